This design comes from an exercise in tuning for small area on the open sky130 flow, not from production work.
Function was checked by simulation only, so behaviour that the tests miss may differ from the original.
Order is by start time. A run may have started before the one above it ended, and the first run may already hold edits.
Some runs may be left out. An edit can pass the tests and still lose a function that they never use.
Power and IR drop assume default switching activity.

## flow/run.sh

```bash
#!/bin/bash
# synth_recipe.tcl (not shown) runs the flow's synth.tcl, then flattens the netlist and writes it again
# the make line also repeats each setting of config.mk as NAME=value (left out here)
make -C /OpenROAD-flow-scripts/flow DESIGN_CONFIG=/design/flow/config.mk WORK_HOME=/design/flow/orfs CLKGATE_MAP_FILE= SYNTH_SCRIPT=/design/flow/synth_recipe.tcl finish
```

## flow/config.mk

```make
export PLATFORM = sky130hd
export DESIGN_NAME = rs_branch
export DESIGN_NICKNAME = rs_branch
export VERILOG_FILES = /design/flow/design.v
export SDC_FILE = /design/flow/constraint.sdc
export NUM_CORES = 4
export LEC_CHECK = 0
export CAP_MARGIN = 20
export CORE_MARGIN = 2
export CORE_UTILIZATION = 40
export SLEW_MARGIN = 20
```

## flow/constraint.sdc

```tcl
create_clock -name core_clock -period 7.0 [get_ports {clk}]
set_input_delay 1.4000 -clock core_clock [delete_from_list [all_inputs] [get_ports {clk}]]
set_output_delay 1.4000 -clock core_clock [all_outputs]
set_load 0.01 [all_outputs]
```

## flow/design.v

```verilog
`timescale 1ns/1ps
module rs_branch_slots #(
  parameter int ENT_NUM = 4,
  parameter int ENT_SEL = 2,
  parameter int DATA_LEN = 32,
  parameter int RRF_SEL = 6,
  parameter int PL_LEN = 87,
  parameter int EX_PORTS = 2
) (
  input  logic                         clk,
  input  logic                         reset,
  input  logic                         we1,
  input  logic                         we2,
  input  logic [ENT_SEL-1:0]           waddr1,
  input  logic [ENT_SEL-1:0]           waddr2,
  input  logic [PL_LEN-1:0]            wpayload_1,
  input  logic [PL_LEN-1:0]            wpayload_2,
  input  logic [DATA_LEN-1:0]          wsrc1_1,
  input  logic [DATA_LEN-1:0]          wsrc2_1,
  input  logic [DATA_LEN-1:0]          wsrc1_2,
  input  logic [DATA_LEN-1:0]          wsrc2_2,
  input  logic                         wvalid1_1,
  input  logic                         wvalid2_1,
  input  logic                         wvalid1_2,
  input  logic                         wvalid2_2,
  input  logic [EX_PORTS*DATA_LEN-1:0] exrslt,
  input  logic [EX_PORTS*RRF_SEL-1:0]  exdst,
  input  logic [EX_PORTS-1:0]          kill_spec,
  output logic [ENT_NUM-1:0]           valid1,    
  output logic [ENT_NUM-1:0]           valid2,
  output logic [ENT_NUM*DATA_LEN-1:0]  fwd_src1,  
  output logic [ENT_NUM*DATA_LEN-1:0]  fwd_src2,
  output logic [ENT_NUM*PL_LEN-1:0]    payload
);
  logic [DATA_LEN-1:0] src1 [ENT_NUM];   
  logic [DATA_LEN-1:0] src2 [ENT_NUM];
  logic [PL_LEN-1:0]   pl   [ENT_NUM];
  logic [DATA_LEN-1:0] nxt_src1 [ENT_NUM];
  logic [DATA_LEN-1:0] nxt_src2 [ENT_NUM];
  logic [ENT_NUM-1:0]  nxt_valid1;
  logic [ENT_NUM-1:0]  nxt_valid2;
  logic [ENT_NUM-1:0]  wr1;   
  logic [ENT_NUM-1:0]  wr2;
  always_comb begin
    for (int i = 0; i < ENT_NUM; i++) begin
      wr1[i] = we1 && (waddr1 == i[ENT_SEL-1:0]);
      wr2[i] = we2 && (waddr2 == i[ENT_SEL-1:0]) && !wr1[i];   
    end
  end
  always_comb begin
    for (int i = 0; i < ENT_NUM; i++) begin
      nxt_valid1[i] = valid1[i];
      nxt_src1[i]   = src1[i];
      nxt_valid2[i] = valid2[i];
      nxt_src2[i]   = src2[i];
      for (int b = EX_PORTS - 1; b >= 0; b--) begin
        if (!valid1[i] && !kill_spec[b] && src1[i][RRF_SEL-1:0] == exdst[b*RRF_SEL +: RRF_SEL]) begin
          nxt_valid1[i] = 1'b1;
          nxt_src1[i]   = exrslt[b*DATA_LEN +: DATA_LEN];
        end
        if (!valid2[i] && !kill_spec[b] && src2[i][RRF_SEL-1:0] == exdst[b*RRF_SEL +: RRF_SEL]) begin
          nxt_valid2[i] = 1'b1;
          nxt_src2[i]   = exrslt[b*DATA_LEN +: DATA_LEN];
        end
      end
    end
  end
  always_ff @(posedge clk) begin
    for (int i = 0; i < ENT_NUM; i++) begin
      if (wr1[i]) begin
        pl[i]   <= wpayload_1;
        src1[i] <= wsrc1_1;
        src2[i] <= wsrc2_1;
      end else if (wr2[i]) begin
        pl[i]   <= wpayload_2;
        src1[i] <= wsrc1_2;
        src2[i] <= wsrc2_2;
      end else begin
        src1[i] <= nxt_src1[i];   
        src2[i] <= nxt_src2[i];
      end
    end
  end
  always_ff @(posedge clk) begin
    if (reset) begin
      valid1 <= '0;
      valid2 <= '0;
    end else begin
      for (int i = 0; i < ENT_NUM; i++) begin
        if (wr1[i]) begin
          valid1[i] <= wvalid1_1;
          valid2[i] <= wvalid2_1;
        end else if (wr2[i]) begin
          valid1[i] <= wvalid1_2;
          valid2[i] <= wvalid2_2;
        end else begin
          valid1[i] <= nxt_valid1[i];
          valid2[i] <= nxt_valid2[i];
        end
      end
    end
  end
  always_comb begin
    for (int i = 0; i < ENT_NUM; i++) begin
      fwd_src1[i*DATA_LEN +: DATA_LEN] = nxt_src1[i];   
      fwd_src2[i*DATA_LEN +: DATA_LEN] = nxt_src2[i];
      payload[i*PL_LEN +: PL_LEN]      = pl[i];
    end
  end
endmodule
`timescale 1ns/1ps
module rs_branch_tracker #(
  parameter int ENT_NUM = 4,
  parameter int ENT_SEL = 2,
  parameter int SPECTAG_LEN = 5,
  parameter int PL_LEN = 87,
  parameter int SPECTAG_LSB = 7    
) (
  input  logic                      clk,
  input  logic                      reset,
  input  logic                      we1,
  input  logic                      we2,
  input  logic [ENT_SEL-1:0]        waddr1,
  input  logic [ENT_SEL-1:0]        waddr2,
  input  logic [ENT_SEL-1:0]        issue_addr,
  input  logic                      wspecbit_1,
  input  logic                      wspecbit_2,
  input  logic                      clear_busy,
  input  logic                      prmiss,
  input  logic                      prsuccess,
  input  logic [SPECTAG_LEN-1:0]    prtag,
  input  logic [SPECTAG_LEN-1:0]    specfixtag,
  input  logic [ENT_NUM*PL_LEN-1:0] payload,
  output logic [ENT_NUM-1:0]        busyvec,
  output logic [ENT_NUM-1:0]        prbusyvec_next,
  output logic [ENT_NUM-1:0]        spec_live
);
  logic [ENT_NUM-1:0] specbitvec;
  logic [ENT_NUM-1:0] survive_miss;    
  logic [ENT_NUM-1:0] keep_spec;       
  logic [ENT_NUM-1:0] spec_success;
  logic [SPECTAG_LEN-1:0] tag [ENT_NUM];
  always_comb begin
    for (int i = 0; i < ENT_NUM; i++) begin
      tag[i]          = payload[i*PL_LEN + SPECTAG_LSB +: SPECTAG_LEN];
      survive_miss[i] = (tag[i] & specfixtag) == '0;
      keep_spec[i]    = tag[i] != prtag;
    end
  end
  assign spec_success   = specbitvec & keep_spec;
  assign prbusyvec_next = busyvec & survive_miss;
  assign spec_live      = prsuccess ? spec_success : specbitvec;
  always_ff @(posedge clk) begin
    if (reset) begin
      busyvec    <= '0;
      specbitvec <= '0;
    end else if (prmiss) begin
      busyvec    <= prbusyvec_next;
      specbitvec <= '0;
    end else if (prsuccess) begin
      specbitvec <= spec_success;   
      if (clear_busy) begin
        busyvec[issue_addr] <= 1'b0;
      end
    end else begin
      if (we2) begin
        busyvec[waddr2]    <= 1'b1;
        specbitvec[waddr2] <= wspecbit_2;
      end
      if (we1) begin
        busyvec[waddr1]    <= 1'b1;
        specbitvec[waddr1] <= wspecbit_1;
      end
      if (clear_busy) begin
        busyvec[issue_addr] <= 1'b0;
      end
    end
  end
endmodule
`timescale 1ns/1ps
module rs_branch_select #(
  parameter int ENT_NUM = 4,
  parameter int ENT_SEL = 2,
  parameter int DATA_LEN = 32,
  parameter int PL_LEN = 87
) (
  input  logic [ENT_SEL-1:0]          issue_addr,
  input  logic [ENT_NUM-1:0]          busyvec,
  input  logic [ENT_NUM-1:0]          spec_live,
  input  logic [ENT_NUM-1:0]          valid1,
  input  logic [ENT_NUM-1:0]          valid2,
  input  logic [ENT_NUM*DATA_LEN-1:0] fwd_src1,
  input  logic [ENT_NUM*DATA_LEN-1:0] fwd_src2,
  input  logic [ENT_NUM*PL_LEN-1:0]   payload_all,
  output logic [ENT_NUM-1:0]          ready,
  output logic [DATA_LEN-1:0]         ex_src1,
  output logic [DATA_LEN-1:0]         ex_src2,
  output logic [PL_LEN-1:0]           payload,
  output logic                        specbit
);
  assign ready = busyvec & valid1 & valid2;
  assign ex_src1 = fwd_src1[issue_addr*DATA_LEN +: DATA_LEN];
  assign ex_src2 = fwd_src2[issue_addr*DATA_LEN +: DATA_LEN];
  assign payload = payload_all[issue_addr*PL_LEN +: PL_LEN];
  assign specbit = spec_live[issue_addr];   
endmodule
`timescale 1ns/1ps
module rs_branch (
  input  logic        clk,
  input  logic        reset,
  input  logic        prmiss,
  input  logic        prsuccess,
  input  logic [4:0]  prtag,
  input  logic [4:0]  specfixtag,
  output logic [3:0]  busyvec,
  output logic [3:0]  prbusyvec_next,
  input  logic        clear_busy,
  input  logic [1:0]  issue_addr,
  output logic [3:0]  ready,
  output logic [31:0] ex_src1,
  output logic [31:0] ex_src2,
  output logic [86:0] payload,
  output logic        specbit,
  input  logic        we1,
  input  logic [1:0]  waddr1,
  input  logic [86:0] wpayload_1,
  input  logic [31:0] wsrc1_1,
  input  logic [31:0] wsrc2_1,
  input  logic        wvalid1_1,
  input  logic        wvalid2_1,
  input  logic        wspecbit_1,
  input  logic        we2,
  input  logic [1:0]  waddr2,
  input  logic [86:0] wpayload_2,
  input  logic [31:0] wsrc1_2,
  input  logic [31:0] wsrc2_2,
  input  logic        wvalid1_2,
  input  logic        wvalid2_2,
  input  logic        wspecbit_2,
  input  logic [63:0] exrslt,
  input  logic [11:0] exdst,
  input  logic [1:0]  kill_spec
);
  logic [3:0]     spec_live;
  logic [3:0]     valid1, valid2;
  logic [127:0]   fwd_src1, fwd_src2;
  logic [4*87-1:0] payload_all;
  rs_branch_slots u_slots (
    .clk        (clk),
    .reset      (reset),
    .we1        (we1),
    .we2        (we2),
    .waddr1     (waddr1),
    .waddr2     (waddr2),
    .wpayload_1 (wpayload_1),
    .wpayload_2 (wpayload_2),
    .wsrc1_1    (wsrc1_1),
    .wsrc2_1    (wsrc2_1),
    .wsrc1_2    (wsrc1_2),
    .wsrc2_2    (wsrc2_2),
    .wvalid1_1  (wvalid1_1),
    .wvalid2_1  (wvalid2_1),
    .wvalid1_2  (wvalid1_2),
    .wvalid2_2  (wvalid2_2),
    .exrslt     (exrslt),
    .exdst      (exdst),
    .kill_spec  (kill_spec),
    .valid1     (valid1),
    .valid2     (valid2),
    .fwd_src1   (fwd_src1),
    .fwd_src2   (fwd_src2),
    .payload    (payload_all)
  );
  rs_branch_tracker u_tracker (
    .clk            (clk),
    .reset          (reset),
    .we1            (we1),
    .we2            (we2),
    .waddr1         (waddr1),
    .waddr2         (waddr2),
    .issue_addr     (issue_addr),
    .wspecbit_1     (wspecbit_1),
    .wspecbit_2     (wspecbit_2),
    .clear_busy     (clear_busy),
    .prmiss         (prmiss),
    .prsuccess      (prsuccess),
    .prtag          (prtag),
    .specfixtag     (specfixtag),
    .payload        (payload_all),
    .busyvec        (busyvec),
    .prbusyvec_next (prbusyvec_next),
    .spec_live      (spec_live)
  );
  rs_branch_select u_select (
    .issue_addr  (issue_addr),
    .busyvec     (busyvec),
    .spec_live   (spec_live),
    .valid1      (valid1),
    .valid2      (valid2),
    .fwd_src1    (fwd_src1),
    .fwd_src2    (fwd_src2),
    .payload_all (payload_all),
    .ready       (ready),
    .ex_src1     (ex_src1),
    .ex_src2     (ex_src2),
    .payload     (payload),
    .specbit     (specbit)
  );
endmodule
```

==> impl_metrics.sql, run 1 <==
INSERT INTO impl_metrics (metric_group, metric, value, unit) VALUES
('timing', 'timing.setup.tns', '0', 'ns'),
('synthesis', 'mappedNetlistArea', '0.0395', 'mm²'),
('synthesis', 'synth-warning-count', '8', ''),
('clock_network', 'cts_resized', '0', ''),
('timing', 'setup_repair_after_global_routing_missed_its_margin', 'false', ''),
('placement', 'port-buffer-count', '572', ''),
('detailed_routing', 'vias', '38410', ''),
('synthesis', 'ys_async_sr_fraction', '0', ''),
('worst_setup_path', 'reg2reg_depth', '6', ''),
('synthesis', 'synth_seq_cells', '620', ''),
('die', 'floorplan.io_pins', '573', ''),
('final_layout', 'instances_no_fill', '5638', ''),
('timing', 'finalCritPeriodShare', '0.912', ''),
('detailed_routing', 'drt_iter0_drc', '5352', ''),
('die', 'rows', '115', ''),
('synthesis', 'synthCells', '4030', ''),
('final_layout', 'drive_gt1_frac', '0.166', ''),
('worst_setup_path', 'worstReg2RegEnd', 'u_slots.src1[3][12]', ''),
('timing', 'timing.final.max_slew_violations', '0', ''),
('grt', 'pin_count_of_the_biggest_net_entering_global_routing', '141', ''),
('timing', 'hold_slack_final', '0.537', 'ns'),
('worst_setup_path', 'cpMostUsedCell', 'sky130_fd_sc_hd__clkdlybuf4s50_1', ''),
('power_and_ir_drop', 'vdd.ir_drop.worst', '169', 'µV'),
('timing', 'timing.max_slew.rel_slack', '0.228', ''),
('synthesis', 'synth_sequential_area_ratio', '0.402', ''),
('grt', 'grt_overflow', '0', ''),
('clock_network', 'postCtsSetupBuffers', '0', ''),
('worst_setup_path', 'worst-endpoint-arrival', '4.99', 'ns'),
('detailed_routing', 'dr.pass1.iters', '7', ''),
('detailed_routing', 'drt-vias-per-instance', '6.81', ''),
('clock_network', 'clk_path_buf_depth', '3', ''),
('synthesis', 'synthDistinctLibCells', '59', ''),
('synthesis', 'synth_enable_flop_cells', '348', ''),
('grt', 'number_of_antenna_violations_at_the_first_check_in_global_routing', '42', ''),
('worst_setup_path', 'worst_r2r_startpoint', 'u_slots.src1[3][5]', ''),
('hold_path', 'worstHoldEndpoint', 'u_tracker.specbitvec[0]', ''),
('worst_setup_path', 'crit_required', '5.60', 'ns'),
('timing', 'timing.final.setup_violations', '0', ''),
('synthesis', 'syn_avg_cell_area', '9.81', 'µm²'),
('detailed_routing', 'detail_route.drc_violations', '0', ''),
('power_and_ir_drop', 'leakage', '15.3', 'nW'),
('detailed_routing', 'route.antenna.remaining_nets', '0', ''),
('outcome', 'status', 'timing/DRC/antenna clean', ''),
('timing', 'timing_worst_slew_pin_value', '1.16', 'ns'),
('grt', 'first_global_vias', '36835', ''),
('die', 'dieWidth', '318', 'µm'),
('placement', 'gpl.final_weighted_congestion', '0.957', ''),
('clock_network', 'cts_buffers', '77', ''),
('final_layout', 'nets', '4710', ''),
('grt', 'first_pass_grt_wire_length', '254', 'mm'),
('worst_setup_path', 'timing_worst_setup_path_type', 'input port to output pin', ''),
('die', 'dieArea', '0.101', 'mm²'),
('die', 'die_height', '318', 'µm'),
('die', 'placeableCoreArea', '0.0981', 'mm²'),
('clock_network', 'clock_latency', '0.68', 'ns'),
('detailed_routing', 'postRouteWirelength', '176', 'mm'),
('clock_network', 'cts.hold.buffers_added', '0', ''),
('die', 'start_util', '0.403', ''),
('grt', 'globalRouteTotalUtil', '0.334', ''),
('worst_setup_path', 'worstSetupEndpointType', 'output pin', ''),
('worst_setup_path', 'critical_path.startpoint_type', 'input port', ''),
('synthesis', 'ys.flop_type', 'sky130_fd_sc_hd__edfxtp_1', ''),
('clock_network', 'cts.root.buffer_cell', 'sky130_fd_sc_hd__clkbuf_16', ''),
('worst_setup_path', 'critPathMaxFanout', '14', ''),
('placement', 'placed_wire_length_estimate', '111', 'mm'),
('timing', 'fin_crit', '6.39', 'ns'),
('power_and_ir_drop', 'power_density', '261', 'mW/mm²'),
('timing', 'max_freq', '157', 'MHz'),
('hold_path', 'min_path_cells', '2', ''),
('hold_path', 'hold_path.class', 'register to register', ''),
('placement', 'placed_cells', '5493', '');
==> stage by stage <==
step / setup WS, ns / utilization / instance area [µm²] / power, mW
after global placement: 0.784 / 0.465 / 45600 / 8.42
after detailed placement: 0.749 / 0.465 / 45600 / 8.46
after floorplan: 2.43 / - / 39500 / 6.89
final: 0.614 / 0.491 / 48100 / 12.6
after CTS: 0.745 / 0.490 / 48100 / 12.5
after global routing: 0.548 / 0.490 / 48100 / 12.9
==> sequential cells by signal (all words and copies together), names as in the netlist <==
register / flops
u_slots.src2: 128
u_tracker.busyvec: 4
u_slots.valid1: 4
u_slots.pl: 348
u_slots.src1: 128
u_slots.valid2: 4
u_tracker.specbitvec: 4
==> metal layers <==
metal / global-route usage / up-vias / routed length, µm / part of all wire
met5: 0 / - / 384 / 0.0022
met4: 0.175 / 62 / 10100 / 0.057
met3: 0.130 / 592 / 23900 / 0.14
met2: 0.512 / 2746 / 77600 / 0.44
met1: 0.406 / 18559 / 64400 / 0.36
li1: - / 16451 / - / -
==> worst max path at each step <==
stage	startpoint	to	slack (ns)	cells after the start
after floorplan	waddr2[0]	u_slots.pl[0][0]	2.43	5
after global placement	kill_spec[1]	ex_src1[16]	0.78	8
after detailed placement	exdst[6]	ex_src1[10]	0.75	8
after CTS	exdst[6]	ex_src1[10]	0.75	8
after global routing	exdst[6]	ex_src1[23]	0.55	8
final	exdst[6]	ex_src1[8]	0.61	8
==> cell type report <==
cell class	count	area (µm²)
antenna	7	17.5
clock inverter	31	338
sequential	620	15900
tap	1287	1610
fill	9000	50000
timing repair buffer	683	6810
inverter	7	26.3
clock buffer	107	2170
multi-input combinational	2896	21300
==> tightest hold or removal path, cell delays in order (launching register included) <==
cell and delay, ns:
sky130_fd_sc_hd__dfxtp_1 0.34, sky130_fd_sc_hd__o21ai_0 0.08, sky130_fd_sc_hd__a221oi_1 0.07
==> synthesized netlist by cell type, types with 28 or more instances <==
master | n | area, µm²
sky130_fd_sc_hd__buf_1 | 38 | 143
sky130_fd_sc_hd__o21ai_1 | 188 | 941
sky130_fd_sc_hd__a31oi_1 | 258 | 1610
sky130_fd_sc_hd__o21ai_0 | 47 | 235
sky130_fd_sc_hd__nor2_1 | 294 | 1100
sky130_fd_sc_hd__xnor2_1 | 107 | 937
sky130_fd_sc_hd__mux4_2 | 88 | 1980
sky130_fd_sc_hd__nand2_1 | 286 | 1070
sky130_fd_sc_hd__a311o_1 | 256 | 2560
sky130_fd_sc_hd__buf_6 | 28 | 315
sky130_fd_sc_hd__nand3_1 | 277 | 1390
sky130_fd_sc_hd__or4_1 | 64 | 480
sky130_fd_sc_hd__o21ai_2 | 28 | 245
sky130_fd_sc_hd__dfxtp_1 | 272 | 5450
sky130_fd_sc_hd__mux2_2 | 348 | 3920
sky130_fd_sc_hd__nor3_1 | 259 | 1300
sky130_fd_sc_hd__buf_2 | 113 | 566
sky130_fd_sc_hd__clkbuf_1 | 304 | 1140
sky130_fd_sc_hd__edfxtp_1 | 348 | 10500
sky130_fd_sc_hd__a311oi_1 | 266 | 2330
==> logic make-up after synthesis <==
logic type | count (synthesis) | share of synthesized area
compound gates | 1080 | 0.208
xor+xnor | 116 | 0.0263
fa+ha+maj | 16 | 0.00506
buf+inv | 514 | 0.0619
flops | 620 | 0.402
mux | 437 | 0.150
simple gates | 1247 | 0.148
==> report_power, final <==
part	total, mW	switching (mW)	internal (mW)	leakage [nW]
clock network	4.04	1.74	2.29	1.22
logic	3.83	2.19	1.64	8.51
registers	4.69	0.248	4.44	5.55
total	12.6	4.18	8.37	15.3
==> run 2, diff against run 1 <==
==> flow/design.v (replaced) <==
`timescale 1ns/1ps
module rs_branch_ao3 (
  input  logic s0, d0,
  input  logic s1, d1,
  input  logic s2, d2,
  output logic y
);
  assign y = (s0 & d0) | (s1 & d1) | (s2 & d2);
endmodule
module rs_branch_ao5 (
  input  logic s0, d0,
  input  logic s1, d1,
  input  logic s2, d2,
  input  logic s3, d3,
  input  logic s4, d4,
  output logic y
);
  assign y = (s0 & d0) | (s1 & d1) | (s2 & d2) | (s3 & d3) | (s4 & d4);
endmodule
`timescale 1ns/1ps
module rs_branch_ao4 (
  input  logic s0, d0,
  input  logic s1, d1,
  input  logic s2, d2,
  input  logic s3, d3,
  output logic y
);
  assign y = (s0 & d0) | (s1 & d1) | (s2 & d2) | (s3 & d3);
endmodule
module rs_branch_ao6 (
  input  logic s0, d0,
  input  logic s1, d1,
  input  logic s2, d2,
  input  logic s3, d3,
  input  logic s4, d4,
  input  logic s5, d5,
  output logic y
);
  assign y = (s0 & d0) | (s1 & d1) | (s2 & d2) | (s3 & d3) | (s4 & d4) | (s5 & d5);
endmodule
`timescale 1ns/1ps
module rs_branch (
  input  logic        clk,
  input  logic        reset,
  input  logic        prmiss,
  input  logic        prsuccess,
  input  logic [4:0]  prtag,
  input  logic [4:0]  specfixtag,
  output logic [3:0]  busyvec,
  output logic [3:0]  prbusyvec_next,
  input  logic        clear_busy,
  input  logic [1:0]  issue_addr,
  output logic [3:0]  ready,
  output logic [31:0] ex_src1,
  output logic [31:0] ex_src2,
  output logic [86:0] payload,
  output logic        specbit,
  input  logic        we1,
  input  logic [1:0]  waddr1,
  input  logic [86:0] wpayload_1,
  input  logic [31:0] wsrc1_1,
  input  logic [31:0] wsrc2_1,
  input  logic        wvalid1_1,
  input  logic        wvalid2_1,
  input  logic        wspecbit_1,
  input  logic        we2,
  input  logic [1:0]  waddr2,
  input  logic [86:0] wpayload_2,
  input  logic [31:0] wsrc1_2,
  input  logic [31:0] wsrc2_2,
  input  logic        wvalid1_2,
  input  logic        wvalid2_2,
  input  logic        wspecbit_2,
  input  logic [63:0] exrslt,
  input  logic [11:0] exdst,
  input  logic [1:0]  kill_spec
);
  logic [86:0] pl   [4];
  logic [31:0] src1 [4];
  logic [31:0] src2 [4];
  logic [3:0]  valid1, valid2, busy, spec;
  logic [31:0] rslt0, rslt1;
  logic [5:0]  dst0, dst1;
  assign rslt0 = exrslt[31:0];
  assign rslt1 = exrslt[63:32];
  assign dst0  = exdst[5:0];
  assign dst1  = exdst[11:6];
  logic [3:0] isel;       
  logic [3:0] wr1, wr2;   
  logic [3:0] take1;      
  logic [3:0] ld1, ld2;   
  logic [3:0] w0_1, w1_1, w0_2, w1_2;   
  logic [3:0] k0_1, k1_1, h_1, k0_2, k1_2, h_2;   
  logic [3:0] g_1, g_2;   
  logic [3:0] survive, hit;
  always_comb begin
    for (int i = 0; i < 4; i++) begin
      isel[i]  = issue_addr == i[1:0];
      wr1[i]   = we1 && waddr1 == i[1:0];
      wr2[i]   = we2 && waddr2 == i[1:0];
      take1[i] = wr1[i];
      ld1[i]   = !busy[i] && take1[i];
      ld2[i]   = !busy[i] && !take1[i];
      w0_1[i] = !valid1[i] && !kill_spec[0] && src1[i][5:0] == dst0;
      w1_1[i] = !valid1[i] && !kill_spec[1] && src1[i][5:0] == dst1 && !w0_1[i];
      w0_2[i] = !valid2[i] && !kill_spec[0] && src2[i][5:0] == dst0;
      w1_2[i] = !valid2[i] && !kill_spec[1] && src2[i][5:0] == dst1 && !w0_2[i];
      k0_1[i] = busy[i] && w0_1[i];
      k1_1[i] = busy[i] && w1_1[i];
      h_1[i]  = busy[i] && !w0_1[i] && !w1_1[i];
      k0_2[i] = busy[i] && w0_2[i];
      k1_2[i] = busy[i] && w1_2[i];
      h_2[i]  = busy[i] && !w0_2[i] && !w1_2[i];
      g_1[i] = isel[i] && !w0_1[i] && !w1_1[i];
      g_2[i] = isel[i] && !w0_2[i] && !w1_2[i];
      survive[i] = (pl[i][11:7] & specfixtag) == 5'b0;
      hit[i]     = pl[i][11:7] == prtag;
    end
  end
  logic [86:0] pl_d   [4];
  logic [31:0] src1_d [4];
  logic [31:0] src2_d [4];
  for (genvar i = 0; i < 4; i++) begin : g_ent
    for (genvar j = 0; j < 87; j++) begin : g_pl
      rs_branch_ao3 u_d (
        .s0(busy[i]), .d0(pl[i][j]),
        .s1(ld1[i]),  .d1(wpayload_1[j]),
        .s2(ld2[i]),  .d2(wpayload_2[j]),
        .y (pl_d[i][j])
      );
    end
    for (genvar j = 0; j < 32; j++) begin : g_src
      rs_branch_ao5 u_d1 (
        .s0(h_1[i]),  .d0(src1[i][j]),
        .s1(k0_1[i]), .d1(rslt0[j]),
        .s2(k1_1[i]), .d2(rslt1[j]),
        .s3(ld1[i]),  .d3(wsrc1_1[j]),
        .s4(ld2[i]),  .d4(wsrc1_2[j]),
        .y (src1_d[i][j])
      );
      rs_branch_ao5 u_d2 (
        .s0(h_2[i]),  .d0(src2[i][j]),
        .s1(k0_2[i]), .d1(rslt0[j]),
        .s2(k1_2[i]), .d2(rslt1[j]),
        .s3(ld1[i]),  .d3(wsrc2_1[j]),
        .s4(ld2[i]),  .d4(wsrc2_2[j]),
        .y (src2_d[i][j])
      );
    end
  end
  always_ff @(posedge clk) begin
    for (int i = 0; i < 4; i++) begin
      pl[i]   <= pl_d[i];
      src1[i] <= src1_d[i];
      src2[i] <= src2_d[i];
      valid1[i] <= (busy[i] && (valid1[i] || w0_1[i] || w1_1[i]))
                 || (ld1[i] && wvalid1_1) || (ld2[i] && wvalid1_2);
      valid2[i] <= (busy[i] && (valid2[i] || w0_2[i] || w1_2[i]))
                 || (ld1[i] && wvalid2_1) || (ld2[i] && wvalid2_2);
      spec[i]   <= (busy[i] && spec[i] && !prmiss && !(prsuccess && hit[i]))
                 || (ld1[i] && wspecbit_1) || (ld2[i] && wspecbit_2);
    end
  end
  always_ff @(posedge clk) begin
    for (int i = 0; i < 4; i++) begin
      if (reset)
        busy[i] <= 1'b0;
      else if (prmiss)
        busy[i] <= busy[i] && survive[i];
      else
        busy[i] <= (busy[i] || ((wr1[i] || wr2[i]) && !prsuccess))
                && !(clear_busy && isel[i]);
    end
  end
  assign busyvec        = busy;
  assign prbusyvec_next = busy & survive;
  assign ready          = busy & valid1 & valid2;
  logic f0_1, f1_1, f0_2, f1_2;
  assign f0_1 = |(isel & w0_1);
  assign f1_1 = |(isel & w1_1);
  assign f0_2 = |(isel & w0_2);
  assign f1_2 = |(isel & w1_2);
  for (genvar j = 0; j < 87; j++) begin : g_rpl
    rs_branch_ao4 u_rd (
      .s0(isel[0]), .d0(pl[0][j]),
      .s1(isel[1]), .d1(pl[1][j]),
      .s2(isel[2]), .d2(pl[2][j]),
      .s3(isel[3]), .d3(pl[3][j]),
      .y (payload[j])
    );
  end
  for (genvar j = 0; j < 32; j++) begin : g_rsrc
    rs_branch_ao6 u_rd1 (
      .s0(g_1[0]), .d0(src1[0][j]),
      .s1(g_1[1]), .d1(src1[1][j]),
      .s2(g_1[2]), .d2(src1[2][j]),
      .s3(g_1[3]), .d3(src1[3][j]),
      .s4(f0_1),   .d4(rslt0[j]),
      .s5(f1_1),   .d5(rslt1[j]),
      .y (ex_src1[j])
    );
    rs_branch_ao6 u_rd2 (
      .s0(g_2[0]), .d0(src2[0][j]),
      .s1(g_2[1]), .d1(src2[1][j]),
      .s2(g_2[2]), .d2(src2[2][j]),
      .s3(g_2[3]), .d3(src2[3][j]),
      .s4(f0_2),   .d4(rslt0[j]),
      .s5(f1_2),   .d5(rslt1[j]),
      .y (ex_src2[j])
    );
  end
  assign specbit = |(isel & spec & ~({4{prsuccess}} & hit));
endmodule
--- a/flow/config.mk
+++ b/flow/config.mk
@@ -10,2 +10,3 @@
 export CORE_UTILIZATION = 40
 export SLEW_MARGIN = 20
+export SYNTH_HIERARCHICAL = 1
==> run 2 against run 1 <==
  * Final cell count down 17%
  * Die area fell by 27%
  * Worst hold slack lost 0.050 ns
  * Flip-flop and latch count stayed put
  * Utilization up 5.5 points
  * Worst setup slack gained 0.052 ns
  * First-iteration DRC count increased by 29%
  * Global-route usage grew 4.6 points
  * Clock skew fell by 0.0057 ns
  * Sequential share of layout area is 0.98 points lower
  * Via count fell by 12%
  * Clock power is 5.4% lower
  * Critical endpoint is now ex_src1[9]
  * Largest cell class unchanged
==> impl_metrics.sql, run 2 <==
INSERT INTO impl_metrics (metric_group, metric, value, unit) VALUES
('hold_path', 'min_from', 'pl[2][49]', ''),
('power_and_ir_drop', 'power_density', '251', 'mW/mm²'),
('clock_network', 'tritoncts', 'done', ''),
('synthesis', 'post-synth-top-count-cell', 'sky130_fd_sc_hd__a22oi_1', ''),
('detailed_routing', 'drt_iter0_drc', '6878', ''),
('detailed_routing', 'vias', '33644', ''),
('die', 'placeableCoreArea', '0.0711', 'mm²'),
('final_layout', 'nets', '4072', ''),
('die', 'start_util', '0.402', ''),
('grt', 'globalRouteTotalUtil', '0.381', ''),
('detailed_routing', 'route.antenna.remaining_nets', '0', ''),
('final_layout', 'drive_gt1_frac', '0.0670', ''),
('grt', 'number_of_antenna_violations_at_the_first_check_in_global_routing', '43', ''),
('timing', 'max_freq', '158', 'MHz'),
('timing', 'final_hold_viols', '0', ''),
('final_layout', 'flow.area_growth_from_synthesis', '35.5', '%'),
('placement', 'detailed_place.area', '0.0363', 'mm²'),
('worst_setup_path', 'worst_r2r_startpoint', 'src1[3][3]', ''),
('hold_path', 'hold_path.class', 'register to register', ''),
('placement', 'placed_cells', '4539', ''),
('detailed_routing', 'post_drt_wl_per_cell', '31.8', 'µm'),
('clock_network', 'htreeDepth', '3', ''),
('power_and_ir_drop', 'vdd.ir_drop.worst', '191', 'µV'),
('final_layout', 'layout_commonest_cell', 'sky130_fd_sc_hd__a22oi_1', ''),
('worst_setup_path', 'crit_required', '5.60', 'ns'),
('synthesis', 'synth_seq_cells', '620', ''),
('timing', 'timing_worst_slew_pin_value', '1.20', 'ns'),
('detailed_routing', 'drt-vias-per-instance', '7.16', ''),
('worst_setup_path', 'worstReg2RegEnd', 'src1[3][16]', ''),
('clock_network', 'clk_pin_slew_worst_paths', '0.06', 'ns'),
('synthesis', 'synth.top_cells.by_count', 'sky130_fd_sc_hd__a22oi_1 (627), sky130_fd_sc_hd__dfxtp_1 (620), sky130_fd_sc_hd__a222oi_1 (604)', ''),
('power_and_ir_drop', 'seq_power_share', '0.423', ''),
('timing', 'timing.max_slew.rel_slack', '0.198', ''),
('clock_network', 'postCtsSetupBuffers', '0', ''),
('timing', 'timing.final.setup_violations', '0', ''),
('placement', 'post-place-ws', '0.759', 'ns'),
('detailed_routing', 'postRouteWirelength', '149', 'mm'),
('final_layout', 'reg_top3', 'pl (348), src1 (128), src2 (128)', ''),
('synthesis', 'synth-warning-count', '16', ''),
('synthesis', 'synth_largest_type_area_fraction', '0.434', ''),
('power_and_ir_drop', 'power.internal', '6.92', 'mW'),
('timing', 'timing.final.max_slew_violations', '0', ''),
('final_layout', 'instances_no_fill', '4697', ''),
('worst_setup_path', 'timing_worst_setup_path_type', 'input port to output pin', ''),
('run', 'max_cap_violations', '0', ''),
('clock_network', 'clk_path_buf_depth', '3', ''),
('detailed_routing', 'detail_route.drc_violations', '0', ''),
('worst_setup_path', 'critical_path.slowest_cell', 'sky130_fd_sc_hd__clkdlybuf4s50_1', ''),
('synthesis', 'synth_sequential_area_ratio', '0.434', ''),
('synthesis', 'post-synth-top-area-cell', 'sky130_fd_sc_hd__dfxtp_1', ''),
('clock_network', 'cts.hold.buffers_added', '0', ''),
('worst_setup_path', 'critical_path.startpoint_type', 'input port', ''),
('final_layout', 'largest_register_ff_count', '348', ''),
('final_layout', 'ff_latch_area', '0.0124', 'mm²'),
('final_layout', 'leading_cell_types_in_the_layout_fill_and_taps_excluded', 'sky130_fd_sc_hd__a22oi_1 (627), sky130_fd_sc_hd__dfxtp_1 (616), sky130_fd_sc_hd__a222oi_1 (604)', ''),
('power_and_ir_drop', 'total_power', '9.73', 'mW'),
('die', 'dieArea', '0.0737', 'mm²'),
('clock_network', 'clkSinkCount', '620', ''),
('worst_setup_path', 'timing.critical_path.cells', 'clkdlybuf4s50_1 -> xnor2_1 -> nand4_1 -> nor4_4 -> a31oi_1 -> o221ai_4 -> buf_4 -> a22oi_1 -> nand3_1 -> clkdlybuf4s50_1', ''),
('power_and_ir_drop', 'share_comb_of_total_power', '0.185', ''),
('timing', 'hold_slack_final', '0.487', 'ns'),
('synthesis', 'synth_enable_flop_cells', '0', ''),
('clock_network', 'cts_resized', '0', ''),
('synthesis', 'syn_avg_cell_area', '9.68', 'µm²'),
('worst_setup_path', 'worstSetupEndpointType', 'output pin', ''),
('power_and_ir_drop', 'netSwitchingFraction', '0.289', ''),
('worst_setup_path', 'critPathMaxFanout', '20', ''),
('synthesis', 'synthCells', '2958', ''),
('grt', 'first_global_vias', '32836', ''),
('synthesis', 'mappedNetlistArea', '0.0286', 'mm²'),
('worst_setup_path', 'worst_path_max_stage_delay', '0.78', 'ns'),
('die', 'floorplan.io_pins', '573', ''),
('worst_setup_path', 'reg2reg_depth', '7', ''),
('grt', 'first_pass_grt_wire_length', '216', 'mm'),
('clock_network', 'cts_buffers', '72', ''),
('timing', 'finClkSkew', '0.0308', 'ns'),
('timing', 'fin_crit', '6.33', 'ns'),
('synthesis', 'ys_top_cells_by_area', 'sky130_fd_sc_hd__dfxtp_1 (43%), sky130_fd_sc_hd__a222oi_1 (21%), sky130_fd_sc_hd__a22oi_1 (16%), sky130_fd_sc_hd__inv_1 (4.7%), sky130_fd_sc_hd__nand2_1 (4.7%)', ''),
('power_and_ir_drop', 'total_switching_power', '2.81', 'mW'),
('die', 'rows', '98', ''),
('power_and_ir_drop', 'leakage', '16.0', 'nW'),
('outcome', 'status', 'timing/DRC/antenna clean', ''),
('placement', 'gpl.final_weighted_congestion', '0.970', ''),
('worst_setup_path', 'cpMostUsedCell', 'sky130_fd_sc_hd__clkdlybuf4s50_1', ''),
('grt', 'grt_overflow', '0', ''),
('timing', 'finalCritPeriodShare', '0.905', ''),
('detailed_routing', 'dr.pass1.iters', '11', ''),
('die', 'dieWidth', '272', 'µm'),
('placement', 'placed_wire_length_estimate', '88.2', 'mm'),
('synthesis', 'ys_async_sr_fraction', '0', ''),
('power_and_ir_drop', 'clockPowerShare', '0.392', ''),
('timing', 'setup_repair_after_global_routing_missed_its_margin', 'false', ''),
('grt', 'pin_count_of_the_biggest_net_entering_global_routing', '138', ''),
('hold_path', 'min_path_cells', '2', ''),
('timing', 'layout_setup_ws', '0.666', 'ns'),
('final_layout', 'largest_register', 'pl', ''),
('worst_setup_path', 'worst-endpoint-arrival', '4.93', 'ns'),
('die', 'die_height', '272', 'µm'),
('worst_setup_path', 'timing.reg2reg.setup_slack', '3.95', 'ns'),
('synthesis', 'synthDistinctLibCells', '47', ''),
('clock_network', 'clock_latency', '0.64', 'ns'),
('synthesis', 'synth.net_count', '3367', ''),
('final_layout', 'total_area_of_multi_input_combinational_cells', '0.0149', 'mm²'),
('synthesis', 'ys.flop_type', 'sky130_fd_sc_hd__dfxtp_1', ''),
('final_layout', 'fillers', '6419', ''),
('final_layout', 'final_cell_area', '0.0388', 'mm²'),
('hold_path', 'worstHoldEndpoint', 'pl[2][49]', ''),
('placement', 'port-buffer-count', '572', ''),
('clock_network', 'cts.root.buffer_cell', 'sky130_fd_sc_hd__clkbuf_16', '');
## run 2: cell count changes after synthesis, sizes merged, moves of 206 or more
cell / before / now
dfxtp: 272 / 620
a311oi: 266 / 2
a22oi: 8 / 627
inv: 7 / 362
a31oi: 258 / 4
nand3: 281 / 75
a222oi: 0 / 604
edfxtp: 348 / 0
clkbuf: 313 / 8
o21ai: 263 / 6
mux2: 348 / 7
nor2: 294 / 35
a311o: 256 / 0
nor3: 259 / 14
## run 2: cells by family after synthesis
kind of cell | Yosys count | synth area share
AO/OA/AOI/OAI | 1270 | 0.385
flip-flops | 620 | 0.434
XOR/XNOR | 116 | 0.0355
AND/OR/NAND/NOR | 555 | 0.0872
multiplexers | 14 | 0.00608
buffers and inverters | 383 | 0.0528
## run 2: per-module statistics from Yosys, one instance, submodules excluded
| module | flops+latches | cells inside |
|---|---|---|
| rs_branch | 620 | 977 |
| rs_branch_ao3 | 0 | 2 |
| rs_branch_ao4 | 0 | 3 |
| rs_branch_ao5 | 0 | 3 |
| rs_branch_ao6 | 0 | 4 |
## run 2: area by class of cell
cell class              instances  area share
repair buffers                652       0.167
clock buffers                 112      0.0553
diodes                         28     0.00181
flip-flops and latches        620       0.320
multi-input cells            1955       0.384
inverters                     362      0.0350
clock inverters                18     0.00587
well taps                     950      0.0307
## run 2: worst max-delay path by stage
stage,from,end,slack (ns)
detailed placement,exdst[7],ex_src1[28],0.76
global placement,exdst[3],ex_src2[9],0.70
floorplan,issue_addr[0],ex_src1[0],-0.20
global route,exdst[7],ex_src1[9],0.60
CTS,exdst[7],ex_src1[28],0.76
finish,exdst[7],ex_src1[9],0.67
## run 2: critical path: cells and delay by family
family                 cells  cell delay (ns)
XOR/XNOR                   1             0.19
AO/OA/AOI/OAI              3             0.55
AND/OR/NAND/NOR            3             0.99
buffers and inverters      3             1.78
## run 2: power groups by stage
stage	Sequential, mW	Clock [mW]	Combinational, mW
6_report	4.12	3.82	1.80
5_1_grt	4.14	3.99	1.91
4_1_cts	4.10	3.85	1.77
3_5_place_dp	4.18	0	1.76
3_3_place_gp	4.16	0	1.73
2_1_floorplan	4.10	0	0.823
## run 2: metal layers
layer	vias to the layer above	global-route usage	wire, µm
li1	14057	-	-
met1	16310	0.467	54700
met2	2689	0.604	68000
met3	552	0.114	19100
met4	36	0.195	7500
met5	-	0	217
## run 2: metrics by stage
step,TNS (ns),utilization
2_1_floorplan,-12.48,-
3_3_place_gp,0,0.511
3_5_place_dp,0,0.511
4_1_cts,0,0.544
5_1_grt,0,0.545
6_report,0,0.545
==> run 3, diff against run 2 <==
--- a/flow/design.v
+++ b/flow/design.v
@@ -28,14 +28,11 @@
   assign y = (s0 & d0) | (s1 & d1) | (s2 & d2) | (s3 & d3);
 endmodule
-module rs_branch_ao6 (
-  input  logic s0, d0,
-  input  logic s1, d1,
-  input  logic s2, d2,
-  input  logic s3, d3,
-  input  logic s4, d4,
-  input  logic s5, d5,
-  output logic y
-);
-  assign y = (s0 & d0) | (s1 & d1) | (s2 & d2) | (s3 & d3) | (s4 & d4) | (s5 & d5);
+module rs_branch_aoi3 (
+  input  logic s0, d0,
+  input  logic s1, d1,
+  input  logic s2, d2,
+  output logic y_n
+);
+  assign y_n = ~((s0 & d0) | (s1 & d1) | (s2 & d2));
 endmodule
 `timescale 1ns/1ps
@@ -94,27 +91,25 @@
   logic [3:0] g_1, g_2;   
   logic [3:0] survive, hit;
-  always_comb begin
-    for (int i = 0; i < 4; i++) begin
-      isel[i]  = issue_addr == i[1:0];
-      wr1[i]   = we1 && waddr1 == i[1:0];
-      wr2[i]   = we2 && waddr2 == i[1:0];
-      take1[i] = wr1[i];
-      ld1[i]   = !busy[i] && take1[i];
-      ld2[i]   = !busy[i] && !take1[i];
-      w0_1[i] = !valid1[i] && !kill_spec[0] && src1[i][5:0] == dst0;
-      w1_1[i] = !valid1[i] && !kill_spec[1] && src1[i][5:0] == dst1 && !w0_1[i];
-      w0_2[i] = !valid2[i] && !kill_spec[0] && src2[i][5:0] == dst0;
-      w1_2[i] = !valid2[i] && !kill_spec[1] && src2[i][5:0] == dst1 && !w0_2[i];
-      k0_1[i] = busy[i] && w0_1[i];
-      k1_1[i] = busy[i] && w1_1[i];
-      h_1[i]  = busy[i] && !w0_1[i] && !w1_1[i];
-      k0_2[i] = busy[i] && w0_2[i];
-      k1_2[i] = busy[i] && w1_2[i];
-      h_2[i]  = busy[i] && !w0_2[i] && !w1_2[i];
-      g_1[i] = isel[i] && !w0_1[i] && !w1_1[i];
-      g_2[i] = isel[i] && !w0_2[i] && !w1_2[i];
-      survive[i] = (pl[i][11:7] & specfixtag) == 5'b0;
-      hit[i]     = pl[i][11:7] == prtag;
-    end
+  for (genvar i = 0; i < 4; i++) begin : g_ctl
+    assign isel[i]  = issue_addr == i;
+    assign wr1[i]   = we1 && waddr1 == i;
+    assign wr2[i]   = we2 && waddr2 == i;
+    assign take1[i] = wr1[i];
+    assign ld1[i]   = !busy[i] && take1[i];
+    assign ld2[i]   = !busy[i] && !take1[i];
+    assign w0_1[i] = !valid1[i] && !kill_spec[0] && src1[i][5:0] == dst0;
+    assign w1_1[i] = !valid1[i] && !kill_spec[1] && src1[i][5:0] == dst1 && !w0_1[i];
+    assign w0_2[i] = !valid2[i] && !kill_spec[0] && src2[i][5:0] == dst0;
+    assign w1_2[i] = !valid2[i] && !kill_spec[1] && src2[i][5:0] == dst1 && !w0_2[i];
+    assign k0_1[i] = busy[i] && w0_1[i];
+    assign k1_1[i] = busy[i] && w1_1[i];
+    assign h_1[i]  = busy[i] && !w0_1[i] && !w1_1[i];
+    assign k0_2[i] = busy[i] && w0_2[i];
+    assign k1_2[i] = busy[i] && w1_2[i];
+    assign h_2[i]  = busy[i] && !w0_2[i] && !w1_2[i];
+    assign g_1[i] = isel[i] && !w0_1[i] && !w1_1[i];
+    assign g_2[i] = isel[i] && !w0_2[i] && !w1_2[i];
+    assign survive[i] = (pl[i][11:7] & specfixtag) == 5'b0;
+    assign hit[i]     = pl[i][11:7] == prtag;
   end
   logic [86:0] pl_d   [4];
@@ -123,10 +118,19 @@
   for (genvar i = 0; i < 4; i++) begin : g_ent
     for (genvar j = 0; j < 87; j++) begin : g_pl
-      rs_branch_ao3 u_d (
-        .s0(busy[i]), .d0(pl[i][j]),
-        .s1(ld1[i]),  .d1(wpayload_1[j]),
-        .s2(ld2[i]),  .d2(wpayload_2[j]),
-        .y (pl_d[i][j])
-      );
+      if (j >= 7 && j <= 11) begin : g_tag
+        rs_branch_ao3 u_d (
+          .s0(busy[i]), .d0(pl[i][j]),
+          .s1(ld1[i]),  .d1(wpayload_1[j]),
+          .s2(ld2[i]),  .d2(wpayload_2[j]),
+          .y (pl_d[i][j])
+        );
+      end else begin : g_inv
+        rs_branch_aoi3 u_d (
+          .s0(busy[i]), .d0(pl[i][j]),
+          .s1(ld1[i]),  .d1(wpayload_1[j]),
+          .s2(ld2[i]),  .d2(wpayload_2[j]),
+          .y_n(pl_d[i][j])
+        );
+      end
     end
     for (genvar j = 0; j < 32; j++) begin : g_src
@@ -149,6 +153,8 @@
     end
   end
+  logic [3:0] ph;
   always_ff @(posedge clk) begin
     for (int i = 0; i < 4; i++) begin
+      ph[i]   <= !(busy[i] && ph[i]);
       pl[i]   <= pl_d[i];
       src1[i] <= src1_d[i];
@@ -181,4 +187,7 @@
   assign f0_2 = |(isel & w0_2);
   assign f1_2 = |(isel & w1_2);
+  logic        ph_sel;
+  logic [86:0] pl_rd;
+  assign ph_sel = |(isel & ph);
   for (genvar j = 0; j < 87; j++) begin : g_rpl
     rs_branch_ao4 u_rd (
@@ -187,26 +196,40 @@
       .s2(isel[2]), .d2(pl[2][j]),
       .s3(isel[3]), .d3(pl[3][j]),
-      .y (payload[j])
-    );
+      .y (pl_rd[j])
+    );
+    if (j >= 7 && j <= 11) begin : g_tag
+      assign payload[j] = pl_rd[j];
+    end else begin : g_inv
+      assign payload[j] = pl_rd[j] ^ ph_sel;
+    end
   end
   for (genvar j = 0; j < 32; j++) begin : g_rsrc
-    rs_branch_ao6 u_rd1 (
+    logic a1_n, b1_n, a2_n, b2_n;
+    rs_branch_aoi3 u_a1 (
       .s0(g_1[0]), .d0(src1[0][j]),
       .s1(g_1[1]), .d1(src1[1][j]),
-      .s2(g_1[2]), .d2(src1[2][j]),
-      .s3(g_1[3]), .d3(src1[3][j]),
-      .s4(f0_1),   .d4(rslt0[j]),
-      .s5(f1_1),   .d5(rslt1[j]),
-      .y (ex_src1[j])
-    );
-    rs_branch_ao6 u_rd2 (
+      .s2(f0_1),   .d2(rslt0[j]),
+      .y_n(a1_n)
+    );
+    rs_branch_aoi3 u_b1 (
+      .s0(g_1[2]), .d0(src1[2][j]),
+      .s1(g_1[3]), .d1(src1[3][j]),
+      .s2(f1_1),   .d2(rslt1[j]),
+      .y_n(b1_n)
+    );
+    rs_branch_aoi3 u_a2 (
       .s0(g_2[0]), .d0(src2[0][j]),
       .s1(g_2[1]), .d1(src2[1][j]),
-      .s2(g_2[2]), .d2(src2[2][j]),
-      .s3(g_2[3]), .d3(src2[3][j]),
-      .s4(f0_2),   .d4(rslt0[j]),
-      .s5(f1_2),   .d5(rslt1[j]),
-      .y (ex_src2[j])
-    );
+      .s2(f0_2),   .d2(rslt0[j]),
+      .y_n(a2_n)
+    );
+    rs_branch_aoi3 u_b2 (
+      .s0(g_2[2]), .d0(src2[2][j]),
+      .s1(g_2[3]), .d1(src2[3][j]),
+      .s2(f1_2),   .d2(rslt1[j]),
+      .y_n(b2_n)
+    );
+    assign ex_src1[j] = ~(a1_n & b1_n);
+    assign ex_src2[j] = ~(a2_n & b2_n);
   end
   assign specbit = |(isel & spec & ~({4{prsuccess}} & hit));
==> flow/flow/run.sh (new file) <==
#!/bin/bash
# The standard ORFS layout (standard.sh, unchanged synthesis), with two
# layout options changed:
#  - port buffers are plain buf_1 cells instead of the delay buffers that
#    buffer_ports picks by default;
#  - the clock tree uses small clkbuf_4 cells on small sink clusters and no
#    dummy loads.
# make's full output goes to standard.log; ORFS keeps each step's log under
# orfs/logs/.
set -euo pipefail
bash standard.sh \
  BUFFER_PORTS_ARGS="-buffer_cell sky130_fd_sc_hd__buf_1" \
  CTS_ARGS="-sink_clustering_enable -repair_clock_nets -dont_use_dummy_load -buf_list sky130_fd_sc_hd__clkbuf_4 -sink_clustering_size 8 -sink_clustering_max_diameter 40" \
  finish > standard.log 2>&1
==> flow/standard.sh (new file) <==
#!/bin/bash
# synth_recipe.tcl (not shown) runs the flow's synth.tcl, then flattens the netlist and writes it again
# the make line also repeats each setting of config.mk as NAME=value (left out here)
make -C /OpenROAD-flow-scripts/flow DESIGN_CONFIG=/design/flow/config.mk WORK_HOME=/design/flow/orfs CLKGATE_MAP_FILE= SYNTH_SCRIPT=/design/flow/synth_recipe.tcl "${@:-finish}"
--- a/flow/config.mk
+++ b/flow/config.mk
@@ -7,6 +7,9 @@
 export LEC_CHECK = 0
 export CAP_MARGIN = 20
+export CELL_PAD_IN_SITES_DETAIL_PLACEMENT = 1
+export CELL_PAD_IN_SITES_GLOBAL_PLACEMENT = 1
 export CORE_MARGIN = 2
-export CORE_UTILIZATION = 40
+export CORE_UTILIZATION = 30
+export PLACE_DENSITY = 0.4
 export SLEW_MARGIN = 20
 export SYNTH_HIERARCHICAL = 1
removed: flow/run.sh
==> run 3 against run 2 <==
  * Maximum frequency is 5.0% higher
  * Critical path depth stayed put
  * Design area down 13%
  * Critical endpoint is now ex_src1[31]
  * Largest cell class unchanged
  * Largest power group unchanged
==> impl_metrics.sql, run 3 <==
INSERT INTO impl_metrics (metric_group, metric, value, unit) VALUES
('grt', 'groute.layer.met2.usage', '0.557', ''),
('timing', 'timing.final.max_slew_violations', '0', ''),
('grt', 'global_route.usage.met3', '0.0831', ''),
('clock_network', 'clock_latency', '1.05', 'ns'),
('synthesis', 'synthCells', '2669', ''),
('synthesis', 'synth-warning-count', '16', ''),
('final_layout', 'drive_gt1_frac', '0.0766', ''),
('worst_setup_path', 'timing.critical_path.buf_inv', '3', ''),
('die', 'dieArea', '0.0958', 'mm²'),
('clock_network', 'cts.hold.buffers_added', '0', ''),
('timing', 'timing.setup.tns', '0', 'ns'),
('detailed_routing', 'dr.pass1.iters', '11', ''),
('grt', 'first_global_vias', '34121', ''),
('timing', 'timing.max_slew.rel_slack', '0.194', ''),
('power_and_ir_drop', 'clockPowerShare', '0.286', ''),
('synthesis', 'synthDistinctLibCells', '40', ''),
('clock_network', 'cts.root.buffer_cell', 'sky130_fd_sc_hd__clkbuf_4', ''),
('synthesis', 'synth.net_count', '3078', ''),
('worst_setup_path', 'timing.critical_path.cells', 'buf_1 -> xnor2_1 -> nand4_1 -> nor4_4 -> nor2_1 -> mux4_2 -> buf_4 -> a222oi_1 -> nand2_1 -> buf_1', ''),
('grt', 'number_of_antenna_violations_at_the_first_check_in_global_routing', '57', ''),
('worst_setup_path', 'critPathMaxFanout', '22', ''),
('detailed_routing', 'drt_iter0_drc', '6168', ''),
('grt', 'grt_overflow', '0', ''),
('power_and_ir_drop', 'share_comb_of_total_power', '0.195', ''),
('placement', 'placed_cells', '4530', ''),
('power_and_ir_drop', 'netSwitchingFraction', '0.339', ''),
('outcome', 'status', 'timing/DRC/antenna clean', ''),
('worst_setup_path', 'critical_path.startpoint_type', 'input port', ''),
('die', 'floorplan.io_pins', '573', ''),
('clock_network', 'cts_resized', '0', ''),
('final_layout', 'nets', '3820', ''),
('die', 'start_util', '0.301', ''),
('placement', 'gpl.final_weighted_congestion', '0.907', ''),
('detailed_routing', 'detail_route.drc_violations', '0', ''),
('grt', 'pin_count_of_the_biggest_net_entering_global_routing', '123', ''),
('synthesis', 'synth_largest_type_area_fraction', '0.446', ''),
('worst_setup_path', 'worstSetupEndpointType', 'output pin', ''),
('final_layout', 'reg_top3', 'pl (348), src1 (128), src2 (128)', ''),
('final_layout', 'flow.area_growth_from_synthesis', '19.8', '%'),
('power_and_ir_drop', 'leakage', '12.4', 'nW'),
('die', 'die_height', '309', 'µm'),
('clock_network', 'tritoncts', 'done', ''),
('synthesis', 'synth_enable_flop_cells', '0', ''),
('synthesis', 'ys_top_cells_by_area', 'sky130_fd_sc_hd__dfxtp_1 (45%), sky130_fd_sc_hd__a222oi_1 (26%), sky130_fd_sc_hd__a22oi_1 (12%), sky130_fd_sc_hd__nand2_1 (5.7%), sky130_fd_sc_hd__xor2_1 (4.8%)', ''),
('final_layout', 'layout_commonest_cell', 'sky130_fd_sc_hd__a222oi_1', ''),
('synthesis', 'ys.flop_type', 'sky130_fd_sc_hd__dfxtp_1', ''),
('timing', 'hold_slack_final', '0.396', 'ns'),
('synthesis', 'synth.top_cells.by_count', 'sky130_fd_sc_hd__a222oi_1 (732), sky130_fd_sc_hd__dfxtp_1 (624), sky130_fd_sc_hd__a22oi_1 (435)', ''),
('timing', 'finClkSkew', '0.0981', 'ns'),
('grt', 'globalRouteTotalUtil', '0.342', ''),
('clock_network', 'clk_pin_slew_worst_paths', '0.06', 'ns'),
('synthesis', 'synth_seq_cells', '624', ''),
('final_layout', 'largest_register_ff_count', '348', ''),
('grt', 'first_pass_grt_wire_length', '242', 'mm'),
('synthesis', 'post-synth-top-count-cell', 'sky130_fd_sc_hd__a222oi_1', ''),
('detailed_routing', 'vias', '32940', ''),
('worst_setup_path', 'critPathTopFamily', 'buffers and inverters', ''),
('timing', 'timing.final.setup_violations', '0', ''),
('die', 'placeableCoreArea', '0.0929', 'mm²'),
('synthesis', 'syn_avg_cell_area', '10.5', 'µm²'),
('detailed_routing', 'postRouteWirelength', '171', 'mm'),
('grt', 'grt-busiest-layer', 'met2', ''),
('grt', 'global_route.usage.met1', '0.409', ''),
('power_and_ir_drop', 'total_switching_power', '2.71', 'mW'),
('run', 'max_cap_violations', '0', ''),
('die', 'dieWidth', '309', 'µm'),
('timing', 'max_freq', '166', 'MHz'),
('worst_setup_path', 'cpMostUsedCell', 'sky130_fd_sc_hd__buf_1', ''),
('final_layout', 'leading_cell_types_in_the_layout_fill_and_taps_excluded', 'sky130_fd_sc_hd__a222oi_1 (732), sky130_fd_sc_hd__dfxtp_1 (620), sky130_fd_sc_hd__buf_1 (572)', ''),
('worst_setup_path', 'worst_path_max_stage_delay', '0.88', 'ns'),
('placement', 'port-buffer-count', '572', ''),
('final_layout', 'instances_no_fill', '4705', ''),
('clock_network', 'clk_path_buf_depth', '3', ''),
('synthesis', 'mappedNetlistArea', '0.0280', 'mm²'),
('synthesis', 'synth_sequential_area_ratio', '0.446', ''),
('power_and_ir_drop', 'vdd.ir_drop.worst', '145', 'µV'),
('worst_setup_path', 'timing_worst_setup_path_type', 'input port to output pin', ''),
('timing', 'timing_worst_slew_pin_value', '1.21', 'ns'),
('worst_setup_path', 'worst-endpoint-arrival', '4.63', 'ns'),
('clock_network', 'clkSinkCount', '624', ''),
('power_and_ir_drop', 'power.internal', '5.30', 'mW'),
('hold_path', 'hold_path.class', 'register to register', ''),
('final_layout', 'largest_register', 'pl', ''),
('die', 'rows', '112', ''),
('clock_network', 'htreeDepth', '4', ''),
('worst_setup_path', 'critical_path.slowest_cell', 'sky130_fd_sc_hd__mux4_2', ''),
('clock_network', 'postCtsSetupBuffers', '0', ''),
('power_and_ir_drop', 'seq_power_share', '0.518', ''),
('timing', 'final_hold_viols', '0', ''),
('timing', 'setup_repair_after_global_routing_missed_its_margin', 'false', ''),
('detailed_routing', 'route.antenna.remaining_nets', '0', ''),
('clock_network', 'cts_buffers', '133', ''),
('synthesis', 'ys_async_sr_fraction', '0', ''),
('placement', 'placed_wire_length_estimate', '99.4', 'mm'),
('timing', 'fin_crit', '6.03', 'ns'),
('timing', 'finalCritPeriodShare', '0.862', ''),
('detailed_routing', 'post_drt_wl_per_cell', '36.4', 'µm'),
('worst_setup_path', 'crit_required', '5.60', 'ns'),
('detailed_routing', 'drt-vias-per-instance', '7.00', ''),
('power_and_ir_drop', 'power_density', '239', 'mW/mm²'),
('synthesis', 'post-synth-top-area-cell', 'sky130_fd_sc_hd__dfxtp_1', '');
## run 3: stage by stage
step | total power, mW | worst slack, ns | area, µm² | util
floorplan | 4.97 | 0.00752 | 28000 | -
global placement | 5.71 | 1.10 | 32400 | 0.349
detailed placement | 5.77 | 1.06 | 32400 | 0.349
CTS | 8.07 | 1.06 | 33400 | 0.360
global route | 8.40 | 0.859 | 33500 | 0.361
finish | 8.01 | 0.968 | 33600 | 0.361
## run 3: power groups by stage
stage / registers, mW / logic (mW) / clock network (mW)
final: 4.16 / 1.57 / 2.29
after global routing: 4.18 / 1.67 / 2.54
after CTS: 4.15 / 1.55 / 2.37
after detailed placement: 4.22 / 1.55 / 0
after global placement: 4.21 / 1.51 / 0
after floorplan: 4.13 / 0.841 / 0
## run 3: path summary, 6_finish.rpt
check	start	to	slack, ns	cells after the start
setup / recovery	exdst[0]	ex_src1[31]	0.97	10
hold / removal	ph[0]	ph[0]	0.40	1
setup reg to reg	busy[1]	pl[1][83]	3.95	4
hold reg to reg	ph[0]	ph[0]	0.40	1
## run 3: cells by family after synthesis
group,after synthesis,synth area share
flip-flops,624,0.446
AND/OR/NAND/NOR,561,0.0851
multiplexers,16,0.00791
AO/OA/AOI/OAI,1201,0.387
buffers and inverters,69,0.0122
XOR/XNOR,198,0.0619
## run 3: cell type report
type | count | area [µm²]
timing repair buffer | 643 | 2840
inverter | 33 | 124
sequential | 624 | 12500
tap | 1254 | 1570
multi-input combinational | 1976 | 15400
fill | 10715 | 59400
antenna | 42 | 105
clock buffer | 133 | 998
## run 3: metal layers
| metal | vias up | wire length, µm |
|---|---|---|
| met4 | 40 | 9100 |
| met2 | 2064 | 80100 |
| met5 | - | 255 |
| met1 | 16749 | 65000 |
| li1 | 13567 | - |
| met3 | 520 | 16900 |
## run 3: per-module statistics from Yosys (local to each module, per instance)
module | area [µm²] | copies in the design | cells
rs_branch | 16100 | 1 | 1144
rs_branch_ao3 | 13.8 | 20 | 2
rs_branch_ao4 | 18.8 | 87 | 3
rs_branch_ao5 | 21.3 | 256 | 3
rs_branch_aoi3 | 10.0 | 456 | 1
==> run 4, diff against run 3 <==
--- a/flow/config.mk
+++ b/flow/config.mk
@@ -8,8 +8,8 @@
 export CAP_MARGIN = 20
 export CELL_PAD_IN_SITES_DETAIL_PLACEMENT = 1
-export CELL_PAD_IN_SITES_GLOBAL_PLACEMENT = 1
+export CELL_PAD_IN_SITES_GLOBAL_PLACEMENT = 2
 export CORE_MARGIN = 2
 export CORE_UTILIZATION = 30
-export PLACE_DENSITY = 0.4
+export PLACE_DENSITY = 0.35
 export SLEW_MARGIN = 20
 export SYNTH_HIERARCHICAL = 1
==> run 4 against run 3 <==
  * Count of clock-buffer cells in the layout increased by 2
  * Clock power about the same
  * Routed wire length decreased by 1.0%
  * Sequential share of layout area decreased by 0.074 points
  * Global-route usage decreased by 0.52 points
  * Register-to-register slack got worse by 0.55 ns
  * Synthesized area unchanged
  * Total power about the same
  * Largest cell class unchanged
  * Design area increased by 0.20%
  * Worst setup slack got worse by 0.082 ns
==> impl_metrics.sql, run 4 <==
INSERT INTO impl_metrics (metric_group, metric, value, unit) VALUES
('die', 'floorplan.io_pins', '573', ''),
('timing', 'timing.max_slew.rel_slack', '0.256', ''),
('clock_network', 'tritoncts', 'done', ''),
('detailed_routing', 'vias', '32743', ''),
('synthesis', 'synth-warning-count', '16', ''),
('clock_network', 'cts.root.buffer_cell', 'sky130_fd_sc_hd__clkbuf_4', ''),
('timing', 'timing.final.setup_violations', '0', ''),
('grt', 'globalRouteTotalUtil', '0.337', ''),
('detailed_routing', 'route.antenna.remaining_nets', '0', ''),
('timing', 'timing.setup.tns', '0', 'ns'),
('detailed_routing', 'drt-vias-per-instance', '6.95', ''),
('final_layout', 'instances_no_fill', '4709', ''),
('worst_setup_path', 'cpMostUsedCell', 'sky130_fd_sc_hd__buf_1', ''),
('timing', 'finClkSkew', '0.0941', 'ns'),
('die', 'dieWidth', '309', 'µm'),
('grt', 'number_of_antenna_violations_at_the_first_check_in_global_routing', '53', ''),
('final_layout', 'ff_latch_area', '0.0125', 'mm²'),
('worst_setup_path', 'critical_path.startpoint_type', 'input port', ''),
('placement', 'placed_cells', '4542', ''),
('grt', 'grt_overflow', '0', ''),
('die', 'start_util', '0.301', ''),
('synthesis', 'synth_sequential_area_ratio', '0.446', ''),
('clock_network', 'clkSinkCount', '624', ''),
('power_and_ir_drop', 'power_density', '238', 'mW/mm²'),
('synthesis', 'ys_async_sr_fraction', '0', ''),
('detailed_routing', 'detail_route.drc_violations', '0', ''),
('worst_setup_path', 'worstSetupEndpointType', 'output pin', ''),
('placement', 'placed_wire_length_estimate', '99.9', 'mm'),
('timing', 'timing_worst_slew_pin_value', '1.11', 'ns'),
('worst_setup_path', 'worst-endpoint-arrival', '4.71', 'ns'),
('synthesis', 'mappedNetlistArea', '0.0280', 'mm²'),
('detailed_routing', 'postRouteWirelength', '170', 'mm'),
('clock_network', 'cts.hold.buffers_added', '0', ''),
('placement', 'port-buffer-count', '572', ''),
('synthesis', 'synth_largest_type_area_fraction', '0.446', ''),
('timing', 'fin_crit', '6.11', 'ns'),
('grt', 'first_global_vias', '33355', ''),
('grt', 'pin_count_of_the_biggest_net_entering_global_routing', '124', ''),
('final_layout', 'fillers', '10767', ''),
('worst_setup_path', 'timing_worst_setup_path_type', 'input port to output pin', ''),
('clock_network', 'clk_pin_slew_worst_paths', '0.09', 'ns'),
('final_layout', 'nets', '3834', ''),
('final_layout', 'largest_register_ff_count', '348', ''),
('synthesis', 'ys.flop_type', 'sky130_fd_sc_hd__dfxtp_1', ''),
('detailed_routing', 'drt_iter0_drc', '5950', ''),
('timing', 'final_hold_viols', '0', ''),
('hold_path', 'hold_path.class', 'register to register', ''),
('synthesis', 'synthCells', '2669', ''),
('timing', 'finalCritPeriodShare', '0.873', ''),
('clock_network', 'htreeDepth', '4', ''),
('grt', 'first_pass_grt_wire_length', '238', 'mm'),
('die', 'rows', '112', ''),
('clock_network', 'clock_latency', '1.07', 'ns'),
('clock_network', 'clk_path_buf_depth', '3', ''),
('worst_setup_path', 'critical_path.slowest_cell', 'sky130_fd_sc_hd__mux4_1', ''),
('worst_setup_path', 'worst_path_max_stage_delay', '0.92', 'ns'),
('final_layout', 'leading_cell_types_in_the_layout_fill_and_taps_excluded', 'sky130_fd_sc_hd__a222oi_1 (732), sky130_fd_sc_hd__dfxtp_1 (620), sky130_fd_sc_hd__buf_1 (572)', ''),
('worst_setup_path', 'timing.critical_path.cells', 'buf_1 -> xor2_1 -> nor4_4 -> mux4_1 -> buf_4 -> a222oi_1 -> nand2_1 -> buf_1', ''),
('final_layout', 'largest_register', 'pl', ''),
('timing', 'setup_repair_after_global_routing_missed_its_margin', 'false', ''),
('worst_setup_path', 'critPathTopFamily', 'buffers and inverters', ''),
('die', 'placeableCoreArea', '0.0929', 'mm²'),
('synthesis', 'post-synth-top-area-cell', 'sky130_fd_sc_hd__dfxtp_1', ''),
('synthesis', 'synthDistinctLibCells', '40', ''),
('clock_network', 'cts_resized', '0', ''),
('worst_setup_path', 'timing.critical_path.buf_inv', '3', ''),
('synthesis', 'synth_enable_flop_cells', '0', ''),
('synthesis', 'post-synth-top-count-cell', 'sky130_fd_sc_hd__a222oi_1', ''),
('outcome', 'status', 'timing/DRC/antenna clean', ''),
('final_layout', 'layout_commonest_cell', 'sky130_fd_sc_hd__a222oi_1', ''),
('detailed_routing', 'post_drt_wl_per_cell', '36.0', 'µm'),
('final_layout', 'flow.area_growth_from_synthesis', '20.1', '%'),
('synthesis', 'synth.net_count', '3078', ''),
('synthesis', 'synth_seq_cells', '624', ''),
('synthesis', 'ys_top_cells_by_area', 'sky130_fd_sc_hd__dfxtp_1 (45%), sky130_fd_sc_hd__a222oi_1 (26%), sky130_fd_sc_hd__a22oi_1 (12%), sky130_fd_sc_hd__nand2_1 (5.7%), sky130_fd_sc_hd__xor2_1 (4.8%)', ''),
('detailed_routing', 'dr.pass1.iters', '11', ''),
('synthesis', 'synth.top_cells.by_count', 'sky130_fd_sc_hd__a222oi_1 (732), sky130_fd_sc_hd__dfxtp_1 (624), sky130_fd_sc_hd__a22oi_1 (435)', ''),
('power_and_ir_drop', 'vdd.ir_drop.worst', '148', 'µV'),
('final_layout', 'total_area_of_multi_input_combinational_cells', '0.0154', 'mm²'),
('worst_setup_path', 'critPathMaxFanout', '11', ''),
('timing', 'timing.final.max_slew_violations', '0', ''),
('final_layout', 'drive_gt1_frac', '0.0795', ''),
('timing', 'max_freq', '164', 'MHz'),
('final_layout', 'reg_top3', 'pl (348), src1 (128), src2 (128)', ''),
('worst_setup_path', 'crit_required', '5.60', 'ns'),
('die', 'dieArea', '0.0958', 'mm²'),
('placement', 'gpl.final_weighted_congestion', '0.895', ''),
('clock_network', 'cts_buffers', '135', ''),
('die', 'die_height', '309', 'µm'),
('power_and_ir_drop', 'leakage', '12.5', 'nW'),
('clock_network', 'postCtsSetupBuffers', '0', ''),
('run', 'max_cap_violations', '0', ''),
('synthesis', 'syn_avg_cell_area', '10.5', 'µm²');
## run 4: cell counts after synthesis
No cell type changed its count.
## run 4: area by class of cell
| class | instances | area share |
|---|---|---|
| flip-flops and latches | 624 | 0.372 |
| diodes | 32 | 0.00238 |
| multi-input cells | 1976 | 0.458 |
| repair buffers | 655 | 0.0869 |
| inverters | 33 | 0.00368 |
| well taps | 1254 | 0.0467 |
| clock buffers | 135 | 0.0301 |
## run 4: worst register-to-register path: stages, from the launching register on
cell and delay (ns):
sky130_fd_sc_hd__dfxtp_4 0.88, sky130_fd_sc_hd__buf_4 0.87, sky130_fd_sc_hd__and2_1 0.93, sky130_fd_sc_hd__buf_4 0.57, sky130_fd_sc_hd__a222oi_1 0.22, sky130_fd_sc_hd__nand2_1 0.10
## run 4: cell families after synthesis
group	count (synthesis)	share of synthesized area
simple gates	561	0.0851
flops	624	0.446
buf+inv	69	0.0122
xor+xnor	198	0.0619
compound gates	1201	0.387
mux	16	0.00791
## run 4: metal layers
metal  up-vias  wire length, µm  global-route usage
met3       455            17000              0.0907
met2      1943            78300               0.536
li1      13602                -                   -
met1     16697            66300               0.413
met4        46             7790               0.187
met5         -              283                   0
## run 4: power by group
group / total, mW / switching (mW) / internal, mW / leakage, nW
Combinational: 1.57 / 1.02 / 0.547 / 6.58
Sequential: 4.14 / 0.253 / 3.89 / 5.27
Clock: 2.30 / 1.42 / 0.879 / 0.621
Total: 8.01 / 2.70 / 5.32 / 12.5
## run 4: per-module statistics from Yosys, one instance, submodules excluded
module,flops+latches,cells inside,copies in the design
rs_branch,624,1144,1
rs_branch_ao5,0,3,256
rs_branch_ao4,0,3,87
rs_branch_ao3,0,2,20
rs_branch_aoi3,0,1,456
## run 4: per-stage QoR
step / power, mW / instance area [µm²] / util / worst slack (ns) / hold slack [ns]
final: 8.01 / 33600 / 0.362 / 0.886 / 0.401
after global routing: 8.38 / 33600 / 0.362 / 0.786 / 0.421
after CTS: 8.07 / 33500 / 0.361 / 1.03 / 0.402
after detailed placement: 5.77 / 32500 / 0.350 / 1.03 / 0.379
after global placement: 5.71 / 32500 / 0.350 / 1.06 / 0.375
after floorplan: 4.97 / 28000 / - / 0.00752 / 0.363
## run 4: worst paths after layout
check / from / cells past startpoint / endpoint / slack [ns]
min: ph[0] / 1 / ph[0] / 0.40
max reg2reg: busy[3] / 5 / src1[3][0] / 3.40
max: exdst[5] / 8 / ex_src1[31] / 0.89
min reg2reg: ph[0] / 1 / ph[0] / 0.40
==> run 5, diff against run 4 <==
--- a/flow/flow/run.sh
+++ b/flow/flow/run.sh
@@ -11,4 +11,4 @@
 bash standard.sh \
   BUFFER_PORTS_ARGS="-buffer_cell sky130_fd_sc_hd__buf_1" \
-  CTS_ARGS="-sink_clustering_enable -repair_clock_nets -dont_use_dummy_load -buf_list sky130_fd_sc_hd__clkbuf_4 -sink_clustering_size 8 -sink_clustering_max_diameter 40" \
+  CTS_ARGS="-sink_clustering_enable -repair_clock_nets -dont_use_dummy_load -buf_list sky130_fd_sc_hd__clkbuf_4 -sink_clustering_size 8 -sink_clustering_max_diameter 60" \
   finish > standard.log 2>&1
--- a/flow/config.mk
+++ b/flow/config.mk
@@ -8,8 +8,8 @@
 export CAP_MARGIN = 20
 export CELL_PAD_IN_SITES_DETAIL_PLACEMENT = 1
-export CELL_PAD_IN_SITES_GLOBAL_PLACEMENT = 2
+export CELL_PAD_IN_SITES_GLOBAL_PLACEMENT = 1
 export CORE_MARGIN = 2
 export CORE_UTILIZATION = 30
-export PLACE_DENSITY = 0.35
+export PLACE_DENSITY = 0.4
 export SLEW_MARGIN = 20
 export SYNTH_HIERARCHICAL = 1
==> run 5 against run 4 <==
  * Worst hold slack improved by 0.0028 ns
  * Register-to-register slack improved by 0.57 ns
  * Clock power decreased by 14%
  * Sequential power about the same
  * Die area unchanged
==> impl_metrics.sql, run 5 <==
INSERT INTO impl_metrics (metric_group, metric, value, unit) VALUES
('grt', 'first_global_vias', '33717', ''),
('grt', 'globalRouteTotalUtil', '0.340', ''),
('clock_network', 'postCtsSetupBuffers', '0', ''),
('timing', 'final_hold_viols', '0', ''),
('synthesis', 'synth.top_cells.by_count', 'sky130_fd_sc_hd__a222oi_1 (732), sky130_fd_sc_hd__dfxtp_1 (624), sky130_fd_sc_hd__a22oi_1 (435)', ''),
('clock_network', 'clock_latency', '0.99', 'ns'),
('synthesis', 'mappedNetlistArea', '0.0280', 'mm²'),
('synthesis', 'synth_enable_flop_cells', '0', ''),
('timing', 'timing.final.max_slew_violations', '0', ''),
('grt', 'pin_count_of_the_biggest_net_entering_global_routing', '123', ''),
('timing', 'timing.max_slew.rel_slack', '0.200', ''),
('worst_setup_path', 'critical_path.slowest_cell', 'sky130_fd_sc_hd__mux4_2', ''),
('grt', 'grt_overflow', '0', ''),
('synthesis', 'ys_async_sr_fraction', '0', ''),
('synthesis', 'post-synth-top-area-cell', 'sky130_fd_sc_hd__dfxtp_1', ''),
('timing', 'timing.setup.tns', '0', 'ns'),
('final_layout', 'fillers', '10738', ''),
('worst_setup_path', 'worst_r2r_startpoint', 'busy[1]', ''),
('timing', 'layout_setup_ws', '1.02', 'ns'),
('worst_setup_path', 'crit_required', '5.60', 'ns'),
('synthesis', 'ys_top_cells_by_area', 'sky130_fd_sc_hd__dfxtp_1 (45%), sky130_fd_sc_hd__a222oi_1 (26%), sky130_fd_sc_hd__a22oi_1 (12%), sky130_fd_sc_hd__nand2_1 (5.7%), sky130_fd_sc_hd__xor2_1 (4.8%)', ''),
('grt', 'number_of_antenna_violations_at_the_first_check_in_global_routing', '58', ''),
('final_layout', 'nets', '3780', ''),
('worst_setup_path', 'cpMostUsedCell', 'sky130_fd_sc_hd__buf_1', ''),
('synthesis', 'syn_avg_cell_area', '10.5', 'µm²'),
('placement', 'gpl.final_weighted_congestion', '0.907', ''),
('timing', 'timing.final.setup_violations', '0', ''),
('die', 'dieArea', '0.0958', 'mm²'),
('synthesis', 'synth_largest_type_area_fraction', '0.446', ''),
('final_layout', 'layout_commonest_cell', 'sky130_fd_sc_hd__a222oi_1', ''),
('die', 'dieWidth', '309', 'µm'),
('placement', 'placed_wire_length_estimate', '99.4', 'mm'),
('worst_setup_path', 'timing.critical_path.cells', 'buf_1 -> xor2_1 -> nor4_4 -> nor2_1 -> mux4_2 -> buf_4 -> a222oi_1 -> nand2_1 -> buf_1', ''),
('placement', 'port-buffer-count', '572', ''),
('die', 'start_util', '0.301', ''),
('final_layout', 'largest_register_ff_count', '348', ''),
('synthesis', 'post-synth-top-count-cell', 'sky130_fd_sc_hd__a222oi_1', ''),
('final_layout', 'leading_cell_types_in_the_layout_fill_and_taps_excluded', 'sky130_fd_sc_hd__a222oi_1 (732), sky130_fd_sc_hd__dfxtp_1 (620), sky130_fd_sc_hd__buf_1 (572)', ''),
('clock_network', 'tritoncts', 'done', ''),
('timing', 'finalCritPeriodShare', '0.854', ''),
('outcome', 'status', 'timing/DRC/antenna clean', ''),
('timing', 'max_freq', '167', 'MHz'),
('final_layout', 'reg_top3', 'pl (348), src1 (128), src2 (128)', ''),
('placement', 'detailed_place.area', '0.0324', 'mm²'),
('clock_network', 'cts.hold.buffers_added', '0', ''),
('synthesis', 'ys.flop_type', 'sky130_fd_sc_hd__dfxtp_1', ''),
('grt', 'first_pass_grt_wire_length', '241', 'mm'),
('synthesis', 'synthCells', '2669', ''),
('final_layout', 'drive_gt1_frac', '0.0656', ''),
('worst_setup_path', 'timing_worst_setup_path_type', 'input port to output pin', ''),
('placement', 'post-place-ws', '1.06', 'ns'),
('clock_network', 'htreeDepth', '3', ''),
('timing', 'setup_repair_after_global_routing_missed_its_margin', 'false', ''),
('clock_network', 'cts.root.buffer_cell', 'sky130_fd_sc_hd__clkbuf_4', ''),
('hold_path', 'worstHoldEndpoint', 'ph[0]', ''),
('final_layout', 'largest_register', 'pl', ''),
('synthesis', 'synth-warning-count', '16', ''),
('detailed_routing', 'drt_iter0_drc', '5951', ''),
('hold_path', 'hold_path.class', 'register to register', ''),
('detailed_routing', 'drt-vias-per-instance', '7.00', ''),
('worst_setup_path', 'critPathMaxFanout', '22', ''),
('synthesis', 'synth.net_count', '3078', ''),
('detailed_routing', 'vias', '32677', ''),
('die', 'placeableCoreArea', '0.0929', 'mm²'),
('clock_network', 'clkSinkCount', '624', ''),
('power_and_ir_drop', 'power_density', '231', 'mW/mm²'),
('detailed_routing', 'route.antenna.remaining_nets', '0', ''),
('run', 'max_cap_violations', '0', ''),
('timing', 'fin_crit', '5.98', 'ns'),
('worst_setup_path', 'worstReg2RegEnd', 'src2[1][24]', ''),
('timing', 'timing_worst_slew_pin_value', '1.20', 'ns'),
('detailed_routing', 'dr.pass1.iters', '14', ''),
('timing', 'finClkSkew', '0.115', 'ns'),
('worst_setup_path', 'worstSetupEndpointType', 'output pin', ''),
('worst_setup_path', 'worst-endpoint-arrival', '4.58', 'ns'),
('detailed_routing', 'detail_route.drc_violations', '0', ''),
('detailed_routing', 'postRouteWirelength', '171', 'mm'),
('power_and_ir_drop', 'leakage', '12.2', 'nW'),
('power_and_ir_drop', 'vdd.ir_drop.worst', '107', 'µV'),
('final_layout', 'final_cell_area', '0.0333', 'mm²'),
('worst_setup_path', 'worst_path_max_stage_delay', '0.86', 'ns'),
('clock_network', 'cts_buffers', '93', ''),
('die', 'floorplan.io_pins', '573', ''),
('worst_setup_path', 'reg2reg_depth', '5', ''),
('clock_network', 'cts_resized', '0', ''),
('synthesis', 'synth_seq_cells', '624', ''),
('detailed_routing', 'post_drt_wl_per_cell', '36.6', 'µm'),
('clock_network', 'clk_path_buf_depth', '3', ''),
('hold_path', 'min_from', 'ph[0]', ''),
('worst_setup_path', 'critical_path.startpoint_type', 'input port', ''),
('die', 'rows', '112', ''),
('worst_setup_path', 'timing.reg2reg.setup_slack', '3.97', 'ns'),
('synthesis', 'synthDistinctLibCells', '40', ''),
('synthesis', 'synth_sequential_area_ratio', '0.446', ''),
('clock_network', 'clk_pin_slew_worst_paths', '0.09', 'ns'),
('hold_path', 'min_path_cells', '1', ''),
('final_layout', 'flow.area_growth_from_synthesis', '18.8', '%'),
('die', 'die_height', '309', 'µm');
## run 5: cell types whose count changed in the layout (fill, tap and decap cells not counted)
cell                       before  now
sky130_fd_sc_hd__and2_1         5    2
sky130_fd_sc_hd__and2_2         1    4
sky130_fd_sc_hd__buf_4         71   58
sky130_fd_sc_hd__diode_2       32   48
sky130_fd_sc_hd__clkbuf_4     135   93
sky130_fd_sc_hd__buf_8          1    0
sky130_fd_sc_hd__buf_16         1    0
sky130_fd_sc_hd__buf_12        10   13
## run 5: through the flow
step | util | cells | power (mW) | hold WS, ns
2_1_floorplan | - | 2669 | 4.97 | 0.363
3_3_place_gp | 0.349 | 4530 | 5.71 | 0.376
3_5_place_dp | 0.349 | 4530 | 5.77 | 0.379
4_1_cts | 0.357 | 4623 | 7.73 | 0.405
5_1_grt | 0.358 | 4655 | 8.04 | 0.419
6_report | 0.358 | 4671 | 7.69 | 0.404
## run 5: per-module statistics from Yosys, one instance, submodules excluded
| module | cells | cell area, µm² | times used | flip-flops and latches |
|---|---|---|---|---|
| rs_branch | 1144 | 16100 | 1 | 624 |
| rs_branch_ao5 | 3 | 21.3 | 256 | 0 |
| rs_branch_ao4 | 3 | 18.8 | 87 | 0 |
| rs_branch_ao3 | 2 | 13.8 | 20 | 0 |
| rs_branch_aoi3 | 1 | 10.0 | 456 | 0 |
## run 5: layer usage
metal | vias to the layer above | track usage | part of all wire
li1 | 13476 | - | -
met1 | 16673 | 0.410 | 0.38
met5 | - | 0 | 0.0013
met3 | 469 | 0.0794 | 0.095
met2 | 2025 | 0.556 | 0.47
met4 | 34 | 0.192 | 0.052
## run 5: cell type report
class | count | area (µm²) | share of cell area
timing repair buffer | 643 | 2840 | 0.0855
multi-input combinational | 1976 | 15400 | 0.463
sequential | 624 | 12500 | 0.376
tap | 1254 | 1570 | 0.0472
clock buffer | 93 | 698 | 0.0210
antenna | 48 | 120 | 0.00361
inverter | 33 | 124 | 0.00372
## run 5: cells by family (layout without fill, tap and decap cells)
group | Yosys count | count (layout) | synth area share
AOI/OAI and AO/OA | 1201 | 1201 | 0.387
xor gates and xnor gates | 198 | 198 | 0.0619
buffers and inverters | 69 | 769 | 0.0122
DFF | 624 | 624 | 0.446
muxes | 16 | 16 | 0.00791
other | 0 | 48 | 0
and+or+nand+nor | 561 | 561 | 0.0851
## run 5: worst max-delay path by stage
stage	depth (start not counted)	start	end	slack, ns
5_1_grt	10	exdst[0]	ex_src1[31]	0.86
3_3_place_gp	10	exdst[0]	ex_src1[10]	1.10
4_1_cts	10	exdst[0]	ex_src1[31]	1.06
3_5_place_dp	10	exdst[0]	ex_src1[31]	1.06
2_1_floorplan	4	waddr1[1]	src1[1][0]	0.008
6_report	9	exdst[5]	ex_src1[31]	1.02
## run 5: critical path: cells and delay by family
| kind | cells | cell delay, ns |
|---|---|---|
| AOI/OAI and AO/OA | 1 | 0.36 |
| xor gates and xnor gates | 1 | 0.23 |
| buffers and inverters | 3 | 1.02 |
| muxes | 1 | 0.86 |
| and+or+nand+nor | 3 | 0.70 |
## run 5: report_power, final
part           internal (mW)  switching [mW]
sequential              3.89           0.265
combinational          0.541            1.02
clock                  0.605            1.36
==> run 6, diff against run 5 <==
--- a/flow/design.v
+++ b/flow/design.v
@@ -18,4 +18,12 @@
   assign y = (s0 & d0) | (s1 & d1) | (s2 & d2) | (s3 & d3) | (s4 & d4);
 endmodule
+module rs_branch_aoi3 (
+  input  logic s0, d0,
+  input  logic s1, d1,
+  input  logic s2, d2,
+  output logic y_n
+);
+  assign y_n = ~((s0 & d0) | (s1 & d1) | (s2 & d2));
+endmodule
 `timescale 1ns/1ps
 module rs_branch_ao4 (
@@ -27,12 +35,4 @@
 );
   assign y = (s0 & d0) | (s1 & d1) | (s2 & d2) | (s3 & d3);
-endmodule
-module rs_branch_aoi3 (
-  input  logic s0, d0,
-  input  logic s1, d1,
-  input  logic s2, d2,
-  output logic y_n
-);
-  assign y_n = ~((s0 & d0) | (s1 & d1) | (s2 & d2));
 endmodule
 `timescale 1ns/1ps
@@ -89,5 +89,4 @@
   logic [3:0] w0_1, w1_1, w0_2, w1_2;   
   logic [3:0] k0_1, k1_1, h_1, k0_2, k1_2, h_2;   
-  logic [3:0] g_1, g_2;   
   logic [3:0] survive, hit;
   for (genvar i = 0; i < 4; i++) begin : g_ctl
@@ -108,6 +107,4 @@
     assign k1_2[i] = busy[i] && w1_2[i];
     assign h_2[i]  = busy[i] && !w0_2[i] && !w1_2[i];
-    assign g_1[i] = isel[i] && !w0_1[i] && !w1_1[i];
-    assign g_2[i] = isel[i] && !w0_2[i] && !w1_2[i];
     assign survive[i] = (pl[i][11:7] & specfixtag) == 5'b0;
     assign hit[i]     = pl[i][11:7] == prtag;
@@ -182,9 +179,4 @@
   assign prbusyvec_next = busy & survive;
   assign ready          = busy & valid1 & valid2;
-  logic f0_1, f1_1, f0_2, f1_2;
-  assign f0_1 = |(isel & w0_1);
-  assign f1_1 = |(isel & w1_1);
-  assign f0_2 = |(isel & w0_2);
-  assign f1_2 = |(isel & w1_2);
   logic        ph_sel;
   logic [86:0] pl_rd;
@@ -205,31 +197,18 @@
   end
   for (genvar j = 0; j < 32; j++) begin : g_rsrc
-    logic a1_n, b1_n, a2_n, b2_n;
-    rs_branch_aoi3 u_a1 (
-      .s0(g_1[0]), .d0(src1[0][j]),
-      .s1(g_1[1]), .d1(src1[1][j]),
-      .s2(f0_1),   .d2(rslt0[j]),
-      .y_n(a1_n)
+    rs_branch_ao4 u_rd1 (
+      .s0(isel[0]), .d0(src1_d[0][j]),
+      .s1(isel[1]), .d1(src1_d[1][j]),
+      .s2(isel[2]), .d2(src1_d[2][j]),
+      .s3(isel[3]), .d3(src1_d[3][j]),
+      .y (ex_src1[j])
     );
-    rs_branch_aoi3 u_b1 (
-      .s0(g_1[2]), .d0(src1[2][j]),
-      .s1(g_1[3]), .d1(src1[3][j]),
-      .s2(f1_1),   .d2(rslt1[j]),
-      .y_n(b1_n)
+    rs_branch_ao4 u_rd2 (
+      .s0(isel[0]), .d0(src2_d[0][j]),
+      .s1(isel[1]), .d1(src2_d[1][j]),
+      .s2(isel[2]), .d2(src2_d[2][j]),
+      .s3(isel[3]), .d3(src2_d[3][j]),
+      .y (ex_src2[j])
     );
-    rs_branch_aoi3 u_a2 (
-      .s0(g_2[0]), .d0(src2[0][j]),
-      .s1(g_2[1]), .d1(src2[1][j]),
-      .s2(f0_2),   .d2(rslt0[j]),
-      .y_n(a2_n)
-    );
-    rs_branch_aoi3 u_b2 (
-      .s0(g_2[2]), .d0(src2[2][j]),
-      .s1(g_2[3]), .d1(src2[3][j]),
-      .s2(f1_2),   .d2(rslt1[j]),
-      .y_n(b2_n)
-    );
-    assign ex_src1[j] = ~(a1_n & b1_n);
-    assign ex_src2[j] = ~(a2_n & b2_n);
   end
   assign specbit = |(isel & spec & ~({4{prsuccess}} & hit));
==> run 6 against run 5 <==
  * Still clean
  * Sequential power shrank 2%
  * First-iteration DRC count shrank 10%
  * Global-route usage shrank 1.5 points
  * Die area shrank 1.6%
  * Worst hold slack lost 0.0033 ns
  * Worst setup slack lost 0.26 ns
  * Via count shrank 3.7%
  * Highest routed layer unchanged
==> impl_metrics.sql, run 6 <==
INSERT INTO impl_metrics (metric_group, metric, value, unit) VALUES
('outcome', 'status', 'timing/DRC/antenna clean', ''),
('timing', 'timing.final.max_slew_violations', '0', ''),
('die', 'die_height', '307', 'µm'),
('timing', 'max_freq', '160', 'MHz'),
('die', 'floorplan.io_pins', '573', ''),
('synthesis', 'synth_enable_flop_cells', '0', ''),
('synthesis', 'synth-warning-count', '16', ''),
('worst_setup_path', 'timing_worst_setup_path_type', 'input port to output pin', ''),
('final_layout', 'flow.area_growth_from_synthesis', '19.1', '%'),
('timing', 'finClkSkew', '0.0954', 'ns'),
('hold_path', 'hold_path.class', 'register to register', ''),
('synthesis', 'post-synth-top-count-cell', 'sky130_fd_sc_hd__dfxtp_1', ''),
('final_layout', 'nets', '3759', ''),
('worst_setup_path', 'timing.reg2reg.setup_slack', '3.97', 'ns'),
('synthesis', 'synth_sequential_area_ratio', '0.454', ''),
('synthesis', 'synthCells', '2636', ''),
('clock_network', 'cts.hold.buffers_added', '0', ''),
('grt', 'first_pass_grt_wire_length', '228', 'mm'),
('placement', 'port-buffer-count', '572', ''),
('die', 'rows', '111', ''),
('synthesis', 'synth_seq_cells', '624', ''),
('detailed_routing', 'dr.pass1.iters', '10', ''),
('hold_path', 'min_from', 'ph[2]', ''),
('synthesis', 'mappedNetlistArea', '0.0275', 'mm²'),
('worst_setup_path', 'worst-endpoint-arrival', '4.84', 'ns'),
('timing', 'setup_repair_after_global_routing_missed_its_margin', 'false', ''),
('detailed_routing', 'post_drt_wl_per_cell', '35.2', 'µm'),
('grt', 'grt_overflow', '0', ''),
('timing', 'fin_crit', '6.24', 'ns'),
('grt', 'globalRouteTotalUtil', '0.325', ''),
('worst_setup_path', 'crit_required', '5.60', 'ns'),
('placement', 'gpl.final_weighted_congestion', '0.846', ''),
('die', 'placeableCoreArea', '0.0912', 'mm²'),
('clock_network', 'postCtsSetupBuffers', '0', ''),
('synthesis', 'synth_largest_type_area_fraction', '0.454', ''),
('detailed_routing', 'vias', '31470', ''),
('synthesis', 'synth.net_count', '3045', ''),
('timing', 'timing.final.setup_violations', '0', ''),
('clock_network', 'cts.root.buffer_cell', 'sky130_fd_sc_hd__clkbuf_4', ''),
('detailed_routing', 'drt_iter0_drc', '5350', ''),
('timing', 'timing.max_slew.rel_slack', '0.266', ''),
('detailed_routing', 'drt-vias-per-instance', '6.89', ''),
('final_layout', 'reg_top3', 'pl (348), src1 (128), src2 (128)', ''),
('synthesis', 'synth.top_cells.by_count', 'sky130_fd_sc_hd__dfxtp_1 (624), sky130_fd_sc_hd__a222oi_1 (604), sky130_fd_sc_hd__a22oi_1 (566)', ''),
('power_and_ir_drop', 'power_density', '232', 'mW/mm²'),
('grt', 'pin_count_of_the_biggest_net_entering_global_routing', '132', ''),
('worst_setup_path', 'worst_r2r_startpoint', 'src1[1][2]', ''),
('detailed_routing', 'route.antenna.remaining_nets', '0', ''),
('synthesis', 'post-synth-top-area-cell', 'sky130_fd_sc_hd__dfxtp_1', ''),
('worst_setup_path', 'critPathMaxFanout', '27', ''),
('worst_setup_path', 'critical_path.startpoint_type', 'input port', ''),
('final_layout', 'fillers', '10534', ''),
('synthesis', 'ys_top_cells_by_area', 'sky130_fd_sc_hd__dfxtp_1 (45%), sky130_fd_sc_hd__a222oi_1 (22%), sky130_fd_sc_hd__a22oi_1 (15%), sky130_fd_sc_hd__nand2_1 (5.7%), sky130_fd_sc_hd__xor2_1 (4.6%)', ''),
('clock_network', 'tritoncts', 'done', ''),
('power_and_ir_drop', 'vdd.ir_drop.worst', '94.4', 'µV'),
('timing', 'timing_worst_slew_pin_value', '1.10', 'ns'),
('grt', 'number_of_antenna_violations_at_the_first_check_in_global_routing', '66', ''),
('final_layout', 'drive_gt1_frac', '0.0684', ''),
('die', 'start_util', '0.302', ''),
('synthesis', 'ys_async_sr_fraction', '0', ''),
('power_and_ir_drop', 'leakage', '12.2', 'nW'),
('final_layout', 'layout_commonest_cell', 'sky130_fd_sc_hd__dfxtp_1', ''),
('final_layout', 'leading_cell_types_in_the_layout_fill_and_taps_excluded', 'sky130_fd_sc_hd__dfxtp_1 (620), sky130_fd_sc_hd__a222oi_1 (604), sky130_fd_sc_hd__buf_1 (572)', ''),
('detailed_routing', 'detail_route.drc_violations', '0', ''),
('clock_network', 'clkSinkCount', '624', ''),
('clock_network', 'htreeDepth', '3', ''),
('clock_network', 'cts_buffers', '92', ''),
('power_and_ir_drop', 'total_power', '7.62', 'mW'),
('die', 'dieArea', '0.0942', 'mm²'),
('clock_network', 'clk_pin_slew_worst_paths', '0.09', 'ns'),
('synthesis', 'ys.flop_type', 'sky130_fd_sc_hd__dfxtp_1', ''),
('placement', 'post-place-ws', '0.838', 'ns'),
('clock_network', 'clock_latency', '1.00', 'ns'),
('worst_setup_path', 'worstSetupEndpointType', 'output pin', ''),
('grt', 'first_global_vias', '32165', ''),
('detailed_routing', 'postRouteWirelength', '161', 'mm'),
('timing', 'finalCritPeriodShare', '0.892', ''),
('timing', 'hold_slack_final', '0.400', 'ns'),
('timing', 'layout_setup_ws', '0.758', 'ns'),
('run', 'max_cap_violations', '0', ''),
('clock_network', 'cts_resized', '0', ''),
('worst_setup_path', 'worstSetupStartpoint', 'exdst[8]', ''),
('synthesis', 'syn_avg_cell_area', '10.4', 'µm²'),
('die', 'dieWidth', '307', 'µm'),
('final_layout', 'largest_register', 'pl', ''),
('clock_network', 'clk_path_buf_depth', '3', ''),
('timing', 'final_hold_viols', '0', ''),
('placement', 'placed_wire_length_estimate', '99.0', 'mm'),
('synthesis', 'synthDistinctLibCells', '34', ''),
('final_layout', 'largest_register_ff_count', '348', '');
## run 6: final timing paths
kind,depth (start not counted),endpoint
max,11,ex_src1[15]
min,1,ph[2]
max reg2reg,7,src1[1][26]
min reg2reg,1,ph[2]
## run 6: modules after synthesis, one instance, submodules excluded
module	cell area (µm²)	flops+latches	cells
rs_branch_aoi3	10.0	0	1
rs_branch_ao3	13.8	0	2
rs_branch	15700	624	1047
rs_branch_ao5	21.3	0	3
rs_branch_ao4	18.8	0	3
## run 6: routing by layer
layer  up-vias  track usage  part of all wire
li1      13179            -                 -
met4        66        0.145             0.038
met2      1773        0.523              0.47
met5         -            0            0.0027
met3       377       0.0841             0.097
met1     16075        0.408              0.40
## run 6: report_power, final
group | leakage (nW) | internal, mW | switching, mW
registers | 5.27 | 3.89 | 0.194
clock network | 0.423 | 0.599 | 1.38
logic | 6.49 | 0.536 | 1.03
total | 12.2 | 5.02 | 2.60
## run 6: kinds of logic after synthesis
family / count (synthesis) / share of synthesized area
compound gates: 1211 / 0.385
flops: 624 / 0.454
simple gates: 526 / 0.0795
xor+xnor: 198 / 0.0630
buf+inv: 63 / 0.0124
mux: 14 / 0.00636
## run 6: layout make-up
type                       instances  area (µm²)  share of cell area
multi-input combinational       1949       14900               0.454
sequential                       624       12500               0.381
timing repair buffer             656        3050              0.0929
tap                             1186        1480              0.0452
clock buffer                      92         691              0.0211
inverter                          27         101             0.00309
antenna                           35        87.6             0.00267
## run 6: through the flow
step	area [µm²]	instances	util	setup TNS, ns
2_1_floorplan	27600	2636	-	-144.98
3_3_place_gp	32000	4441	0.351	0
3_5_place_dp	32000	4441	0.351	0
4_1_cts	32700	4533	0.358	0
5_1_grt	32800	4560	0.359	0
6_report	32800	4569	0.359	0
## run 6: critical path, cell delays in order
cell and delay [ns]:
sky130_fd_sc_hd__buf_1 0.56, sky130_fd_sc_hd__xnor2_1 0.20, sky130_fd_sc_hd__nand4_1 0.11, sky130_fd_sc_hd__nor4_1 0.65, sky130_fd_sc_hd__and3b_2 0.99, sky130_fd_sc_hd__buf_4 0.30
sky130_fd_sc_hd__a22oi_1 0.10, sky130_fd_sc_hd__nand2_1 0.14, sky130_fd_sc_hd__a22oi_1 0.07, sky130_fd_sc_hd__nand2_1 0.12, sky130_fd_sc_hd__buf_1 0.17
==> run 7, diff against run 6 <==
--- a/flow/flow/run.sh
+++ b/flow/flow/run.sh
@@ -11,4 +11,4 @@
 bash standard.sh \
   BUFFER_PORTS_ARGS="-buffer_cell sky130_fd_sc_hd__buf_1" \
-  CTS_ARGS="-sink_clustering_enable -repair_clock_nets -dont_use_dummy_load -buf_list sky130_fd_sc_hd__clkbuf_4 -sink_clustering_size 8 -sink_clustering_max_diameter 60" \
+  CTS_ARGS="-sink_clustering_enable -repair_clock_nets -dont_use_dummy_load -buf_list sky130_fd_sc_hd__clkbuf_4 -sink_clustering_size 8 -sink_clustering_max_diameter 80" \
   finish > standard.log 2>&1
==> run 7 against run 6 <==
  * Sequential share of layout area hardly changed
  * Register-to-register slack worse by 0.07 ns
  * Flip-flop and latch count stayed put
  * Global-route usage hardly changed
  * Synthesized cell count stayed put
  * Final cell count hardly changed
  * Synthesized area stayed put
  * Critical path type unchanged
  * Largest cell class unchanged
  * Highest routed layer unchanged
==> impl_metrics.sql, run 7 <==
INSERT INTO impl_metrics (metric_group, metric, value, unit) VALUES
('outcome', 'status', 'timing/DRC/antenna clean', ''),
('detailed_routing', 'route.antenna.remaining_nets', '0', ''),
('grt', 'pin_count_of_the_biggest_net_entering_global_routing', '132', ''),
('clock_network', 'clkSinkCount', '624', ''),
('worst_setup_path', 'critical_path.slowest_cell', 'sky130_fd_sc_hd__and3b_2', ''),
('detailed_routing', 'drt-vias-per-instance', '6.87', ''),
('timing', 'finalCritPeriodShare', '0.894', ''),
('clock_network', 'tritoncts', 'done', ''),
('die', 'floorplan.io_pins', '573', ''),
('clock_network', 'clk_pin_slew_worst_paths', '0.09', 'ns'),
('synthesis', 'synthDistinctLibCells', '34', ''),
('clock_network', 'clk_path_buf_depth', '3', ''),
('power_and_ir_drop', 'clockPowerShare', '0.256', ''),
('final_layout', 'largest_register_ff_count', '348', ''),
('timing', 'finClkSkew', '0.0958', 'ns'),
('worst_setup_path', 'worstSetupEndpointType', 'output pin', ''),
('timing', 'timing.final.max_slew_violations', '0', ''),
('final_layout', 'reg_top3', 'pl (348), src1 (128), src2 (128)', ''),
('synthesis', 'syn_avg_cell_area', '10.4', 'µm²'),
('clock_network', 'cts_resized', '0', ''),
('worst_setup_path', 'crit_required', '5.60', 'ns'),
('worst_setup_path', 'critical_path.startpoint_type', 'input port', ''),
('timing', 'setup_repair_after_global_routing_missed_its_margin', 'false', ''),
('final_layout', 'leading_cell_types_in_the_layout_fill_and_taps_excluded', 'sky130_fd_sc_hd__dfxtp_1 (620), sky130_fd_sc_hd__a222oi_1 (604), sky130_fd_sc_hd__buf_1 (572)', ''),
('detailed_routing', 'vias', '31390', ''),
('power_and_ir_drop', 'total_switching_power', '2.58', 'mW'),
('timing', 'fin_crit', '6.26', 'ns'),
('timing', 'timing.max_slew.rel_slack', '0.258', ''),
('power_and_ir_drop', 'netSwitchingFraction', '0.341', ''),
('die', 'placeableCoreArea', '0.0912', 'mm²'),
('clock_network', 'postCtsSetupBuffers', '0', ''),
('synthesis', 'synth_largest_type_area_fraction', '0.454', ''),
('hold_path', 'hold_path.class', 'register to register', ''),
('timing', 'timing_worst_slew_pin_value', '1.11', 'ns'),
('synthesis', 'mappedNetlistArea', '0.0275', 'mm²'),
('final_layout', 'flow.area_growth_from_synthesis', '19.0', '%'),
('timing', 'max_freq', '160', 'MHz'),
('final_layout', 'instances_no_fill', '4567', ''),
('final_layout', 'ff_latch_area', '0.0125', 'mm²'),
('final_layout', 'total_area_of_multi_input_combinational_cells', '0.0149', 'mm²'),
('detailed_routing', 'detailroute.wirelength.met3', '15.5', 'mm'),
('detailed_routing', 'post_drt_wl_per_cell', '35.2', 'µm'),
('timing', 'final_hold_viols', '0', ''),
('detailed_routing', 'detail_route.drc_violations', '0', ''),
('power_and_ir_drop', 'vdd.ir_drop.worst', '110', 'µV'),
('detailed_routing', 'top_signal_layer_used', 'met5', ''),
('placement', 'post-place-ws', '0.838', 'ns'),
('timing', 'timing.final.setup_violations', '0', ''),
('grt', 'first_global_vias', '32219', ''),
('synthesis', 'synth_enable_flop_cells', '0', ''),
('worst_setup_path', 'worst-endpoint-arrival', '4.86', 'ns'),
('detailed_routing', 'postRouteWirelength', '161', 'mm'),
('clock_network', 'cts.hold.buffers_added', '0', ''),
('grt', 'number_of_antenna_violations_at_the_first_check_in_global_routing', '63', ''),
('power_and_ir_drop', 'power.internal', '5.00', 'mW'),
('grt', 'grt_overflow', '0', ''),
('timing', 'layout_setup_ws', '0.743', 'ns'),
('synthesis', 'ys_async_sr_fraction', '0', ''),
('worst_setup_path', 'worst_path_max_stage_delay', '1.02', 'ns'),
('detailed_routing', 'met2_length', '74.7', 'mm'),
('detailed_routing', 'dr.pass1.iters', '10', ''),
('clock_network', 'cts_buffers', '88', ''),
('detailed_routing', 'drt_iter0_drc', '5314', ''),
('worst_setup_path', 'timing.reg2reg.setup_slack', '3.90', 'ns'),
('worst_setup_path', 'timing_worst_setup_path_type', 'input port to output pin', ''),
('die', 'start_util', '0.302', ''),
('final_layout', 'layout_commonest_cell', 'sky130_fd_sc_hd__dfxtp_1', ''),
('die', 'dieWidth', '307', 'µm'),
('synthesis', 'synth_seq_cells', '624', ''),
('clock_network', 'htreeDepth', '3', ''),
('die', 'rows', '111', ''),
('power_and_ir_drop', 'power_density', '231', 'mW/mm²'),
('detailed_routing', 'met1Wirelength', '63.9', 'mm'),
('synthesis', 'synth.top_cells.by_count', 'sky130_fd_sc_hd__dfxtp_1 (624), sky130_fd_sc_hd__a222oi_1 (604), sky130_fd_sc_hd__a22oi_1 (566)', ''),
('worst_setup_path', 'critPathMaxFanout', '27', ''),
('die', 'dieArea', '0.0942', 'mm²'),
('final_layout', 'fillers', '10552', ''),
('final_layout', 'largest_register', 'pl', ''),
('synthesis', 'post-synth-top-area-cell', 'sky130_fd_sc_hd__dfxtp_1', ''),
('hold_path', 'min_path_cells', '1', ''),
('placement', 'port-buffer-count', '572', ''),
('timing', 'hold_slack_final', '0.400', 'ns'),
('run', 'max_cap_violations', '0', ''),
('synthesis', 'ys_top_cells_by_area', 'sky130_fd_sc_hd__dfxtp_1 (45%), sky130_fd_sc_hd__a222oi_1 (22%), sky130_fd_sc_hd__a22oi_1 (15%), sky130_fd_sc_hd__nand2_1 (5.7%), sky130_fd_sc_hd__xor2_1 (4.6%)', ''),
('placement', 'gpl.final_weighted_congestion', '0.846', ''),
('synthesis', 'ys.flop_type', 'sky130_fd_sc_hd__dfxtp_1', ''),
('grt', 'globalRouteTotalUtil', '0.325', ''),
('synthesis', 'synth-warning-count', '16', ''),
('synthesis', 'post-synth-top-count-cell', 'sky130_fd_sc_hd__dfxtp_1', ''),
('power_and_ir_drop', 'leakage', '12.2', 'nW'),
('synthesis', 'synth.net_count', '3045', ''),
('grt', 'first_pass_grt_wire_length', '228', 'mm'),
('final_layout', 'nets', '3755', ''),
('power_and_ir_drop', 'share_comb_of_total_power', '0.206', ''),
('placement', 'placed_cells', '4441', ''),
('clock_network', 'cts.root.buffer_cell', 'sky130_fd_sc_hd__clkbuf_4', ''),
('placement', 'placed_wire_length_estimate', '99.0', 'mm'),
('die', 'die_height', '307', 'µm'),
('final_layout', 'drive_gt1_frac', '0.0673', ''),
('clock_network', 'clock_latency', '0.99', 'ns'),
('worst_setup_path', 'timing.critical_path.cells', 'buf_1 -> xnor2_1 -> nand4_1 -> nor4_1 -> and3b_2 -> buf_4 -> a22oi_1 -> nand2_1 -> a22oi_1 -> nand2_1 -> buf_1', ''),
('synthesis', 'synth_sequential_area_ratio', '0.454', ''),
('synthesis', 'synthCells', '2636', ''),
('worst_setup_path', 'reg2reg_depth', '7', ''),
('power_and_ir_drop', 'seq_power_share', '0.538', '');
## run 7: per-stage QoR
stage / utilization / TNS [ns] / power (mW) / area, µm²
CTS: 0.358 / 0 / 7.63 / 32600
floorplan: - / -144.98 / 4.95 / 27600
global route: 0.359 / 0 / 7.94 / 32700
detailed placement: 0.351 / 0 / 5.70 / 32000
finish: 0.359 / 0 / 7.58 / 32800
global placement: 0.351 / 0 / 5.64 / 32000
## run 7: cells by family after synthesis
kind of cell / Yosys count / share of synthesized area
compound gates: 1211 / 0.385
xor+xnor: 198 / 0.0630
buf+inv: 63 / 0.0124
flops: 624 / 0.454
mux: 14 / 0.00636
simple gates: 526 / 0.0795
## run 7: path summary, 6_finish.rpt
| kind | startpoint | to |
|---|---|---|
| worst max register to register | src1[1][3] | src1[1][26] |
| worst min-delay path | ph[2] | ph[2] |
| worst max-delay path | exdst[8] | ex_src1[15] |
| worst min register to register | ph[2] | ph[2] |
## run 7: critical path: cells and delay by family
kind	cells	cell delay, ns
compound gates	2	0.16
xor+xnor	1	0.20
simple gates	5	2.04
buf+inv	3	1.02
## run 7: layout make-up
cell class,instances,share of cell area
Timing Repair Buffer,656,0.0930
Antenna cell,37,0.00283
Clock buffer,88,0.0202
Multi-Input combinational cell,1949,0.454
Tap cell,1186,0.0453
Sequential cell,624,0.382
Inverter,27,0.00309
## run 7: per-layer routing
layer | global-route usage | vias up
li1 | - | 13158
met1 | 0.409 | 16030
met2 | 0.523 | 1789
met3 | 0.0820 | 355
met5 | 0 | -
met4 | 0.148 | 58
## run 7: per-module statistics from Yosys, one instance, submodules excluded
module	cell area, µm²	copies in the design
rs_branch	15700	1
rs_branch_ao4	18.8	151
rs_branch_aoi3	10.0	328
rs_branch_ao3	13.8	20
rs_branch_ao5	21.3	256
## run 7: power by group through the flow
stage / registers, mW / clock network [mW] / logic (mW)
floorplan: 4.10 / 0 / 0.852
finish: 4.08 / 1.94 / 1.56
CTS: 4.08 / 2.00 / 1.55
global placement: 4.14 / 0 / 1.50
detailed placement: 4.16 / 0 / 1.55
global route: 4.12 / 2.15 / 1.68

## separate check: timing with driven ports
How much do the figures lean on ideal ports? The routed layouts below were timed once more, with nothing changed but the port constraints.
Step 1: set_driving_cell puts a clkbuf_16 on clk and a buf_2 on each other input, an assumption about the parent block.
Step 2 moves the port delays by t, midway between the first and last clock arrival at a register: inputs arrive t later, outputs are due t later. That takes back most of the time a late clock gives input paths.
a / b / c = ideal ports / drivers / drivers and shift; a / b = the first two.
run | t (ns) | slack for setup (ns) | slew at the worst register clock pin (ns)
run 1 | 0.726 | 0.614 / 0.585 / 0.585 | 0.06 / 0.06
run 2 | 0.686 | 0.666 / 0.641 / 0.641 | 0.07 / 0.07
run 3 | 1.083 | 0.968 / 0.938 / 0.938 | 0.10 / 0.10
run 4 | 1.090 | 0.886 / 0.857 / 0.857 | 0.10 / 0.10
run 5 | 1.005 | 1.022 / 0.990 / 0.990 | 0.11 / 0.11
run 6 | 1.017 | 0.758 / 0.733 / 0.733 | 0.11 / 0.11
run 7 | 1.010 | 0.743 / 0.719 / 0.719 | 0.12 / 0.12
After both steps setup and hold are still met in every run listed. The setup slack of run 5, which loses most, moves by -0.032 ns with the drivers and by -0.032 ns with both steps.
